This is an optimization exercise on Yosys and OpenROAD, whose aim is small area, not a production implementation. Function was checked by simulation only, so behaviour that the tests miss may differ from the original. Order is by start time. A run may have started before the one above it ended, and the first run may already hold edits. The series may have gaps, and a smaller design here may also do less where the tests do not look. Power and IR drop assume default switching activity. No driver is modelled on the clock port, so clocking that relies on it looks cheaper here than on a real chip.

**flow/design.v**
```verilog
`default_nettype none
package isa_pkg;
    typedef logic [32-1:0]  inst_t;
    typedef logic [5:0]              opcode_t;
    typedef logic [5:0]              funct_t;
    typedef logic [5-1:0] shamt_t;
    localparam opcode_t OP_SPECIAL = 6'b000000;
    localparam opcode_t OP_ADDI    = 6'b001000;
    localparam opcode_t OP_ADDIU   = 6'b001001;
    localparam opcode_t OP_SLTI    = 6'b001010;
    localparam opcode_t OP_SLTIU   = 6'b001011;
    localparam opcode_t OP_ANDI    = 6'b001100;
    localparam opcode_t OP_ORI     = 6'b001101;
    localparam opcode_t OP_XORI    = 6'b001110;
    localparam opcode_t OP_LUI     = 6'b001111;
    localparam funct_t FN_SLL  = 6'b000000;
    localparam funct_t FN_SRL  = 6'b000010;
    localparam funct_t FN_SRA  = 6'b000011;
    localparam funct_t FN_SLLV = 6'b000100;
    localparam funct_t FN_SRLV = 6'b000110;
    localparam funct_t FN_SRAV = 6'b000111;
    localparam funct_t FN_ADD  = 6'b100000;
    localparam funct_t FN_ADDU = 6'b100001;
    localparam funct_t FN_SUB  = 6'b100010;
    localparam funct_t FN_SUBU = 6'b100011;
    localparam funct_t FN_AND  = 6'b100100;
    localparam funct_t FN_OR   = 6'b100101;
    localparam funct_t FN_XOR  = 6'b100110;
    localparam funct_t FN_NOR  = 6'b100111;
    localparam funct_t FN_SLT  = 6'b101010;
    localparam funct_t FN_SLTU = 6'b101011;
endpackage
`default_nettype wire
`default_nettype none
package pipe_pkg;
    typedef logic [32-1:0]     word_t;
    typedef logic [5-1:0] reg_addr_t;
    typedef logic [7:0]                 aluop_t;
    typedef logic [2:0]                 alusel_t;
    localparam aluop_t ALU_NOP   = 8'b00000000;
    localparam aluop_t ALU_SRL   = 8'b00000010;
    localparam aluop_t ALU_SRA   = 8'b00000011;
    localparam aluop_t ALU_ADD   = 8'b00100000;
    localparam aluop_t ALU_ADDU  = 8'b00100001;
    localparam aluop_t ALU_SUB   = 8'b00100010;
    localparam aluop_t ALU_SUBU  = 8'b00100011;
    localparam aluop_t ALU_AND   = 8'b00100100;
    localparam aluop_t ALU_OR    = 8'b00100101;
    localparam aluop_t ALU_XOR   = 8'b00100110;
    localparam aluop_t ALU_NOR   = 8'b00100111;
    localparam aluop_t ALU_SLT   = 8'b00101010;
    localparam aluop_t ALU_SLTU  = 8'b00101011;
    localparam aluop_t ALU_ADDI  = 8'b01010101;
    localparam aluop_t ALU_ADDIU = 8'b01010110;
    localparam aluop_t ALU_SLL   = 8'b01111100;
    localparam alusel_t RES_NOP   = 3'b000;
    localparam alusel_t RES_LOGIC = 3'b001;
    localparam alusel_t RES_SHIFT = 3'b010;
    localparam alusel_t RES_ARITH = 3'b100;
endpackage
`default_nettype wire
`timescale 1ns/1ps
`default_nettype none
module inst_decoder (
    input  isa_pkg::inst_t             inst,
    output logic              src1_read,
    output logic              src2_read,
    output pipe_pkg::reg_addr_t         src1_addr,
    output pipe_pkg::reg_addr_t         src2_addr,
    output pipe_pkg::word_t             imm,
    output pipe_pkg::aluop_t            aluop,
    output pipe_pkg::alusel_t           alusel,
    output pipe_pkg::reg_addr_t         dest_addr,
    output logic              wreg,
    output logic              illegal
);
    isa_pkg::opcode_t                opcode;
    pipe_pkg::reg_addr_t              rs;
    pipe_pkg::reg_addr_t              rt;
    pipe_pkg::reg_addr_t              rd;
    isa_pkg::shamt_t                 shamt;
    isa_pkg::funct_t                 funct;
    logic [16-1:0]  imm16;
    logic  fmt_reg;
    logic  fmt_shift;
    logic  fmt_imm;
    pipe_pkg::word_t imm_val;
    assign opcode = inst[31:26];
    assign rs     = inst[25:21];
    assign rt     = inst[20:16];
    assign rd     = inst[15:11];
    assign shamt  = inst[10:6];
    assign funct  = inst[5:0];
    assign imm16  = inst[16-1:0];
    always_comb begin
        aluop     = pipe_pkg::ALU_NOP;
        alusel    = pipe_pkg::RES_NOP;
        fmt_reg   = 1'b0;
        fmt_shift = 1'b0;
        fmt_imm   = 1'b0;
        imm_val   = '0;
        if (opcode == isa_pkg::OP_SPECIAL && shamt == '0) begin
            fmt_reg = 1'b1;
            alusel  = pipe_pkg::RES_ARITH;
            case (funct)
                isa_pkg::FN_AND:  aluop = pipe_pkg::ALU_AND;
                isa_pkg::FN_OR:   aluop = pipe_pkg::ALU_OR;
                isa_pkg::FN_XOR:  aluop = pipe_pkg::ALU_XOR;
                isa_pkg::FN_NOR:  aluop = pipe_pkg::ALU_NOR;
                isa_pkg::FN_SLLV: aluop = pipe_pkg::ALU_SLL;
                isa_pkg::FN_SRLV: aluop = pipe_pkg::ALU_SRL;
                isa_pkg::FN_SRAV: aluop = pipe_pkg::ALU_SRA;
                isa_pkg::FN_SLT:  aluop = pipe_pkg::ALU_SLT;
                isa_pkg::FN_SLTU: aluop = pipe_pkg::ALU_SLTU;
                isa_pkg::FN_ADD:  aluop = pipe_pkg::ALU_ADD;
                isa_pkg::FN_ADDU: aluop = pipe_pkg::ALU_ADDU;
                isa_pkg::FN_SUB:  aluop = pipe_pkg::ALU_SUB;
                isa_pkg::FN_SUBU: aluop = pipe_pkg::ALU_SUBU;
                default: begin
                    fmt_reg = 1'b0;
                    alusel  = pipe_pkg::RES_NOP;
                end
            endcase
            case (funct)
                isa_pkg::FN_AND, isa_pkg::FN_OR, isa_pkg::FN_XOR, isa_pkg::FN_NOR: alusel = pipe_pkg::RES_LOGIC;
                isa_pkg::FN_SLLV, isa_pkg::FN_SRLV, isa_pkg::FN_SRAV:     alusel = pipe_pkg::RES_SHIFT;
                default: ;
            endcase
        end
        if (inst[31:21] == '0) begin
            case (funct)
                isa_pkg::FN_SLL: aluop = pipe_pkg::ALU_SLL;
                isa_pkg::FN_SRL: aluop = pipe_pkg::ALU_SRL;
                isa_pkg::FN_SRA: aluop = pipe_pkg::ALU_SRA;
                default: ;
            endcase
            if (funct == isa_pkg::FN_SLL || funct == isa_pkg::FN_SRL || funct == isa_pkg::FN_SRA) begin
                fmt_shift = 1'b1;
                alusel    = pipe_pkg::RES_SHIFT;
                imm_val   = {{(32-5){1'b0}}, shamt};
            end
        end
        case (opcode)
            isa_pkg::OP_ANDI, isa_pkg::OP_ORI, isa_pkg::OP_XORI: begin
                fmt_imm = 1'b1;
                alusel  = pipe_pkg::RES_LOGIC;
                imm_val = {{(32-16){1'b0}}, imm16};
                if (opcode == isa_pkg::OP_ANDI) begin
                    aluop = pipe_pkg::ALU_AND;
                end else if (opcode == isa_pkg::OP_ORI) begin
                    aluop = pipe_pkg::ALU_OR;
                end else begin
                    aluop = pipe_pkg::ALU_XOR;
                end
            end
            isa_pkg::OP_LUI: begin
                fmt_imm = 1'b1;
                aluop   = pipe_pkg::ALU_OR;
                alusel  = pipe_pkg::RES_LOGIC;
                imm_val = {imm16, {(32-16){1'b0}}};
            end
            isa_pkg::OP_SLTI, isa_pkg::OP_SLTIU, isa_pkg::OP_ADDI, isa_pkg::OP_ADDIU: begin
                fmt_imm = 1'b1;
                alusel  = pipe_pkg::RES_ARITH;
                imm_val = {{(32-16){imm16[16-1]}}, imm16};
                case (opcode)
                    isa_pkg::OP_SLTI:  aluop = pipe_pkg::ALU_SLT;
                    isa_pkg::OP_SLTIU: aluop = pipe_pkg::ALU_SLTU;
                    isa_pkg::OP_ADDI:  aluop = pipe_pkg::ALU_ADDI;
                    default:  aluop = pipe_pkg::ALU_ADDIU;
                endcase
            end
            default: ;
        endcase
    end
    assign illegal = !(fmt_reg || fmt_shift || fmt_imm);
    assign wreg    = !illegal;
    assign dest_addr = fmt_imm ? rt : rd;
    assign src1_read = fmt_reg || fmt_imm;
    assign src2_read = fmt_reg || fmt_shift;
    assign src1_addr = rs;
    assign src2_addr = rt;
    assign imm       = imm_val;
endmodule
`default_nettype wire
`timescale 1ns/1ps
`default_nettype none
module reg_file (
    input  logic       clk,
    input  logic       rst_n,
    input  pipe_pkg::reg_addr_t  raddr1,
    input  pipe_pkg::reg_addr_t  raddr2,
    input  logic       we,
    input  pipe_pkg::reg_addr_t  waddr,
    input  pipe_pkg::word_t      wdata,
    output pipe_pkg::word_t      rdata1,
    output pipe_pkg::word_t      rdata2
);
    pipe_pkg::word_t regs [32];
    always_ff @(posedge clk or negedge rst_n) begin
        if (!rst_n) begin
            for (int i = 0; i < 32; i++) begin
                regs[i] <= '0;
            end
        end else if (we && waddr != '0) begin
            regs[waddr] <= wdata;
        end
    end
    assign rdata1 = regs[raddr1];
    assign rdata2 = regs[raddr2];
endmodule
`default_nettype wire
`timescale 1ns/1ps
`default_nettype none
module operand_select (
    input  logic      src1_read,
    input  logic      src2_read,
    input  pipe_pkg::reg_addr_t src1_addr,
    input  pipe_pkg::reg_addr_t src2_addr,
    input  pipe_pkg::word_t     imm,
    input  logic      ex_wreg,
    input  pipe_pkg::reg_addr_t ex_dest_addr,
    input  pipe_pkg::word_t     ex_dest_data,
    input  logic      mem_wreg,
    input  pipe_pkg::reg_addr_t mem_dest_addr,
    input  pipe_pkg::word_t     mem_dest_data,
    input  pipe_pkg::word_t     rdata1,
    input  pipe_pkg::word_t     rdata2,
    output pipe_pkg::word_t     src1,
    output pipe_pkg::word_t     src2
);
    function automatic pipe_pkg::word_t pick_operand(
        input logic      rd,
        input pipe_pkg::reg_addr_t addr,
        input pipe_pkg::word_t     rf_data,
        input pipe_pkg::word_t     imm,
        input logic      ex_wreg,
        input pipe_pkg::reg_addr_t ex_addr,
        input pipe_pkg::word_t     ex_data,
        input logic      mem_wreg,
        input pipe_pkg::reg_addr_t mem_addr,
        input pipe_pkg::word_t     mem_data
    );
        if (!rd) begin
            pick_operand = imm;
        end else if (ex_wreg && ex_addr == addr) begin
            pick_operand = ex_data;
        end else if (mem_wreg && mem_addr == addr) begin
            pick_operand = mem_data;
        end else begin
            pick_operand = rf_data;
        end
    endfunction
    assign src1 = pick_operand(src1_read, src1_addr, rdata1, imm,
                               ex_wreg, ex_dest_addr, ex_dest_data,
                               mem_wreg, mem_dest_addr, mem_dest_data);
    assign src2 = pick_operand(src2_read, src2_addr, rdata2, imm,
                               ex_wreg, ex_dest_addr, ex_dest_data,
                               mem_wreg, mem_dest_addr, mem_dest_data);
endmodule
`default_nettype wire
`timescale 1ns/1ps
`default_nettype none
module decode_stage (
    input  logic      clk,
    input  logic      rst_n,
    input  logic      inst_valid,
    input  isa_pkg::inst_t     inst,
    input  logic      wb_we,
    input  pipe_pkg::reg_addr_t wb_addr,
    input  pipe_pkg::word_t     wb_data,
    input  logic      fwd_ex_wreg,
    input  pipe_pkg::reg_addr_t fwd_ex_dest_addr,
    input  pipe_pkg::word_t     fwd_ex_dest_data,
    input  logic      fwd_mem_wreg,
    input  pipe_pkg::reg_addr_t fwd_mem_dest_addr,
    input  pipe_pkg::word_t     fwd_mem_dest_data,
    output logic      ex_valid,
    output logic      ex_illegal,
    output pipe_pkg::aluop_t    ex_aluop,
    output pipe_pkg::alusel_t   ex_alusel,
    output pipe_pkg::word_t     ex_src1,
    output pipe_pkg::word_t     ex_src2,
    output pipe_pkg::reg_addr_t ex_dest_addr,
    output logic      ex_wreg
);
    logic      ops_src1_read;
    logic      ops_src2_read;
    pipe_pkg::reg_addr_t ops_src1_addr;
    pipe_pkg::reg_addr_t ops_src2_addr;
    pipe_pkg::word_t     ops_imm;
    pipe_pkg::aluop_t    dec_aluop;
    pipe_pkg::alusel_t   dec_alusel;
    pipe_pkg::reg_addr_t dec_dest_addr;
    logic      dec_wreg;
    logic      dec_illegal;
    pipe_pkg::word_t     rf_rdata1;
    pipe_pkg::word_t     rf_rdata2;
    pipe_pkg::word_t     sel_src1;
    pipe_pkg::word_t     sel_src2;
    inst_decoder inst_decoder_i (
        .inst      (inst),
        .src1_read (ops_src1_read),
        .src2_read (ops_src2_read),
        .src1_addr (ops_src1_addr),
        .src2_addr (ops_src2_addr),
        .imm       (ops_imm),
        .aluop     (dec_aluop),
        .alusel    (dec_alusel),
        .dest_addr (dec_dest_addr),
        .wreg      (dec_wreg),
        .illegal   (dec_illegal)
    );
    reg_file reg_file_i (
        .clk    (clk),
        .rst_n  (rst_n),
        .raddr1 (ops_src1_addr),
        .raddr2 (ops_src2_addr),
        .we     (wb_we),
        .waddr  (wb_addr),
        .wdata  (wb_data),
        .rdata1 (rf_rdata1),
        .rdata2 (rf_rdata2)
    );
    operand_select operand_select_i (
        .src1_read     (ops_src1_read),
        .src2_read     (ops_src2_read),
        .src1_addr     (ops_src1_addr),
        .src2_addr     (ops_src2_addr),
        .imm           (ops_imm),
        .ex_wreg       (fwd_ex_wreg),
        .ex_dest_addr  (fwd_ex_dest_addr),
        .ex_dest_data  (fwd_ex_dest_data),
        .mem_wreg      (fwd_mem_wreg),
        .mem_dest_addr (fwd_mem_dest_addr),
        .mem_dest_data (fwd_mem_dest_data),
        .rdata1 (rf_rdata1),
        .rdata2 (rf_rdata2),
        .src1   (sel_src1),
        .src2   (sel_src2)
    );
    always_ff @(posedge clk or negedge rst_n) begin
        if (!rst_n) begin
            ex_valid     <= 1'b0;
            ex_illegal   <= 1'b0;
            ex_aluop     <= pipe_pkg::ALU_NOP;
            ex_alusel    <= pipe_pkg::RES_NOP;
            ex_src1      <= '0;
            ex_src2      <= '0;
            ex_dest_addr <= '0;
            ex_wreg      <= 1'b0;
        end else begin
            ex_valid <= inst_valid;
            if (inst_valid) begin
                ex_illegal   <= dec_illegal;
                ex_aluop     <= dec_aluop;
                ex_alusel    <= dec_alusel;
                ex_src1      <= sel_src1;
                ex_src2      <= sel_src2;
                ex_dest_addr <= dec_dest_addr;
                ex_wreg      <= dec_wreg;
            end
        end
    end
endmodule
`default_nettype wire
```
**flow/run.sh**
```bash
#!/bin/bash
# synth_recipe.tcl (not shown) runs the flow's synth.tcl, then flattens the netlist and writes it again
# the make line also repeats each setting of config.mk as NAME=value (left out here)
make -C /OpenROAD-flow-scripts/flow DESIGN_CONFIG=/design/flow/config.mk WORK_HOME=/design/flow/orfs CLKGATE_MAP_FILE= SYNTH_SCRIPT=/design/flow/synth_recipe.tcl finish
```
**flow/config.mk**
```make
export PLATFORM = sky130hd
export DESIGN_NAME = decode_stage
export DESIGN_NICKNAME = decode_stage
export VERILOG_FILES = /design/flow/design.v
export SDC_FILE = /design/flow/constraint.sdc
export NUM_CORES = 4
export LEC_CHECK = 0
export CAP_MARGIN = 20
export CORE_MARGIN = 2
export CORE_UTILIZATION = 40
export SLEW_MARGIN = 20
```
**flow/constraint.sdc**
```tcl
create_clock -name core_clock -period 5.0 [get_ports {clk}]
set_input_delay 1.0000 -clock core_clock [delete_from_list [all_inputs] [get_ports {clk}]]
set_output_delay 1.0000 -clock core_clock [all_outputs]
set_load 0.01 [all_outputs]
```
==> impl_results.md, run 1 <==
- Commonest non-fill, non-tap cells in the layout: dfrtp_1, mux2_2, a22oi_1
- Syn Nets: just over 5k
- Post-synth EDFFs: 0
- Root buffer cell: clkbuf_16
- DRC: 0
- CTS H-tree lvls: 3
- Hold Path Class: in2async
- Die area: between 100000 and 150000 um2
- Hold Fails Final Rpt: 0
- Vias: ~52k
- Post-CTS Setup Repair Bufs: 0
- Top-area cell type share of the netlist area: 0.4936
- Post-synthesis cell type with the largest combined area: dfrtp_1
- Pwr Density: 389.5 nW/um2
- DP Area: around 62000 um2
- Sink Count: 1105
- Clock latency on the worst-skew pair: roughly 0.82 ns
- Post-route ant nets: 0
- Post-Syn Instances: around 4.9k
- Setup CP Type: in2reg
- Total Wirelength: around 320 mm
- First-pass GRT wire length: 429.6 mm
- CP Cell Sequence: buf_2, nand2_1, buf_4, nor2_4, buf_4, a22oi_1, nand4_1, o21ai_0, a31oi_1
- Req. time, crit path: ~5.7 ns
- Commonest non-fill, non-tap cell in the layout: dfrtp_1
- CTS tree: built
- Post-CTS Resized: 0
- Drt via density: between 7 and 8
- 1st-iter DRT viols: around 10k
- Setup violators final: 0
- Max Fclk: around 240 MHz
- RSZ-0062 raised after global routing: false
- Total grt overflow: 0
- Crit end category: flip-flop
- IO Pins: between 200 and 250
- Area Overhead vs Synth: 18.96%
- Critical Path Fanout Max: 15
- Syn Std Cell Area: ~56000 um2
- Most frequent CP cell: buf_4
- Slew headroom: 0.1218
- Synth area leaders: dfrtp_1, mux2_2, a22oi_1, clkbuf_1, nand2_1
- Max-Cap Viols: 0
- Worst r2r src: reg_file_i.regs[1][27]
- Clock skew: 0.02795 ns
- R2R cell count: 8
- Drt wl/cell: about 45 um
- Register area share after synthesis: 0.4936
- CTS buffer count: around 120
- Cell area after layout: between 60000 and 70000 um2
- Worst-case clock buffer depth: 3
- Layout Nets: ~5.3k
- GP Congestion: about 1.0
- Share of cells above drive strength 1: 0.3234
- Status: timing/DRC/antenna clean
- Critical R2R Capture: ex_src2[27]
- PortBufs: 230
- Syn. warnings: 5
- Row count: approximately 140
- Final Max Tran Viols: 0
- Initial DRT Pass Iterations: 10
- Lkg Pwr: between 20 and 30 nW
- R2R setup slack: about 2.2 ns
- Final critical-path share of the clock period: 0.8196
- Main synth FF type: dfrtp_1
- CP max stage delay: roughly 0.64 ns
- Starting Density: 0.4025
- Multi-input gate area: 26820 um2
- Hold Buf Count CTS: 0
- Largest net degree at the start of global routing: between 100 and 150
- Top delay family on crit path: buffers and inverters
- Tot GR Track Use: 0.4370
- Post-synth ARST share: 1.000
- Slew @ Worst Pin: approximately 1.3 ns
- Clock Pin Slew Worst Setup and Hold Paths: 0.06 ns
- Crit path DAT: 4.80 ns
- Slowest CP cell: nand2_1
- Detail Placement HPWL: roughly 210 mm
- Startpoint class of the critical path: input port
- Chip Width: approximately 380 um
- Core Util, Final: 0.4788
- Syn_area_per_cell: between 10 and 15 um2
- Filler instances: ~13k
- Max VDD drop: about 0.31 mV
- Setup_tns: 0 ns
- Buf/Inv on CP: 3
- FF+latch count, synth: 1105
- Vias in the first global route: roughly 50k
- Final min period: slightly above 4 ns
- Distinct cell type count after synthesis: 80
- Core ar.: around 140000 um2
- Die H: ~380 um
- Sequential cell area: roughly 28000 um2
- Initial antenna violation count: 24
==> stage by stage <==
step / worst slack [ns] / hold WS, ns / power [W] / std cells
floorplan: 2.136 / 0.4445 / 0.01379 / 4932
global placement: 0.3266 / 0.3842 / 0.01608 / 6865
detailed placement: 0.4576 / 0.3871 / 0.01615 / 6865
CTS: 1.257 / 0.2581 / 0.02563 / 7089
global route: 0.9162 / 0.2568 / 0.02655 / 7093
finish: 0.9018 / 0.2100 / 0.02596 / 7097
==> power by group <==
part	internal, W	leakage [nW]	switching (W)	total (W)
registers	0.0106	14.2	0.00190	0.0125
clock network	0.00554	2.05	0.00408	0.00962
logic	0.00183	12.0	0.00204	0.00387
total	0.0179	28.3	0.00802	0.0260
==> Yosys cell counts, types with 12 or more instances <==
library cell  instances
a31oi_1              30
nor2_1              176
clkbuf_1            316
or3_1                19
xnor2_1              12
a222oi_1             25
nand3_1              82
nand2b_1             18
inv_1                18
mux2_2              998
o221ai_1             16
buf_1                57
o21ai_1              13
a21oi_1             103
buf_2               134
nand4_1             125
a221oi_1             69
nor3_1              101
a22o_1               88
a22oi_1             739
o21ai_0              82
a32oi_1              16
mux2i_1              14
and3_1               36
a211oi_1             27
and4_1               12
o22ai_1              12
nor4_1               41
dfrtp_1            1105
nor2b_1              19
o211ai_1             23
nand2_1             226
==> per-layer routing <==
metal  up-vias  track usage  wire (um)
li1      19350            -          -
met1     26310       0.5595     118100
met2      5155       0.5920     124600
met3      1444       0.2031      51060
met4        28       0.2665      25020
met5         -      0.01612        539
==> worst max-delay path by stage <==
stage,from,to,slack [ns],depth (start not counted)
floorplan,inst[23],ex_src1[0],2.14,9
global placement,inst[19],ex_src2[2],0.33,9
detailed placement,inst[21],ex_src1[29],0.46,12
CTS,inst[21],ex_src1[29],1.26,12
global route,inst[21],ex_src1[29],0.92,12
finish,inst[20],ex_src2[29],0.90,9
==> flip-flops by register name, indices dropped and copies added (netlist names) <==
name / count
ex_src2: 32
ex_valid: 1
ex_illegal: 1
reg_file_i.regs: 1024
ex_alusel: 3
ex_wreg: 1
ex_aluop: 6
ex_src1: 32
ex_dest_addr: 5
==> worst register-to-register path: cells and delay by family (launching register included) <==
family                 cells  cell delay (ns)
muxes                      1             0.50
buffers and inverters      1             0.24
DFF                        1             0.44
AOI/OAI and AO/OA          4             0.72
and+or+nand+nor            2             0.73
==> cell type report <==
type / instances / area share
inverters: 19 / 0.001070
repair buffers: 575 / 0.08301
multi-input cells: 3291 / 0.4024
clock buffers: 179 / 0.05337
flip-flops and latches: 1105 / 0.4149
clock inverters: 45 / 0.009743
diodes: 7 / 0.0002628
well taps: 1876 / 0.03522
==> cells by family after synthesis <==
family          count (synthesis)  share of synthesized area
mux                          1012                     0.2031
other cells                     1                 0.00006693
compound gates               1331                     0.1761
simple gates                  926                    0.08428
buf+inv                       536                    0.03964
xor+xnor                       21                   0.003283
flops                        1105                     0.4936
==> run 2, diff against run 1 <==
==> flow/design.v (replaced) <==
`default_nettype none
package isa_pkg;
    typedef logic [32-1:0]  inst_t;
    typedef logic [5:0]              opcode_t;
    typedef logic [5:0]              funct_t;
    typedef logic [5-1:0] shamt_t;
    localparam opcode_t OP_SPECIAL = 6'b000000;
    localparam opcode_t OP_ADDI    = 6'b001000;
    localparam opcode_t OP_ADDIU   = 6'b001001;
    localparam opcode_t OP_SLTI    = 6'b001010;
    localparam opcode_t OP_SLTIU   = 6'b001011;
    localparam opcode_t OP_ANDI    = 6'b001100;
    localparam opcode_t OP_ORI     = 6'b001101;
    localparam opcode_t OP_XORI    = 6'b001110;
    localparam opcode_t OP_LUI     = 6'b001111;
    localparam funct_t FN_SLL  = 6'b000000;
    localparam funct_t FN_SRL  = 6'b000010;
    localparam funct_t FN_SRA  = 6'b000011;
    localparam funct_t FN_SLLV = 6'b000100;
    localparam funct_t FN_SRLV = 6'b000110;
    localparam funct_t FN_SRAV = 6'b000111;
    localparam funct_t FN_ADD  = 6'b100000;
    localparam funct_t FN_ADDU = 6'b100001;
    localparam funct_t FN_SUB  = 6'b100010;
    localparam funct_t FN_SUBU = 6'b100011;
    localparam funct_t FN_AND  = 6'b100100;
    localparam funct_t FN_OR   = 6'b100101;
    localparam funct_t FN_XOR  = 6'b100110;
    localparam funct_t FN_NOR  = 6'b100111;
    localparam funct_t FN_SLT  = 6'b101010;
    localparam funct_t FN_SLTU = 6'b101011;
endpackage
`default_nettype wire
`default_nettype none
package pipe_pkg;
    typedef logic [32-1:0]     word_t;
    typedef logic [5-1:0] reg_addr_t;
    typedef logic [7:0]                 aluop_t;
    typedef logic [2:0]                 alusel_t;
    localparam aluop_t ALU_NOP   = 8'b00000000;
    localparam aluop_t ALU_SRL   = 8'b00000010;
    localparam aluop_t ALU_SRA   = 8'b00000011;
    localparam aluop_t ALU_ADD   = 8'b00100000;
    localparam aluop_t ALU_ADDU  = 8'b00100001;
    localparam aluop_t ALU_SUB   = 8'b00100010;
    localparam aluop_t ALU_SUBU  = 8'b00100011;
    localparam aluop_t ALU_AND   = 8'b00100100;
    localparam aluop_t ALU_OR    = 8'b00100101;
    localparam aluop_t ALU_XOR   = 8'b00100110;
    localparam aluop_t ALU_NOR   = 8'b00100111;
    localparam aluop_t ALU_SLT   = 8'b00101010;
    localparam aluop_t ALU_SLTU  = 8'b00101011;
    localparam aluop_t ALU_ADDI  = 8'b01010101;
    localparam aluop_t ALU_ADDIU = 8'b01010110;
    localparam aluop_t ALU_SLL   = 8'b01111100;
    localparam alusel_t RES_NOP   = 3'b000;
    localparam alusel_t RES_LOGIC = 3'b001;
    localparam alusel_t RES_SHIFT = 3'b010;
    localparam alusel_t RES_ARITH = 3'b100;
endpackage
`default_nettype wire
`timescale 1ns/1ps
`default_nettype none
module inst_decoder (
    input  isa_pkg::inst_t       inst,
    output logic                 is_shift,    
    output logic                 is_imm,      
    output logic                 illegal,
    output logic [6:0]           aluop,       
    output pipe_pkg::word_t      imm          
);
    isa_pkg::opcode_t opcode;
    isa_pkg::funct_t  funct;
    logic [15:0]      imm16;
    logic             fn_shift;   
    logic             fn_rshift;  
    logic             fn_alu;     
    logic             is_reg;
    assign opcode = inst[31:26];
    assign funct  = inst[5:0];
    assign imm16  = inst[15:0];
    assign fn_shift  = (funct == isa_pkg::FN_SLL) || (funct == isa_pkg::FN_SRL) ||
                       (funct == isa_pkg::FN_SRA);
    assign fn_rshift = (funct == isa_pkg::FN_SLLV) || (funct == isa_pkg::FN_SRLV) ||
                       (funct == isa_pkg::FN_SRAV);
    assign fn_alu    = (funct[5:3] == 3'b100) || (funct[5:1] == 5'b10101);
    assign is_shift = (inst[31:21] == '0) && fn_shift;
    assign is_reg   = (opcode == isa_pkg::OP_SPECIAL) && (inst[10:6] == '0) &&
                      (fn_rshift || fn_alu);
    assign is_imm   = (opcode[5:3] == 3'b001);
    assign illegal  = !(is_shift || is_reg || is_imm);
    always_comb begin
        aluop = 7'h00;
        if (is_shift || (is_reg && fn_rshift)) begin
            case (funct[1:0])
                2'b00:   aluop = 7'h7C;
                2'b10:   aluop = 7'h02;
                default: aluop = 7'h03;
            endcase
        end else if (is_reg) begin
            aluop = {1'b0, funct};
        end else if (is_imm) begin
            case (opcode[2:0])
                3'b000:  aluop = 7'h55;
                3'b001:  aluop = 7'h56;
                3'b010:  aluop = 7'h2A;
                3'b011:  aluop = 7'h2B;
                3'b100:  aluop = 7'h24;
                3'b110:  aluop = 7'h26;
                default: aluop = 7'h25;    
            endcase
        end
    end
    always_comb begin
        if (opcode[2:0] == 3'b111)
            imm = {imm16, 16'h0000};
        else
            imm = {{16{imm16[15] & !opcode[2]}}, imm16};
    end
endmodule
`default_nettype wire
`timescale 1ns/1ps
`default_nettype none
module reg_file (
    input  logic                 clk,
    input  logic                 rst_n,
    input  logic                 we,
    input  pipe_pkg::reg_addr_t  waddr,
    input  pipe_pkg::word_t      wdata,
    output logic [32*32-1:0] regs_flat,
    output logic [32-1:0]             valid
);
    pipe_pkg::word_t regs [1:32-1];
    logic [32-1:1] vld;
    logic [32-1:1] wsel;
    always_comb begin
        for (int i = 1; i < 32; i++)
            wsel[i] = we && (waddr == i[4:0]);
    end
    always_ff @(posedge clk or negedge rst_n) begin
        if (!rst_n)
            vld <= '0;
        else
            vld <= vld | wsel;
    end
    always_ff @(posedge clk) begin
        for (int i = 1; i < 32; i++)
            regs[i] <= (regs[i] & {32{!wsel[i]}}) | (wdata & {32{wsel[i]}});
    end
    always_comb begin
        regs_flat[32-1:0] = '0;
        valid[0] = 1'b0;
        for (int i = 1; i < 32; i++) begin
            regs_flat[i*32 +: 32] = regs[i];
            valid[i] = vld[i];
        end
    end
endmodule
`default_nettype wire
`timescale 1ns/1ps
`default_nettype none
module operand_select (
    input  logic                 use_const,
    input  pipe_pkg::word_t      const_val,
    input  pipe_pkg::reg_addr_t  addr,
    input  logic                 ex_wreg,
    input  pipe_pkg::reg_addr_t  ex_dest_addr,
    input  pipe_pkg::word_t      ex_dest_data,
    input  logic                 mem_wreg,
    input  pipe_pkg::reg_addr_t  mem_dest_addr,
    input  pipe_pkg::word_t      mem_dest_data,
    input  logic [32*32-1:0] regs_flat,
    input  logic [32-1:0]             valid,
    output pipe_pkg::word_t      src
);
    logic hit_ex, hit_mem;
    logic sel_ex, sel_mem;
    logic [32-1:0] sel_rf;
    assign hit_ex  = ex_wreg && (ex_dest_addr == addr);
    assign hit_mem = mem_wreg && (mem_dest_addr == addr);
    assign sel_ex  = !use_const && hit_ex;
    assign sel_mem = !use_const && !hit_ex && hit_mem;
    always_comb begin
        for (int i = 0; i < 32; i++)
            sel_rf[i] = !use_const && !hit_ex && !hit_mem && valid[i] && (addr == i[4:0]);
    end
    always_comb begin
        src = (const_val & {32{use_const}}) |
              (ex_dest_data & {32{sel_ex}}) |
              (mem_dest_data & {32{sel_mem}});
        for (int i = 1; i < 32; i++)
            src = src | (regs_flat[i*32 +: 32] & {32{sel_rf[i]}});
    end
endmodule
`default_nettype wire
`timescale 1ns/1ps
`default_nettype none
module decode_stage (
    input  logic      clk,
    input  logic      rst_n,
    input  logic      inst_valid,
    input  isa_pkg::inst_t     inst,
    input  logic      wb_we,
    input  pipe_pkg::reg_addr_t wb_addr,
    input  pipe_pkg::word_t     wb_data,
    input  logic      fwd_ex_wreg,
    input  pipe_pkg::reg_addr_t fwd_ex_dest_addr,
    input  pipe_pkg::word_t     fwd_ex_dest_data,
    input  logic      fwd_mem_wreg,
    input  pipe_pkg::reg_addr_t fwd_mem_dest_addr,
    input  pipe_pkg::word_t     fwd_mem_dest_data,
    output logic      ex_valid,
    output logic      ex_illegal,
    output pipe_pkg::aluop_t    ex_aluop,
    output pipe_pkg::alusel_t   ex_alusel,
    output pipe_pkg::word_t     ex_src1,
    output pipe_pkg::word_t     ex_src2,
    output pipe_pkg::reg_addr_t ex_dest_addr,
    output logic      ex_wreg
);
    logic            dec_is_shift;
    logic            dec_is_imm;
    logic            dec_illegal;
    logic [6:0]      dec_aluop;
    pipe_pkg::word_t dec_imm;
    pipe_pkg::word_t sel_src1;
    pipe_pkg::word_t sel_src2;
    logic [32*32-1:0] rf_regs;
    logic [32-1:0]             rf_valid;
    inst_decoder inst_decoder_i (
        .inst     (inst),
        .is_shift (dec_is_shift),
        .is_imm   (dec_is_imm),
        .illegal  (dec_illegal),
        .aluop    (dec_aluop),
        .imm      (dec_imm)
    );
    reg_file reg_file_i (
        .clk       (clk),
        .rst_n     (rst_n),
        .we        (wb_we),
        .waddr     (wb_addr),
        .wdata     (wb_data),
        .regs_flat (rf_regs),
        .valid     (rf_valid)
    );
    operand_select operand_select1_i (
        .use_const     (dec_is_shift),
        .const_val     ({27'b0, inst[10:6]}),
        .addr          (inst[25:21]),
        .ex_wreg       (fwd_ex_wreg),
        .ex_dest_addr  (fwd_ex_dest_addr),
        .ex_dest_data  (fwd_ex_dest_data),
        .mem_wreg      (fwd_mem_wreg),
        .mem_dest_addr (fwd_mem_dest_addr),
        .mem_dest_data (fwd_mem_dest_data),
        .regs_flat     (rf_regs),
        .valid         (rf_valid),
        .src           (sel_src1)
    );
    operand_select operand_select2_i (
        .use_const     (dec_is_imm),
        .const_val     (dec_imm),
        .addr          (inst[20:16]),
        .ex_wreg       (fwd_ex_wreg),
        .ex_dest_addr  (fwd_ex_dest_addr),
        .ex_dest_data  (fwd_ex_dest_data),
        .mem_wreg      (fwd_mem_wreg),
        .mem_dest_addr (fwd_mem_dest_addr),
        .mem_dest_data (fwd_mem_dest_data),
        .regs_flat     (rf_regs),
        .valid         (rf_valid),
        .src           (sel_src2)
    );
    logic       q_illegal;
    logic [6:0] q_aluop;
    logic [5:0] q_op;      
    logic       alu_logic, alu_shift;
    always_ff @(posedge clk or negedge rst_n) begin
        if (!rst_n)
            ex_valid <= 1'b0;
        else
            ex_valid <= inst_valid;
    end
    always_ff @(posedge clk) begin
        q_illegal    <= dec_illegal;
        q_op         <= {dec_aluop[6:5], dec_aluop[3:0]};
        ex_src1      <= sel_src1;
        ex_src2      <= sel_src2;
        ex_dest_addr <= dec_is_imm ? inst[20:16] : inst[15:11];
    end
    assign ex_illegal = q_illegal;
    assign ex_wreg    = !q_illegal;
    assign q_aluop    = {q_op[5:4], q_op[5], q_op[3:0]};
    assign ex_aluop   = {1'b0, q_aluop};
    assign alu_logic = (q_aluop[6:2] == 5'b01001);
    assign alu_shift = (q_aluop[6:5] == 2'b00) || (q_aluop[6] && q_aluop[3]);
    assign ex_alusel = {!alu_logic && !alu_shift, alu_shift, alu_logic};
endmodule
`default_nettype wire
==> run 2 against run 1 <==
  * Now fails the layout checks on antenna rules
  * First-iteration DRC count increased by 28%
  * Die area is 13% lower
  * Routed wire length up 12%
  * Synthesized cell count is 26% lower
  * Critical path depth is 2 higher
  * Synthesized area is 13% lower
  * Clock power shrank 4.0%
  * Setup slack got worse by 0.35 ns
  * Utilization up 1.9 points
  * Cell count is 16% lower
  * Non-clock buffer count increased by 75
  * Sequential share of layout area is 12 points higher
  * Critical endpoint is now ex_src1[3]
  * Largest power group unchanged
==> impl_results.md, run 2 <==
- Layout Nets: 4264 (-19%)
- Final Max Tran Viols: 0 (unchanged)
- Syn. warnings: 5 (unchanged)
- Post-synth ARST share: 0.02909 (-0.9709)
- Detail Placement HPWL: 240.9 mm (+15%)
- Hold Path Class: in2async
- Die area: 125100 um2 (-13%)
- FF+latch count, synth: 1100 (-0.45%)
- Row count: 128 (-6.6%)
- Placed insts: 5619 (-18%)
- CTS H-tree lvls: 3 (unchanged)
- Syn Nets: 3793 (-25%)
- Clock latency on the worst-skew pair: 0.79 ns (-0.03 ns)
- Tot GR Track Use: 0.5523 (+0.1153)
- Crit end category: flip-flop
- Post-route ant nets: 2 (+2)
- Syn_area_per_cell: 13.43 um2 (+18%)
- Hold Buf Count CTS: 0 (unchanged)
- Drt wl/cell: 60.23 um (+34%)
- Final critical-path share of the clock period: 0.8887 (+0.06909)
- Pwr Density: 368.3 nW/um2 (-5.4%)
- Max-Cap Viols: 0 (unchanged)
- Setup_tns: 0 ns (unchanged)
- Worst-case clock buffer depth: 3 (unchanged)
- Share of cells above drive strength 1: 0.1868 (-0.1365)
- CP Cell Sequence: clkdlybuf4s50_1, buf_12, nor2_1, and4_1, buf_4, buf_4, a22oi_1, nand4_1, a22oi_1, nand2_1, or4b_1
- Startpoint class of the critical path: input port
- Final min period: 4.444 ns (+0.3454 ns)
- Critical Path Fanout Max: 25 (+10)
- CTS buffer count: 116 (-4.1%)
- Register area share after synthesis: 0.6564 (+0.1628)
- Setup violators final: 0 (unchanged)
- Critical R2R Capture: ex_src1[3]
- Total grt overflow: 0 (unchanged)
- Initial DRT Pass Iterations: 15 (+5)
- Total Wirelength: 356.9 mm (+12%)
- Status: failed layout checks
- Chip Width: 353.7 um (-6.5%)
- Die H: 353.7 um (-6.5%)
- Vias in the first global route: 43.24k (-13%)
- Main synth FF type: edfxtp_1
- Clock skew: 0.03578 ns (+0.007832 ns)
- Post-CTS Setup Repair Bufs: 0 (unchanged)
- Fail Reasons: antenna rules
- R2R setup slack: 1.23 ns (-1.00 ns)
- Setup crit start: inst[23]
- IO Pins: 232 (unchanged)
- Worst r2r src: reg_file_i.vld[19]
- Core ar.: 121600 um2 (-13%)
- Slew headroom: 0.08050 (-0.04134)
- Setup CP Type: in2reg
- Final Non-Filler Cells: 5926 (-16%)
- Post-synth EDFFs: 992 (+992)
- Crit path DAT: 5.09 ns (+0.29 ns)
- Clock Pin Slew Worst Setup and Hold Paths: 0.06 ns (about the same)
- Stages on worst setup path: 11 (+2)
- Initial antenna violation count: 64 (+170%)
- Commonest non-fill, non-tap cells in the layout: edfxtp_1, a22oi_1, buf_4
- Root buffer cell: clkbuf_16
- Vias: 49.62k (-5.1%)
- Distinct cell type count after synthesis: 92 (+15%)
- Area Overhead vs Synth: 23.66%
- Cell area after layout: 60500 um2 (-9.2%)
- Commonest non-fill, non-tap cell in the layout: edfxtp_1
- Worst Setup EP: ex_src1[3]
- Largest net degree at the start of global routing: 67 (-48%)
- Req. time, crit path: 5.64 ns (-0.06 ns)
- Final hold slack: 0.3503 ns (+0.1403 ns)
- Drt via density: 8.373 (+14%)
- PortBufs: 230 (unchanged)
- Starting Density: 0.4025 (about the same)
- Buf/Inv on CP: 4 (+1)
- Post-synthesis cell type with the largest combined area: edfxtp_1
- Post-synth top cells: edfxtp_1, a22oi_1, nand3_1
- DP Area: 56290 um2 (-9.8%)
- Hold Fails Final Rpt: 0 (unchanged)
- DRC: 0 (unchanged)
- Syn Std Cell Area: 48920 um2 (-13%)
- Sink Count: 1100 (-0.45%)
- CP max stage delay: 0.61 ns (-0.03 ns)
- Max VDD drop: 0.3892 mV (+25%)
- Slowest CP cell: clkdlybuf4s50_1
- CTS tree: built
- Lkg Pwr: 20.27 nW (-28%)
- Top-area cell type share of the netlist area: 0.6089 (+0.1153)
- Post-Syn Instances: 3644 (-26%)
- First-pass GRT wire length: 447.2 mm (+4.1%)
- Most common cell in the synthesized netlist: edfxtp_1
- R2R cell count: 8 (unchanged)
- RSZ-0062 raised after global routing: false
- Synth area leaders: edfxtp_1, a22oi_1, dfxtp_1, and3_1, a22o_1
- Max Fclk: 225.0 MHz (-7.8%)
- 1st-iter DRT viols: 13.33k (+28%)
- Post-CTS Resized: 0 (unchanged)
- GP Congestion: 1.134 (+9.5%)
- Slew @ Worst Pin: 1.373 ns (+0.05911 ns)
- Top delay family on crit path: simple AND/OR/NAND/NOR gates
## run 2: changes by cell type after synthesis, sizes merged, moves of 40 or more
cell	before	now
a222oi	25	79
a22oi	739	448
and2	9	49
and3	36	173
buf	201	134
clkbuf	316	163
dfrtp	1105	32
dfxtp	0	76
edfxtp	0	992
mux2	998	1
nand2	228	171
nand3	82	177
nor2	186	105
nor3	106	46
## run 2: per-layer routing
layer / global-route usage / routed length [um] / vias to the layer above
met5: 0.01132 / 483 / -
met4: 0.4283 / 37030 / 33
met3: 0.3032 / 65060 / 2099
met2: 0.7076 / 133000 / 6786
met1: 0.6805 / 121400 / 24320
li1: - / - / 16380
## run 2: worst reg2reg max path: cells and delay by family, from the launching register on
kind            cells  cell delay (ns)
flops               1             0.55
compound gates      2             0.79
buf+inv             2             0.63
simple gates        4             1.67
## run 2: how the worst min path moves through the flow
stage	end	startpoint	slack, ns
6_report	reg_file_i.vld[17]	rst_n	0.35
5_1_grt	reg_file_i.vld[8]	rst_n	0.36
4_1_cts	reg_file_i.vld[8]	rst_n	0.34
3_5_place_dp	reg_file_i.vld[13]	reg_file_i.vld[13]	0.48
3_3_place_gp	reg_file_i.vld[13]	reg_file_i.vld[13]	0.47
2_1_floorplan	ex_src1[5]	flip-flop	0.45
## run 2: kinds of logic (layout without fill, tap and decap cells)
| group | after synthesis | after routing | share of synthesized area |
|---|---|---|---|
| and+or+nand+nor | 1000 | 1000 | 0.1163 |
| muxes | 3 | 3 | 0.0006394 |
| xor gates and xnor gates | 21 | 21 | 0.003759 |
| buffers and inverters | 311 | 885 | 0.02877 |
| AOI/OAI and AO/OA | 1208 | 1208 | 0.1940 |
| other | 1 | 84 | 0.00007665 |
| DFF | 1100 | 1100 | 0.6564 |
## run 2: power breakdown
group          leakage, nW  internal [W]  total [W]  switching (W)
Combinational         8.42      0.000765    0.00246        0.00170
Clock                 1.92       0.00517    0.00924        0.00407
Sequential            9.94        0.0103     0.0106       0.000312
## run 2: area by class of cell
cell class	instances	area [um2]
fillers	10550	61060
flip-flops and latches	1100	32110
multi-input cells	2233	16000
repair buffers	650	6110
clock buffers	138	3047
well taps	1625	2033
clock inverters	83	939.7
diodes	83	207.7
inverters	14	52.55
## run 2: metrics by stage
step	setup slack (ns)	total power, W	util
floorplan	1.741	0.01137	-
global placement	-0.2231	0.01299	0.4626
detailed placement	0.1460	0.01298	0.4630
CTS	0.9441	0.02197	0.4958
global route	0.7776	0.02243	0.4964
finish	0.5564	0.02228	0.4977
==> run 3, diff against run 2 <==
--- a/flow/design.v
+++ b/flow/design.v
@@ -130,7 +130,7 @@
     output logic [32*32-1:0] regs_flat,
     output logic [32-1:0]             valid
 );
-    pipe_pkg::word_t regs [1:32-1];
+    logic [32*32-1:32] regs;
     logic [32-1:1] vld;
     logic [32-1:1] wsel;
     always_comb begin
@@ -145,13 +145,14 @@
     end
     always_ff @(posedge clk) begin
         for (int i = 1; i < 32; i++)
-            regs[i] <= (regs[i] & {32{!wsel[i]}}) | (wdata & {32{wsel[i]}});
+            if (wsel[i])
+                regs[i*32 +: 32] <= wdata;
     end
     always_comb begin
         regs_flat[32-1:0] = '0;
         valid[0] = 1'b0;
         for (int i = 1; i < 32; i++) begin
-            regs_flat[i*32 +: 32] = regs[i];
+            regs_flat[i*32 +: 32] = regs[i*32 +: 32];
             valid[i] = vld[i];
         end
     end
@@ -159,7 +160,9 @@
 `default_nettype wire
 `timescale 1ns/1ps
 `default_nettype none
-module operand_select (
+module operand_select #(
+    parameter bit CONST_ADDR_ZERO = 1'b0
+) (
     input  logic                 use_const,
     input  pipe_pkg::word_t      const_val,
     input  pipe_pkg::reg_addr_t  addr,
@@ -180,16 +183,35 @@
     assign hit_mem = mem_wreg && (mem_dest_addr == addr);
     assign sel_ex  = !use_const && hit_ex;
     assign sel_mem = !use_const && !hit_ex && hit_mem;
+    logic       rf_ok;
+    logic [3:0] pre_lo;
+    logic [7:0] pre_hi;
+    assign rf_ok = (CONST_ADDR_ZERO || !use_const) && !hit_ex && !hit_mem;
     always_comb begin
+        for (int j = 0; j < 4; j++)
+            pre_lo[j] = (addr[1:0] == j[1:0]);
+        for (int k = 0; k < 8; k++)
+            pre_hi[k] = rf_ok && (addr[4:2] == k[2:0]);
         for (int i = 0; i < 32; i++)
-            sel_rf[i] = !use_const && !hit_ex && !hit_mem && valid[i] && (addr == i[4:0]);
+            sel_rf[i] = valid[i] && pre_hi[i/4] && pre_lo[i%4];
     end
+    localparam int NT = 32 + 2;           
+    localparam int NG = (NT + 2) / 3;
+    pipe_pkg::word_t term [NG*3];
+    pipe_pkg::word_t grp  [NG];
     always_comb begin
-        src = (const_val & {32{use_const}}) |
-              (ex_dest_data & {32{sel_ex}}) |
-              (mem_dest_data & {32{sel_mem}});
+        for (int k = 0; k < NG*3; k++)
+            term[k] = '0;
         for (int i = 1; i < 32; i++)
-            src = src | (regs_flat[i*32 +: 32] & {32{sel_rf[i]}});
+            term[i-1] = regs_flat[i*32 +: 32] & {32{sel_rf[i]}};
+        term[32-1] = ex_dest_data & {32{sel_ex}};
+        term[32]   = mem_dest_data & {32{sel_mem}};
+        term[32+1] = const_val & {32{use_const}};
+        for (int g = 0; g < NG; g++)
+            grp[g] = term[3*g] | term[3*g+1] | term[3*g+2];
+        src = '0;
+        for (int g = 0; g < NG; g++)
+            src = src | grp[g];
     end
 endmodule
 `default_nettype wire
@@ -244,7 +266,7 @@
         .regs_flat (rf_regs),
         .valid     (rf_valid)
     );
-    operand_select operand_select1_i (
+    operand_select #(.CONST_ADDR_ZERO(1'b1)) operand_select1_i (
         .use_const     (dec_is_shift),
         .const_val     ({27'b0, inst[10:6]}),
         .addr          (inst[25:21]),
==> flow/flow/run.sh (new file) <==
#!/bin/bash
# Own layout flow: the standard ORFS flow, with these changes:
#  - synthesis maps the logic with its own ABC script (flow/abc.script:
#    &nf mapping without restructuring, then ABC's buffering and
#    sizing) instead of ORFS's speed script; flip-flop mapping and
#    everything before and after it are unchanged;
#  - CTS clusters more sinks per buffer and adds no dummy loads;
#  - port buffers use buf_1.
# Each step's full output goes to a log file of its own here.
set -euo pipefail
work=$(pwd)
rm -rf "$work/scripts"
cp -r "$FLOW_HOME/scripts" "$work/scripts"
cp "$work/flow/abc.script" "$work/scripts/abc_speed.script"
export SCRIPTS_DIR="$work/scripts"
export CTS_ARGS="-sink_clustering_enable -repair_clock_nets -dont_use_dummy_load -sink_clustering_size 30 -sink_clustering_max_diameter 100"
export BUFFER_PORTS_ARGS="-buffer_cell sky130_fd_sc_hd__buf_1"
for step in ${LOCAL_TARGETS:-synth floorplan place cts route finish}; do
  bash standard.sh "$step" > "$work/flow_$step.log" 2>&1
done
==> flow/flow/abc.script (new file) <==
strash
&get -n
&nf -R 0 -p
&put
topo
stime -c
upsize -c
dnsize -c
==> flow/standard.sh (new file) <==
#!/bin/bash
# synth_recipe.tcl (not shown) runs the flow's synth.tcl, then flattens the netlist and writes it again
# the make line also repeats each setting of config.mk as NAME=value (left out here)
make -C /OpenROAD-flow-scripts/flow DESIGN_CONFIG=/design/flow/config.mk WORK_HOME=/design/flow/orfs CLKGATE_MAP_FILE= SYNTH_SCRIPT=/design/flow/synth_recipe.tcl "${@:-finish}"
==> flow/config.mk (replaced) <==
export PLATFORM = sky130hd
export DESIGN_NAME = decode_stage
export DESIGN_NICKNAME = decode_stage
export VERILOG_FILES = /design/flow/design.v
export SDC_FILE = /design/flow/constraint.sdc
export NUM_CORES = 4
export LEC_CHECK = 0
export CAP_MARGIN = 15
export CORE_MARGIN = 2
export CORE_UTILIZATION = 70
export GPL_TIMING_DRIVEN = 0
export SETUP_SLACK_MARGIN = 0.1
export SLEW_MARGIN = 15
removed: flow/run.sh
==> run 3 against run 2 <==
  * The run now finishes clean
  * Critical path depth stayed put
  * Setup slack worse by 0.21 ns
  * Global-route usage is 12 points lower
  * Die area is 49% lower
  * First-iteration DRC count is 25% lower
  * Routed wire length is 60% lower
  * Clock power is 55% lower
  * Total power is 29% lower
  * Via count is 35% lower
  * Critical path type unchanged
==> impl_results.md, run 3 <==
- Clock skew: 0.03342 ns (-0.002361 ns)
- Chip Width: 252.2 um (-29%)
- GP Congestion: 0.9566 (-16%)
- Detail Placement HPWL: 87.84 mm (-64%)
- Lkg Pwr: 14.42 nW (-29%)
- Logic pwr share: 0.078 (-0.032)
- Fin worst setup slack: 0.3497 ns (-0.2067 ns)
- Post-synth top cells: edfxtp_1, a222oi_1, and3_1
- Post-CTS Setup Repair Bufs: 0 (unchanged)
- Hold Path Class: in2async
- Root buffer cell: clkbuf_16
- Max VDD drop: 0.4241 mV (+9.0%)
- Commonest non-fill, non-tap cell in the layout: edfxtp_1
- Final min period: 4.650 ns (+0.2067 ns)
- Post-synth ARST share: 0.02909 (unchanged)
- Status: timing/DRC/antenna clean
- CTS H-tree lvls: 2 (-1)
- R2R cell count: 6 (-2)
- Drt via density: 9.060 (+8.2%)
- Syn. warnings: 9 (+4)
- Syn Std Cell Area: 43110 um2 (-12%)
- Post-route ant nets: 0 (-2)
- Hold Fails Final Rpt: 0 (unchanged)
- Critical R2R Capture: ex_src2[29]
- Max Fclk: 215.0 MHz (-4.4%)
- Worst-case clock buffer depth: 3 (unchanged)
- Crit path DAT: 5.22 ns (+0.13 ns)
- Distinct cell type count after synthesis: 45 (-51%)
- Final critical-path share of the clock period: 0.9301 (+0.04133)
- Syn_area_per_cell: 18.13 um2 (+35%)
- Max-Cap Viols: 0 (unchanged)
- CTS tree: built
- Switching Share: 0.2263 (-0.04649)
- CTS buffer count: 42 (-64%)
- Critical Path Fanout Max: 32 (+28%)
- Synth area leaders: edfxtp_1, a222oi_1, dfxtp_1, dfrtp_1, and4b_1
- Initial antenna violation count: 17 (-73%)
- Startpoint class of the critical path: input port
- Post-synthesis cell type with the largest combined area: edfxtp_1
- Worst slack at placement: 0.06520 ns (-0.08083 ns)
- Total Wirelength: 141.7 mm (-60%)
- Post-synth EDFFs: 992 (unchanged)
- RSZ-0062 raised after global routing: false
- Main synth FF type: edfxtp_1
- Row count: 90 (-30%)
- PortBufs: 230 (unchanged)
- Syn Nets: 2527 (-33%)
- Post-CTS Resized: 0 (unchanged)
- Setup CP Type: in2reg
- Worst r2r src: reg_file_i.vld[12]
- First-pass GRT wire length: 199.4 mm (-55%)
- Core ar.: 60580 um2 (-50%)
- Crit end category: flip-flop
- Max reg flops: around 990
- Area Overhead vs Synth: 10.75%
- Vias in the first global route: 30.65k (-29%)
- 1st-iter DRT viols: 9996 (-25%)
- Worst Setup EP: ex_src1[23]
- Hold Buf Count CTS: 0 (unchanged)
- Pwr Density: 329.7 nW/um2 (-10%)
- Final hold slack: 0.3993 ns (+0.04906 ns)
- Total grt overflow: 0 (unchanged)
- Starting Density: 0.7116 (+0.3091)
- Drt wl/cell: 40.01 um (-34%)
- FF+latch count, synth: 1100 (unchanged)
- Tot GR Track Use: 0.4341 (-0.1182)
- Slew @ Worst Pin: 1.237 ns (-0.1357 ns)
- Setup crit start: inst[24]
- Most common cell in the synthesized netlist: edfxtp_1
- Power Internal: 0.01218 W (-25%)
- Clock latency on the worst-skew pair: 0.65 ns (-0.14 ns)
- Register area share after synthesis: 0.7449 (+0.08849)
- Share of cells above drive strength 1: 0.1049 (-0.08196)
- Regs by FF count: reg_file_i.regs: 992 flops, ex_src1: 32 flops, ex_src2: 32 flops
- Largest reg by FF count: reg_file_i.regs
- Initial DRT Pass Iterations: 15 (unchanged)
- IO Pins: 232 (unchanged)
- Die area: 63590 um2 (-49%)
- Commonest non-fill, non-tap cells in the layout: edfxtp_1, a222oi_1, buf_1
- R2R setup slack: 2.12 ns (+0.89 ns)
- Post-Syn Instances: 2378 (-35%)
- Net Sw Power: 0.003562 W (-41%)
- Sink Count: 1100 (unchanged)
- Final Max Tran Viols: 0 (unchanged)
- Clock Pin Slew Worst Setup and Hold Paths: 0.11 ns (+0.05 ns)
- Die H: 252.2 um (-29%)
- Vias: 32.09k (-35%)
- Layout Nets: 2907 (-32%)
- DRC: 0 (unchanged)
- Largest net degree at the start of global routing: 33 (-51%)
- Seq pwr share: 0.660 (+0.185)
- Slew headroom: 0.1730 (+0.09251)
- Top-area cell type share of the netlist area: 0.6910 (+0.08209)
- Setup violators final: 0 (unchanged)
- Req. time, crit path: 5.57 ns (-0.07 ns)
- Core Util, Final: 0.7881 (+0.2904)
- Clk network pwr share: 0.262 (-0.153)
-- run 3: cell types whose count changed in the layout (fill, tap and decap cells not counted), sizes merged, moves of 79 or more --
cell | previous run | this run
clkdlybuf4s50 | 219 | 0
a21oi | 93 | 2
a222oi | 79 | 704
a22o | 116 | 0
a221oi | 104 | 0
diode | 83 | 4
buf | 431 | 312
nor2 | 105 | 17
a22oi | 448 | 0
nand3 | 177 | 46
nand2 | 171 | 29
-- run 3: worst min path at each step --
stage	from	to	slack [ns]	cells past startpoint
after floorplan	reg_file_i.vld[18]	reg_file_i.vld[18]	0.45	1
after global placement	reg_file_i.vld[27]	reg_file_i.vld[27]	0.46	1
after detailed placement	reg_file_i.vld[13]	reg_file_i.vld[13]	0.47	1
after CTS	rst_n	reg_file_i.vld[1]	0.41	1
after global routing	rst_n	reg_file_i.vld[11]	0.46	1
final	rst_n	reg_file_i.vld[3]	0.40	1
-- run 3: per-layer routing --
layer	GRT usage	part of all wire	vias to the layer above
met1	0.5849	0.32	15360
met5	0	0.00091	-
met3	0.1355	0.18	564
met2	0.6636	0.45	3699
li1	-	-	12450
met4	0.1883	0.048	16
-- run 3: logic make-up (layout without fill, tap and decap cells) --
| group | after synthesis | in the layout | synth area share |
|---|---|---|---|
| AO/OA/AOI/OAI | 755 | 755 | 0.1712 |
| XOR/XNOR | 20 | 20 | 0.004063 |
| buffers and inverters | 10 | 388 | 0.001219 |
| flip-flops | 1100 | 1100 | 0.7449 |
| multiplexers | 5 | 5 | 0.001161 |
| other | 1 | 5 | 0.00008699 |
| AND/OR/NAND/NOR | 487 | 487 | 0.07746 |
-- run 3: layout make-up --
class                   instances  area (um2)
diodes                          4       10.01
fillers                      3314       12840
multi-input cells            1268       11140
flip-flops and latches       1100       32110
plain buffers                   4       30.03
well taps                     782       978.4
clock buffers                  42        1051
inverters                       6       22.52
repair buffers                336        2401
-- run 3: stage by stage --
stage	instance area [um2]	instances	power (W)	TNS, ns
floorplan	43130	2378	0.01107	-21.94
global placement	44970	3390	0.01167	-1077.30
detailed placement	46650	3496	0.01176	0
CTS	47700	3538	0.01560	0
global route	47740	3539	0.01604	0
finish	47740	3542	0.01574	0
-- run 3: critical path, stage by stage --
cell and delay [ns]:
buf_1 0.42, xor2_1 0.22, nor4_1 0.09, and3_1 0.28, nor4_1 0.89, and3_2 1.05
a222oi_1 0.31, nand4_1 0.30, and4b_1 0.30, and3_1 0.24, nand3_1 0.09
-- run 3: power groups by stage --
stage | clock [W] | combinational, W | sequential (W)
after global routing | 0.00436 | 0.00127 | 0.0104
final | 0.00412 | 0.00123 | 0.0104
after detailed placement | 0 | 0.00116 | 0.0106
after CTS | 0.00406 | 0.00116 | 0.0104
after floorplan | 0 | 0.000453 | 0.0106
after global placement | 0 | 0.00109 | 0.0106
==> run 4, diff against run 3 <==
==> flow/run.sh (new file) <==
#!/bin/bash
# synth_recipe.tcl (not shown) runs the flow's synth.tcl, then flattens the netlist and writes it again
# the make line also repeats each setting of config.mk as NAME=value (left out here)
make -C /OpenROAD-flow-scripts/flow DESIGN_CONFIG=/design/flow/config.mk WORK_HOME=/design/flow/orfs CLKGATE_MAP_FILE= SYNTH_SCRIPT=/design/flow/synth_recipe.tcl finish
removed: flow/flow/run.sh
removed: flow/flow/abc.script
removed: flow/standard.sh
==> run 4 against run 3 <==
  * The flow now stops in global routing
  * Synthesized cell count grew 43%
  * Synthesized area grew 9.7%
==> impl_results.md, run 4 <==
- CTS buffer count: 104 (+150%)
- Largest family of logic cells by synthesized area: compound AO/OA/AOI/OAI gates
- FF+latch count, synth: 1100 (unchanged)
- Post-synth EDFFs: 992 (unchanged)
- Chip Width: 263.9 um (+4.7%)
- Status: did not finish
- Syn Nets: 3548 (+40%)
- Placed insts: 4585 (+31%)
- Post-synth ARST share: 0.02909 (unchanged)
- Adder-cell share of the synthesized area: 0 (unchanged)
- Syn. warnings: 9 (unchanged)
- PortBufs: 227 (-1.3%)
- Total grt overflow: roughly 1.1k
- Simple-gate share of the synthesized area: 0.09389 (+0.01643)
- DP Area: 52920 um2 (+13%)
- Xor/xnor share of the synthesized area: 0.003889 (-0.0001742)
- Starting Density: 0.7054 (-0.006136)
- Die H: 263.9 um (+4.7%)
- GP Congestion: 1.323 (+38%)
- Compound-Gate Fraction of Synth Area: 0.1950 (+0.02386)
- Syn_area_per_cell: 13.91 um2 (-23%)
- Top-area cell type share of the netlist area: 0.6299 (-0.06111)
- Post-synth top cells: edfxtp_1, a22oi_1, nand2_1
- Synth area leaders: edfxtp_1, a22oi_1, a221oi_1, dfxtp_1, a22o_1
- Worst-case clock buffer depth: 3 (unchanged)
- Detail Placement HPWL: 196.3 mm (+120%)
- Root buffer cell: clkbuf_16
- First-pass GRT wire length: roughly 460 mm
- Tot GR Track Use: 0.9542
- Main synth FF type: edfxtp_1
- Sink Count: 1100 (unchanged)
- Tool error: [ERROR GRT-0116] Global routing finished with congestion. Check the congestion regions in the DRC Viewer.
- Row count: 95 (+5.6%)
- Syn Std Cell Area: 47290 um2 (+9.7%)
- Most common cell in the synthesized netlist: edfxtp_1
- Distinct cell type count after synthesis: 77 (+71%)
- Mux share of post-synthesis cell area: 0.0004233 (-0.0007376)
- Largest net degree at the start of global routing: 32
- Post-Syn Instances: 3399 (+43%)
- Vias in the first global route: 52.30k
- CTS H-tree lvls: 3 (+1)
- IO Pins: 232 (unchanged)
- Post-synthesis cell type with the largest combined area: edfxtp_1
- Exit stage: global routing
- Register area share after synthesis: 0.6790 (-0.06588)
[run 4: cell count changes after synthesis, moves of 34 or more]
cell / delta
a21oi_1: +43
a221oi_1: +192
a222oi_1: -651
a22o_1: +167
a22oi_1: +478
a32oi_1: +37
and4b_1: -71
buf_2: +85
clkbuf_1: +152
nand2_1: +173
nand3_1: +62
nor2_1: +91
o22ai_1: +34
[run 4: worst min-delay path by stage]
stage	to	slack (ns)	start	cells after the start
after CTS	reg_file_i.vld[5]	0.22	rst_n	1
after detailed placement	reg_file_i.vld[9]	0.47	reg_file_i.vld[9]	1
after global placement	reg_file_i.vld[30]	0.46	reg_file_i.vld[30]	1
after floorplan	reg_file_i.vld[28]	0.45	reg_file_i.vld[28]	1
[run 4: kinds of logic after synthesis]
family	count (synthesis)
other	1
and+or+nand+nor	821
muxes	2
buffers and inverters	285
DFF	1100
AOI/OAI and AO/OA	1169
xor gates and xnor gates	21
[run 4: what timing repair did]
action | CTS
gates cloned | 0
gates resized for setup | 33
hold buffers | 0
pin swaps | 0
endpoints found under the setup margin | 49
setup buffers | 4
[run 4: routing by layer]
layer  track usage  GRT overflow
met4        0.9436           284
met5        0.8365            28
met1        0.9464           176
met3        0.9295           185
met2        0.9983           380
[run 4: through the flow]
| stage | setup WS [ns] | TNS [ns] |
|---|---|---|
| after floorplan | 1.741 | 0 |
| after global placement | -2.149 | -1696.61 |
| after detailed placement | -1.564 | -52.47 |
| after CTS | 0.1133 | 0 |
[run 4: power groups by stage]
stage / clock [W] / sequential, W / combinational (W)
after floorplan: 0 / 0.0106 / 0.000643
after global placement: 0 / 0.0106 / 0.00177
after detailed placement: 0 / 0.0107 / 0.00187
after CTS: 0.00805 / 0.0105 / 0.00191
==> run 5, diff against run 4 <==
==> flow/flow/run.sh (new file) <==
#!/bin/bash
# Own layout flow: the standard ORFS flow, with these changes:
#  - synthesis maps the logic with its own ABC script (flow/abc.script:
#    &nf mapping without restructuring, then ABC's gate sizing)
#    instead of ORFS's speed script; flip-flop mapping and
#    everything before and after it are unchanged;
#  - CTS clusters more sinks per buffer and adds no dummy loads;
#  - port buffers use buf_1;
#  - after global routing, gates off the critical paths are sized down
#    (ORFS's power recovery), then max-slew/max-cap repair runs again.
# Each step's full output goes to a log file of its own here.
set -euo pipefail
work=$(pwd)
rm -rf "$work/scripts"
cp -r "$FLOW_HOME/scripts" "$work/scripts"
cp "$work/flow/abc.script" "$work/scripts/abc_speed.script"
python3 "$work/flow/patch_grt.py" "$work/scripts/global_route.tcl"
export SCRIPTS_DIR="$work/scripts"
export CTS_ARGS="-sink_clustering_enable -repair_clock_nets -dont_use_dummy_load -sink_clustering_size 30 -sink_clustering_max_diameter 100"
export BUFFER_PORTS_ARGS="-buffer_cell sky130_fd_sc_hd__buf_1"
export RECOVER_POWER=100
for step in ${LOCAL_TARGETS:-synth floorplan place cts route finish}; do
  bash standard.sh "$step" > "$work/flow_$step.log" 2>&1
done
==> flow/flow/abc.script (new file) <==
strash
&get -n
&nf -R 0 -p
&put
topo
stime -c
upsize -c
dnsize -c
==> flow/flow/patch_grt.py (new file) <==
# Run repair_design (and legalize) right after ORFS's power recovery in
# global_route.tcl, inside the same incremental global-route session, so
# the cells it sized down cannot leave max-slew or max-cap violations.
import sys
path = sys.argv[1]
s = open(path).read()
old = "  recover_power_helper\n"
new = ("  recover_power_helper\n"
       "  if { $::env(RECOVER_POWER) != 0 } {\n"
       "    repair_design_helper\n"
       "    log_cmd detailed_placement\n"
       "  }\n")
assert s.count(old) == 1, "global_route.tcl: recover_power_helper not found once"
open(path, "w").write(s.replace(old, new))
==> flow/standard.sh (new file) <==
#!/bin/bash
# synth_recipe.tcl (not shown) runs the flow's synth.tcl, then flattens the netlist and writes it again
# the make line also repeats each setting of config.mk as NAME=value (left out here)
make -C /OpenROAD-flow-scripts/flow DESIGN_CONFIG=/design/flow/config.mk WORK_HOME=/design/flow/orfs CLKGATE_MAP_FILE= SYNTH_SCRIPT=/design/flow/synth_recipe.tcl "${@:-finish}"
removed: flow/run.sh
==> run 5 against run 4 <==
  * The run now finishes clean
  * Synthesized cell count down 30%
  * Synthesized area shrank 8.8%
==> impl_results.md, run 5 <==
- CTS buffer count: 42 (-60%)
- Most common cell in the synthesized netlist: edfxtp_1
- Distinct cell type count after synthesis: 45 (-42%)
- Total Wirelength: about 140 mm
- Setup crit start: inst[24]
- Slew @ Worst Pin: 1.283 ns
- Tot GR Track Use: 0.4341
- Syn Nets: 2527 (-29%)
- Total grt overflow: 0
- CTS tree: built
- Post-Syn Instances: 2378 (-30%)
- PortBufs: 230 (+1.3%)
- R2R setup slack: roughly 2.1 ns
- Max-Cap Viols: 0
- Largest reg by FF count: reg_file_i.regs
- Syn Std Cell Area: 43110 um2 (-8.8%)
- Core Util, Final: 0.7796
- Chip Width: 252.2 um (-4.5%)
- Vias: between 30k and 40k
- Final critical-path share of the clock period: 0.9470
- Worst-case clock buffer depth: 3 (unchanged)
- Hold Path Class: in2async
- Post-CTS Setup Repair Bufs: 0 (-4)
- Critical Path Fanout Max: 32
- RSZ-0062 raised after global routing: false
- Max reg flops: just under 1k
- Starting Density: 0.7116 (+0.006136)
- Worst r2r src: reg_file_i.vld[12]
- Clock Pin Slew Worst Setup and Hold Paths: 0.11 ns
- Post-synth EDFFs: 992 (unchanged)
- DP Area: 46650 um2 (-12%)
- Top-area cell type share of the netlist area: 0.6910 (+0.06111)
- FF+latch count, synth: 1100 (unchanged)
- IO Pins: 232 (unchanged)
- Final min period: ~4.7 ns
- Sink Count: 1100 (unchanged)
- Hold Buf Count CTS: 0 (unchanged)
- Max VDD drop: around 0.42 mV
- Register area share after synthesis: 0.7449 (+0.06588)
- Setup violators final: 0
- Regs by FF count: reg_file_i.regs: 992 flops, ex_src1: 32 flops, ex_src2: 32 flops
- Post-synth top cells: edfxtp_1, a222oi_1, and3_1
- Row count: 90 (-5.3%)
- Fin worst setup slack: 0.2648 ns
- Die area: approximately 64000 um2
- First-pass GRT wire length: about 200 mm
- Clock skew: 0.03250 ns
- Syn_area_per_cell: 18.13 um2 (+30%)
- Root buffer cell: clkbuf_16
- Syn. warnings: 9 (unchanged)
- Crit path DAT: 5.31 ns
- Crit end category: flip-flop
- Largest net degree at the start of global routing: 33
- Clock latency on the worst-skew pair: 0.65 ns
- Core ar.: 60580 um2
- Detail Placement HPWL: 87.84 mm (-55%)
- Vias in the first global route: 30.65k
- Post-synthesis cell type with the largest combined area: edfxtp_1
- 1st-iter DRT viols: slightly above 10k
- Commonest non-fill, non-tap cell in the layout: edfxtp_1
- Status: timing/DRC/antenna clean
- Layout Nets: roughly 2.9k
- Req. time, crit path: about 5.6 ns
- Slew headroom: 0.1440
- Post-CTS Resized: 0 (-100%)
- Area Overhead vs Synth: 9.554%
- GP Congestion: 0.9566 (-28%)
- Lkg Pwr: about 14 nW
- Setup CP Type: in2reg
- Max Fclk: 211.2 MHz
- Main synth FF type: edfxtp_1
- Pwr Density: 332.9 nW/um2
- DRC: 0
- Initial antenna violation count: 17
- Hold Fails Final Rpt: 0
- Die H: 252.2 um (-4.5%)
- Final Max Tran Viols: 0
- Initial DRT Pass Iterations: 15
- Drt wl/cell: between 30 and 40 um
- Share of cells above drive strength 1: 0.07854
- Synth area leaders: edfxtp_1, a222oi_1, dfxtp_1, dfrtp_1, and4b_1
- Post-synth ARST share: 0.02909 (unchanged)
- Final hold slack: approximately 0.23 ns
- CTS H-tree lvls: 2 (-1)
- Filler instances: between 3k and 4k
- Startpoint class of the critical path: input port
- Cell area after layout: about 47000 um2
- Worst slack at placement: 0.06520 ns (+1.629 ns)
- Commonest non-fill, non-tap cells in the layout: edfxtp_1, a222oi_1, buf_1
- Post-route ant nets: 0
- Drt via density: roughly 9.1
## run 5: changes by cell type after synthesis, moves of 91 or more
cell / before / now
a22o_1: 167 / 0
clkbuf_1: 152 / 0
nor2_1: 108 / 17
nand2_1: 202 / 29
a22oi_1: 478 / 0
a222oi_1: 53 / 704
a221oi_1: 192 / 0
## run 5: power breakdown
group / total (W) / leakage, nW / switching (W) / internal (W)
combinational: 0.00122 / 3.66 / 0.000844 / 0.000376
clock: 0.00411 / 0.518 / 0.00259 / 0.00152
sequential: 0.0104 / 9.93 / 0.000118 / 0.0103
total: 0.0157 / 14.1 / 0.00355 / 0.0122
## run 5: kinds of logic after synthesis
family	count (synthesis)	synth area share
AOI/OAI and AO/OA	755	0.1712
xor gates and xnor gates	20	0.004063
buffers and inverters	10	0.001219
DFF	1100	0.7449
muxes	5	0.001161
other	1	0.00008699
and+or+nand+nor	487	0.07746
## run 5: critical path, cell delays in order
cell	delay, ns
buf_1	0.43
xor2_1	0.22
nor4_1	0.09
and3_1	0.29
nor4_1	0.93
and3_2	1.07
a222oi_1	0.31
nand4_1	0.32
and4b_1	0.30
and3_1	0.24
nand3_1	0.09
## run 5: through the flow
stage / instances / TNS, ns / power (W)
5_1_grt: 3546 / 0 / 0.01603
2_1_floorplan: 2378 / -21.94 / 0.01107
6_report: 3550 / 0 / 0.01572
4_1_cts: 3538 / 0 / 0.01560
3_5_place_dp: 3496 / 0 / 0.01176
3_3_place_gp: 3390 / -1077.30 / 0.01167
## run 5: cell type report
cell class                      count  area (um2)  area share
Multi-Input combinational cell   1268       11050      0.2340
Inverter                            6       22.52   0.0004769
Sequential cell                  1100       32110      0.6799
Tap cell                          782       978.4     0.02072
Clock buffer                       42        1051     0.02225
Buffer                              4       30.03   0.0006358
Timing Repair Buffer              343        1974     0.04180
Antenna cell                        5       12.51   0.0002649
## run 5: final timing paths
check,to,cells after the start
max reg2reg,ex_src2[29],6
max in group asynchronous,reg_file_i.vld[22],2
min in group core_clock,ex_valid,1
max,ex_src1[23],11
min,reg_file_i.vld[11],1
min reg2reg,reg_file_i.vld[5],1
## run 5: per-layer routing
layer  GRT usage  wire length, um
met3      0.1355            26390
met4      0.1883             7040
met5           0              111
met2      0.6636            63510
met1      0.5849            44600

static timing again, ports no longer ideal:
How much do the figures lean on ideal ports? The routed layouts below were timed once more, with nothing changed but the port constraints. Step 1, drivers: a clkbuf_16 drives clk and a buf_2 each remaining input, both assumed. Step 2 adds t to the input delays and takes it off the output delays; t is the mean of the earliest and latest rising clock arrival at the registers after step 1. Input paths then give back, and output paths get back, about the clock's delay inside the block. Three values: no drivers, after step 1, after step 2; two values: the first two.
run | t, ns | setup slack, ns | worst setup path after step 2
run 1 | 0.875 | 0.902 / 0.944 / 0.068 | input to register
run 2 | 0.854 | 0.556 / 0.607 / -0.247 | input to register
run 3 | 0.692 | 0.350 / 0.391 / -0.301 | input to register
run 5 | 0.690 | 0.265 / 0.305 / -0.385 | input to register
The setup slack of run 1, which loses most, moves by +0.042 ns with the drivers and by -0.834 ns with both steps.
